Context: an optimization exercise on an open-source flow, tuned for small area, a short achievable clock period and few clock cycles. The choices shown serve that exercise and are no tape-out recipe.
At most, simulation tests tie the RTL to the original design; equivalence was not proved.
The runs stand in the order in which they began. Some may have run side by side, so a run need not build on the results above it, and the first need not be the original design.
Some runs may be left out. An edit can pass the tests and still lose a function that they never use.
Function not checked in runs 3 and 4: the RTL went through the layout flow alone.
Power and IR drop assume default switching activity.

[flow/run.sh]
#!/bin/bash
# synth_recipe.tcl (not shown) runs the flow's synth.tcl, then flattens the netlist and writes it again
# the make line also repeats each setting of config.mk as NAME=value (left out here)
make -C /OpenROAD-flow-scripts/flow DESIGN_CONFIG=/design/flow/config.mk WORK_HOME=/design/flow/orfs CLKGATE_MAP_FILE= SYNTH_SCRIPT=/design/flow/synth_recipe.tcl finish
[flow/config.mk]
export PLATFORM = sky130hd
export DESIGN_NAME = mips_mc
export DESIGN_NICKNAME = mips_mc
export VERILOG_FILES = /design/flow/design.v
export SDC_FILE = /design/flow/constraint.sdc
export NUM_CORES = 4
export LEC_CHECK = 0
export CAP_MARGIN = 20
export CORE_MARGIN = 2
export CORE_UTILIZATION = 30
export GPL_ROUTABILITY_DRIVEN = 1
export SLEW_MARGIN = 20
[flow/constraint.sdc]
create_clock -name core_clock -period 5.5 [get_ports {clk}]
set_input_delay 1.1000 -clock core_clock [delete_from_list [all_inputs] [get_ports {clk}]]
set_output_delay 1.1000 -clock core_clock [all_outputs]
set_load 0.01 [all_outputs]
[flow/design.v]
module mips_mc #(
  parameter logic [31:0] RESET_PC = 32'h0000_3000,
  parameter int unsigned ADDR_W   = 32
) (
  input  logic              clk,
  input  logic              rst,
  output logic              mem_req,
  output logic              mem_we,
  output logic [ADDR_W-1:0] mem_addr,
  output logic [31:0]       mem_wdata,
  input  logic [31:0]       mem_rdata,
  input  logic              mem_ack,
  output logic [31:0]       pc_o,
  output logic              retire,
  output logic              halt
);
  localparam logic [5:0] OP_RTYPE = 6'h00;
  localparam logic [5:0] OP_J     = 6'h02;
  localparam logic [5:0] OP_JAL   = 6'h03;
  localparam logic [5:0] OP_BEQ   = 6'h04;
  localparam logic [5:0] OP_ADDI  = 6'h08;
  localparam logic [5:0] OP_ORI   = 6'h0D;
  localparam logic [5:0] OP_LUI   = 6'h0F;
  localparam logic [5:0] OP_LW    = 6'h23;
  localparam logic [5:0] OP_SW    = 6'h2B;
  localparam logic [5:0] FN_JR    = 6'h08;
  localparam logic [5:0] FN_ADDU  = 6'h21;
  localparam logic [5:0] FN_SUBU  = 6'h23;
  localparam logic [5:0] FN_SLT   = 6'h2A;
  logic s_go, s_fetch, s_exec, s_data, s_ret, s_halt;
  logic [31:0] pc, ir, a, b;
  logic [31:1] vld;
  logic [31:0] rf [1:31];
  logic [5:0]  op, funct;
  logic [4:0]  rs, rt, rd;
  logic [15:0] imm;
  assign op    = ir[31:26];
  assign rs    = ir[25:21];
  assign rt    = ir[20:16];
  assign rd    = ir[15:11];
  assign funct = ir[5:0];
  assign imm   = ir[15:0];
  logic is_r, is_jr, is_addu, is_subu, is_slt, is_beq, is_j, is_jal;
  logic is_addi, is_ori, is_lui, is_lw, is_sw, is_mem;
  assign is_r    = (op == OP_RTYPE);
  assign is_jr   = is_r && (funct == FN_JR);
  assign is_addu = is_r && (funct == FN_ADDU);
  assign is_subu = is_r && (funct == FN_SUBU);
  assign is_slt  = is_r && (funct == FN_SLT);
  assign is_beq  = (op == OP_BEQ);
  assign is_j    = (op == OP_J);
  assign is_jal  = (op == OP_JAL);
  assign is_addi = (op == OP_ADDI);
  assign is_ori  = (op == OP_ORI);
  assign is_lui  = (op == OP_LUI);
  assign is_lw   = (op == OP_LW);
  assign is_sw   = (op == OP_SW);
  assign is_mem  = is_lw || is_sw;
  function automatic logic legal_of(input logic [31:0] w);
    logic [5:0] o, f;
    o = w[31:26];
    f = w[5:0];
    if (o == OP_RTYPE)
      legal_of = (f == FN_ADDU) || (f == FN_SUBU) || (f == FN_SLT) || (f == FN_JR);
    else
      legal_of = (o == OP_J) || (o == OP_JAL) || (o == OP_BEQ) || (o == OP_ADDI) ||
                 (o == OP_ORI) || (o == OP_LUI) || (o == OP_LW) || (o == OP_SW);
  endfunction
  logic [31:0] simm, pc4, br_target, j_target, npc;
  logic [31:0] sum_i, sum_r, res;
  logic        addi_ovf, lt;
  assign simm      = {{16{imm[15]}}, imm};
  assign pc4       = pc + 32'd4;
  assign br_target = pc4 + {simm[29:0], 2'b00};
  assign j_target  = {pc4[31:28], ir[25:0], 2'b00};
  assign sum_i     = a + simm;
  assign sum_r     = is_subu || is_slt ? a - b : a + b;
  assign addi_ovf  = (a[31] == simm[31]) && (sum_i[31] != a[31]);
  assign lt        = (a[31] != b[31]) ? a[31] : sum_r[31];
  always_comb begin
    npc = pc4;
    if (is_beq && (a == b))    npc = br_target;
    else if (is_j || is_jal)   npc = j_target;
    else if (is_jr)            npc = a;
  end
  always_comb begin
    res = sum_r;
    if (is_slt)       res = {31'h0, lt};
    else if (is_addi) res = sum_i;
    else if (is_ori)  res = a | {16'h0000, imm};
    else if (is_lui)  res = {imm, 16'h0000};
    else if (is_jal)  res = pc4;
  end
  logic [4:0] dst;
  logic       alu_we;
  assign dst    = is_jal ? 5'd31 : (is_r ? rd : rt);
  assign alu_we = s_exec && !(is_addi && addi_ovf) && !is_mem && !is_beq && !is_j && !is_jr;
  logic fetch_npc, data_ph, done, fetch_done;
  assign fetch_npc  = (s_exec && !is_mem) || s_ret;
  assign data_ph    = (s_exec && is_mem) || s_data;
  assign mem_req    = s_fetch || fetch_npc || data_ph;
  assign mem_we     = data_ph && is_sw;
  assign mem_addr   = data_ph ? {sum_i[31:2], 2'b00} :
                      (fetch_npc ? {npc[31:2], 2'b00} : {pc[31:2], 2'b00});
  assign mem_wdata  = b;
  assign done       = mem_ack;
  assign fetch_done = (s_fetch || fetch_npc) && mem_ack;
  assign pc_o = pc;
  logic        rf_we;
  logic [4:0]  rf_wa;
  logic [31:0] rf_wd;
  assign rf_we = alu_we || (data_ph && is_lw && mem_ack);
  assign rf_wa = s_exec && !is_mem ? dst : rt;
  assign rf_wd = s_exec && !is_mem ? res : mem_rdata;
  logic [4:0]  n_rs, n_rt;
  logic [31:0] rd_a, rd_b;
  assign n_rs = mem_rdata[25:21];
  assign n_rt = mem_rdata[20:16];
  assign rd_a = (n_rs != 5'd0 && vld[n_rs]) ? rf[n_rs] : 32'h0;
  assign rd_b = (n_rt != 5'd0 && vld[n_rt]) ? rf[n_rt] : 32'h0;
  logic byp_a, byp_b;
  assign byp_a = alu_we && (dst == n_rs) && (n_rs != 5'd0);
  assign byp_b = alu_we && (dst == n_rt) && (n_rt != 5'd0);
  always_ff @(posedge clk or negedge rst) begin
    if (!rst) begin
      s_go    <= 1'b1;
      s_fetch <= 1'b0;
      s_exec  <= 1'b0;
      s_data  <= 1'b0;
      s_ret   <= 1'b0;
      s_halt  <= 1'b0;
      halt    <= 1'b0;
      retire  <= 1'b0;
      pc      <= RESET_PC;
      ir      <= '0;
      a       <= '0;
      b       <= '0;
    end else begin
      s_go    <= 1'b0;
      s_fetch <= s_go || ((s_fetch || fetch_npc) && !mem_ack);
      s_exec  <= fetch_done && legal_of(mem_rdata);
      s_data  <= data_ph && !mem_ack;
      s_ret   <= data_ph && mem_ack;
      s_halt  <= s_halt || (fetch_done && !legal_of(mem_rdata));
      halt    <= s_halt || (fetch_done && !legal_of(mem_rdata));
      retire  <= fetch_done && legal_of(mem_rdata) && !(mem_rdata[31:26] == OP_LW || mem_rdata[31:26] == OP_SW)
                 || (data_ph && mem_ack);
      if (fetch_npc) pc <= npc;
      if (fetch_done) begin
        ir <= mem_rdata;
        a  <= byp_a ? res : rd_a;
        b  <= byp_b ? res : rd_b;
      end
    end
  end
  always_ff @(posedge clk or negedge rst) begin
    if (!rst) vld <= '0;
    else if (rf_we && rf_wa != 5'd0) vld[rf_wa] <= 1'b1;
  end
  always_ff @(posedge clk) begin
    if (rf_we && rf_wa != 5'd0) rf[rf_wa] <= rf_wd;
  end
endmodule
==> impl_metrics.xml, run 1 <==
<?xml version="1.0" encoding="UTF-8"?>
<metrics>
  <group name="synth">
    <metric name="number_of_enable_flip_flop_cells_after_synthesis" unit="">992</metric>
    <metric name="avgSynthCellArea" unit="um2">14.4</metric>
    <metric name="post_synth_inst_count" unit="">4461</metric>
    <metric name="synth_comb_area_leader" unit="">multiplexers</metric>
    <metric name="synthesis.area" unit="um2">64200</metric>
    <metric name="yosys.area_share.adder" unit="%">3.07</metric>
    <metric name="synth_compound_area_share" unit="%">9.46</metric>
    <metric name="synth_top_area_share" unit="%">46.4</metric>
    <metric name="synth-seq-cells" unit="">1158</metric>
    <metric name="netlist-cell-type-count" unit="">104</metric>
    <metric name="simple_gate_portion_of_the_synthesized_area" unit="%">6.88</metric>
    <metric name="yosysSeqAreaShare" unit="%">52.9</metric>
    <metric name="syn_warnings" unit="">1</metric>
    <metric name="post_synth_mux_area_share" unit="%">23.4</metric>
    <metric name="post-synth-top-area-cell" unit="">edfxtp_1</metric>
    <metric name="yosys-top-cells-area" unit="">edfxtp_1, mux4_2, dfrtp_1, ha_1, a21oi_1</metric>
    <metric name="yosys.area_share.xor_xnor" unit="%">1.62</metric>
    <metric name="synth-async-reset-ratio" unit="%">14.3</metric>
    <metric name="synth_flop_cell" unit="">edfxtp_1</metric>
  </group>
  <group name="timing">
    <metric name="report.final.hold_viol_count" unit="">0</metric>
    <metric name="number_of_pins_with_negative_max_slew_slack_in_the_final_report" unit="">0</metric>
    <metric name="finClkSkew" unit="ns">0.0418</metric>
    <metric name="max_clock_freq" unit="MHz">180</metric>
    <metric name="period_needed" unit="ns">5.57</metric>
    <metric name="rsz0062_at_grt" unit="">true</metric>
    <metric name="timing.max_slew.rel_slack" unit="%">22.5</metric>
    <metric name="setup_viol_count_final" unit="">1</metric>
    <metric name="hold_ws" unit="ns">0.334</metric>
    <metric name="worst_slack" unit="ns">-0.0671</metric>
    <metric name="worst_slew_pin_slew" unit="ns">1.16</metric>
    <metric name="post-route-period-util" unit="%">101</metric>
  </group>
  <group name="global_route">
    <metric name="grtUsageMet3" unit="%">4.59</metric>
    <metric name="grt_antenna_before_repair" unit="">2</metric>
    <metric name="met2_usage" unit="%">33.5</metric>
    <metric name="globalRoute.totalOverflow" unit="">0</metric>
    <metric name="grt_first_pass_wirelength" unit="mm">340</metric>
    <metric name="groute.usage.overall" unit="%">21.7</metric>
    <metric name="grt_start_max_net_pins" unit="">139</metric>
    <metric name="grt_pass1_vias" unit="">45000</metric>
    <metric name="met1_track_demand_over_resource" unit="%">28.9</metric>
    <metric name="grt_most_used_layer" unit="">met2</metric>
  </group>
  <group name="pwr">
    <metric name="power.net_switching" unit="uW">7810</metric>
    <metric name="cellPowerDensity" unit="nW/um2">330</metric>
    <metric name="leakage" unit="uW">0.0268</metric>
    <metric name="power.share.clock" unit="%">34.2</metric>
    <metric name="fin_total_pwr" unit="uW">25400</metric>
    <metric name="p_sw_share" unit="%">30.8</metric>
    <metric name="sequentialPowerShare" unit="%">39.5</metric>
    <metric name="comb_power_share" unit="%">26.3</metric>
    <metric name="internal_power" unit="uW">17600</metric>
    <metric name="irDropWorstVdd" unit="uV">273</metric>
  </group>
  <group name="clock_tree">
    <metric name="cts_tree" unit="">built</metric>
    <metric name="max-clock-path-buffers" unit="">3</metric>
    <metric name="cts_root_buffer" unit="">clkbuf_16</metric>
    <metric name="clock_insertion_delay_at_the_later_pin_of_the_skew_report" unit="ns">0.80</metric>
    <metric name="clk_pin_slew_worst_paths" unit="ns">0.06</metric>
    <metric name="htree_num_levels" unit="">4</metric>
    <metric name="cts_hold_buffers" unit="">0</metric>
    <metric name="cts_buffers" unit="">132</metric>
    <metric name="clock_sink_count" unit="">1158</metric>
  </group>
  <group name="route">
    <metric name="routed_wire_length_per_instance" unit="um">31.0</metric>
    <metric name="avgViaCountPerCell" unit="">5.87</metric>
    <metric name="initialDrtViolationCount" unit="">5921</metric>
    <metric name="first_pass_iters" unit="">6</metric>
    <metric name="drt.antenna.violating_nets" unit="">0</metric>
    <metric name="drc_errors" unit="">0</metric>
    <metric name="via_count" unit="">45600</metric>
    <metric name="totalWireLength" unit="mm">241</metric>
  </group>
  <group name="worst_setup_path">
    <metric name="crit_path_start_kind" unit="">register</metric>
    <metric name="critPathKind" unit="">register to output port</metric>
    <metric name="critical_path.max_fanout" unit="">3</metric>
    <metric name="worstPathRequired" unit="ns">4.40</metric>
    <metric name="critical_path_arrival" unit="ns">4.47</metric>
    <metric name="reg2reg_slack" unit="ns">0.35</metric>
    <metric name="worstSetupEndpointType" unit="">output port</metric>
  </group>
  <group name="finish">
    <metric name="drive_gt1_share" unit="%">30.2</metric>
    <metric name="final_nets" unit="">5026</metric>
    <metric name="finish.cell_count_without_fillers" unit="">7768</metric>
    <metric name="layout-area-overhead-vs-synth" unit="%">19.9</metric>
  </group>
  <group name="place">
    <metric name="post-place-cells" unit="">7463</metric>
    <metric name="port_buffers" unit="">132</metric>
    <metric name="gp_congestion" unit="">1.01</metric>
    <metric name="detailed_place_hpwl" unit="mm">161</metric>
  </group>
  <group name="floorplanning">
    <metric name="die_area" unit="um2">218000</metric>
    <metric name="core.rowCount" unit="">169</metric>
    <metric name="start_util" unit="%">30.2</metric>
    <metric name="design.portCount" unit="">135</metric>
    <metric name="placeableCoreArea" unit="um2">212000</metric>
    <metric name="die_y" unit="um">466</metric>
    <metric name="die-width" unit="um">466</metric>
  </group>
  <group name="run_status">
    <metric name="status" unit="">complete, but fails checks</metric>
    <metric name="list_of_failed_layout_checks" unit="">negative setup slack</metric>
  </group>
  <group name="job">
    <metric name="timing.max_cap.violations" unit="">0</metric>
  </group>
  <group name="worst_hold_path">
    <metric name="holdCritPathClass" unit="">primary input to asynchronous set/reset pin</metric>
  </group>
</metrics>
==> critical path, cell delays in order (launching register included) <==
cell	delay, ns
dfstp_2	0.53
and2_4	0.15
nand4_1	0.23
nor3_2	0.30
xnor2_1	0.20
inv_1	0.14
ha_4	0.23
a21o_1	0.16
a21oi_2	0.19
o21ai_2	0.10
a221oi_4	0.32
buf_6	0.15
a21oi_4	0.07
nor3_4	0.16
mux2i_1	0.21
a31oi_1	0.11
a211oi_1	0.18
a21oi_1	0.08
buf_2	0.16
==> power groups by stage <==
| stage | sequential, uW | combinational, uW | clock, uW |
|---|---|---|---|
| 3_3_place_gp | 10200 | 5840 | 0 |
| 6_report | 10000 | 6670 | 8670 |
| 5_1_grt | 10000 | 7080 | 9150 |
| 3_5_place_dp | 10200 | 5820 | 0 |
| 4_1_cts | 10000 | 6310 | 8810 |
| 2_1_floorplan | 10200 | 3260 | 0 |
==> worst paths after layout <==
kind | start | end | cells past startpoint
max | pc[13]$_DFFE_PN1N_ | mem_addr[30] | 18
min | rst | pc[31]$_DFFE_PN0N_ | 1
max reg2reg | ir[15]$_DFFE_PN0P_ | rf[4][17]$_DFFE_PP_ | 12
min reg2reg | vld[23]$_DFFE_PN0P_ | vld[23]$_DFFE_PN0P_ | 1
max in group asynchronous | rst | b[14]$_DFFE_PN0P_ | 2
min in group core_clock | vld[23]$_DFFE_PN0P_ | vld[23]$_DFFE_PN0P_ | 1
==> cell usage after synthesis, types with 33 or more instances <==
master	n
edfxtp_1	992
nor3_1	81
inv_1	124
ha_1	150
clkbuf_1	184
mux4_2	591
a21oi_1	280
o21bai_1	33
xnor2_1	72
xor2_1	43
o21ai_0	191
nand2_1	268
nand3_1	76
a21o_1	66
buf_1	40
mux2i_1	137
nor2_1	283
buf_2	70
o211ai_1	33
dfrtp_1	163
==> timing repair <==
item	in CTS	in global routing
endpoints found under the setup margin	28	29
setup buffers	45	17
cloned	0	0
resized for setup	186	87
pin swaps	62	89
endpoints found under the hold margin	0	0
==> registers in the layout, summed over array words and instances, names as in the netlist <==
signal and cells:
retire 1, a 32, rf 992, b 32
s_go 1, vld 31, ir 32, halt 1
s_ret 1, s_fetch 1, s_exec 1, pc 32
s_data 1
==> layout make-up <==
type	instances	area [um2]
fillers	20100	135000
flip-flops and latches	1158	34000
multi-input cells	2879	29800
repair buffers	541	4960
well taps	2821	3530
clock buffers	165	3490
clock inverters	76	698
inverters	125	469
diodes	3	7.51
==> kinds of logic (layout without fill, tap and decap cells) <==
| group | after synthesis | in the layout |
|---|---|---|
| AO/OA/AOI/OAI | 926 | 926 |
| XOR/XNOR | 117 | 117 |
| adder cells (fa/ha/maj) | 155 | 155 |
| buffers and inverters | 426 | 907 |
| flip-flops | 1158 | 1158 |
| multiplexers | 755 | 755 |
| other | 1 | 6 |
| AND/OR/NAND/NOR | 923 | 923 |
==> through the flow <==
| stage | TNS [ns] | instance area (um2) | utilization [%] | setup WS, ns |
|---|---|---|---|---|
| 2_1_floorplan | 0 | 64200 | - | 0.254 |
| 3_3_place_gp | -0.0558 | 71300 | 33.6 | -0.0556 |
| 3_5_place_dp | -0.00366 | 71300 | 33.6 | -0.00366 |
| 4_1_cts | -0.412 | 76400 | 36.0 | -0.150 |
| 5_1_grt | -0.795 | 76900 | 36.2 | -0.150 |
| 6_report | -0.0671 | 76900 | 36.2 | -0.0671 |
==> routing by layer <==
layer  up-vias  part of all wire [%]
li1      18800                     -
met1     23700                    40
met2      2548                    45
met3       514                   8.8
met4         2                   5.5
met5         -                0.0066
==> cells in the final DEF (no fill, tap or decap), types with 20 or more instances in the layout <==
| master | n |
|---|---|
| nor2_1 | 247 |
| o221ai_1 | 20 |
| mux4_2 | 591 |
| mux2_2 | 21 |
| nor2_4 | 36 |
| a221o_1 | 25 |
| xnor2_1 | 61 |
| ha_1 | 127 |
| a21oi_2 | 20 |
| nor3_1 | 73 |
| nand2_1 | 261 |
| a22oi_1 | 21 |
| edfxtp_1 | 992 |
| clkinv_1 | 32 |
| a21oi_1 | 259 |
| xor2_1 | 32 |
| nor2b_1 | 20 |
| o21ai_0 | 158 |
| inv_1 | 122 |
| a211oi_1 | 30 |
| nand3_1 | 66 |
| buf_4 | 358 |
| and3_1 | 20 |
| clkbuf_16 | 133 |
| buf_12 | 45 |
| a21o_1 | 66 |
| a31oi_1 | 23 |
| dfrtp_1 | 151 |
| clkbuf_1 | 28 |
| mux2i_1 | 137 |
| o211ai_1 | 33 |
| o21a_1 | 25 |
| clkdlybuf4s50_1 | 101 |
| nand4_1 | 30 |
| o21bai_1 | 33 |
Testbench counts, summed over its fixed seeds: cycles 163,777.
==> run 2, diff against run 1 <==
==> flow/design.v (replaced) <==
module mips_mc #(
  parameter logic [31:0] RESET_PC = 32'h0000_3000,
  parameter int unsigned ADDR_W   = 32
) (
  input  logic              clk,
  input  logic              rst,
  output logic              mem_req,
  output logic              mem_we,
  output logic [ADDR_W-1:0] mem_addr,
  output logic [31:0]       mem_wdata,
  input  logic [31:0]       mem_rdata,
  input  logic              mem_ack,
  output logic [31:0]       pc_o,
  output logic              retire,
  output logic              halt
);
  localparam logic [5:0] OP_RTYPE = 6'h00;
  localparam logic [5:0] OP_J     = 6'h02;
  localparam logic [5:0] OP_JAL   = 6'h03;
  localparam logic [5:0] OP_BEQ   = 6'h04;
  localparam logic [5:0] OP_ADDI  = 6'h08;
  localparam logic [5:0] OP_ORI   = 6'h0D;
  localparam logic [5:0] OP_LUI   = 6'h0F;
  localparam logic [5:0] OP_LW    = 6'h23;
  localparam logic [5:0] OP_SW    = 6'h2B;
  localparam logic [5:0] FN_JR    = 6'h08;
  localparam logic [5:0] FN_ADDU  = 6'h21;
  localparam logic [5:0] FN_SUBU  = 6'h23;
  localparam logic [5:0] FN_SLT   = 6'h2A;
  logic s_go, s_fetch, s_exec, s_data, s_ret, s_halt;
  logic [31:0] pc, ir, a, b;
  logic c_addu, c_subu, c_slt, c_addi, c_ori, c_lui, c_jal, c_j, c_beq, c_jr;
  logic c_lw, c_sw, c_mem, c_wr;
  logic [4:0] c_dst;
  logic [5:0] f_op, f_fn;
  logic f_r, f_addu, f_subu, f_slt, f_jr, f_addi, f_ori, f_lui, f_jal, f_j, f_beq;
  logic f_lw, f_sw, f_legal, f_wr;
  logic [4:0] f_rs, f_rt, f_dst;
  assign f_op    = mem_rdata[31:26];
  assign f_fn    = mem_rdata[5:0];
  assign f_rs    = mem_rdata[25:21];
  assign f_rt    = mem_rdata[20:16];
  assign f_r     = (f_op == OP_RTYPE);
  assign f_addu  = f_r && (f_fn == FN_ADDU);
  assign f_subu  = f_r && (f_fn == FN_SUBU);
  assign f_slt   = f_r && (f_fn == FN_SLT);
  assign f_jr    = f_r && (f_fn == FN_JR);
  assign f_addi  = (f_op == OP_ADDI);
  assign f_ori   = (f_op == OP_ORI);
  assign f_lui   = (f_op == OP_LUI);
  assign f_jal   = (f_op == OP_JAL);
  assign f_j     = (f_op == OP_J);
  assign f_beq   = (f_op == OP_BEQ);
  assign f_lw    = (f_op == OP_LW);
  assign f_sw    = (f_op == OP_SW);
  assign f_legal = f_addu || f_subu || f_slt || f_jr || f_addi || f_ori || f_lui ||
                   f_jal || f_j || f_beq || f_lw || f_sw;
  assign f_dst   = f_jal ? 5'd31 : (f_r ? mem_rdata[15:11] : f_rt);
  assign f_wr    = (f_addu || f_subu || f_slt || f_addi || f_ori || f_lui || f_jal) &&
                   (f_dst != 5'd0);
  logic [15:0] imm;
  logic [31:0] simm, pc4, br_target, j_target, npc, pc_f, off_f;
  logic [31:0] pc4_r, brt_r;
  logic [31:0] sum_i, sum_r, dif_r, res;
  logic        addi_ovf, lt;
  assign imm       = ir[15:0];
  assign simm      = {{16{imm[15]}}, imm};
  assign pc4       = pc4_r;
  assign br_target = brt_r;
  assign j_target  = {pc4[31:28], ir[25:0], 2'b00};
  assign pc_f  = fetch_npc ? npc : pc;
  assign off_f = {{14{mem_rdata[15]}}, mem_rdata[15:0], 2'b00} + 32'd4;
  assign sum_i     = a + simm;
  assign sum_r     = a + b;
  assign dif_r     = a - b;
  assign addi_ovf  = (a[31] == imm[15]) && (sum_i[31] != a[31]);
  assign lt        = (a[31] != b[31]) ? a[31] : dif_r[31];
  always_comb begin
    npc = pc4;
    if (c_beq && (a == b)) npc = br_target;
    else if (c_j || c_jal) npc = j_target;
    else if (c_jr)         npc = a;
  end
  always_comb begin
    res = ({32{c_addu}} & sum_r) |
          ({32{c_subu}} & dif_r) |
          ({32{c_slt}}  & {31'h0, lt}) |
          ({32{c_addi}} & (addi_ovf ? b : sum_i)) |
          ({32{c_ori}}  & (a | {16'h0000, imm})) |
          ({32{c_lui}}  & {imm, 16'h0000}) |
          ({32{c_jal}}  & pc4);
  end
  logic fetch_npc, data_ph, fetch_done;
  assign fetch_npc  = (s_exec && !c_mem) || s_ret;
  assign data_ph    = (s_exec && c_mem) || s_data;
  assign mem_req    = s_fetch || fetch_npc || data_ph;
  assign mem_we     = data_ph && c_sw;
  assign mem_addr   = data_ph ? {sum_i[31:2], 2'b00} :
                      (fetch_npc ? {npc[31:2], 2'b00} : {pc[31:2], 2'b00});
  assign mem_wdata  = b;
  assign fetch_done = (s_fetch || fetch_npc) && mem_ack;
  assign pc_o = pc;
  logic        alu_we, ld_we;
  logic [4:0]  rf_wa;
  logic [31:0] rf_wd;
  assign alu_we = s_exec && c_wr;
  assign ld_we  = data_ph && c_lw && mem_ack;
  assign rf_wa  = c_dst;
  assign rf_wd  = c_lw ? mem_rdata : res;
  logic [31:1] vld;
  logic [31:0] q [1:31];
  logic [31:1] we_k, sel_a, sel_b;
  logic [31:0] rd_a, rd_b;
  always_comb begin
    rd_a = '0;
    rd_b = '0;
    for (int k = 1; k < 32; k++) begin
      we_k[k]  = (alu_we || ld_we) && (rf_wa == 5'(k));
      sel_a[k] = vld[k] && (f_rs == 5'(k));
      sel_b[k] = vld[k] && (f_rt == 5'(k));
      rd_a = rd_a | ({32{sel_a[k]}} & q[k]);
      rd_b = rd_b | ({32{sel_b[k]}} & q[k]);
    end
  end
  for (genvar k = 1; k < 32; k++) begin : g_rf
    logic [31:0] r;
    always_ff @(posedge clk) if (we_k[k]) r <= rf_wd;
    assign q[k] = r;
  end
  logic byp_a, byp_b;
  assign byp_a = alu_we && (c_dst == f_rs);
  assign byp_b = alu_we && (c_dst == f_rt);
  always_ff @(posedge clk or negedge rst) begin
    if (!rst) begin
      s_go    <= 1'b1;
      s_fetch <= 1'b0;
      s_exec  <= 1'b0;
      s_data  <= 1'b0;
      s_ret   <= 1'b0;
      s_halt  <= 1'b0;
      halt    <= 1'b0;
      retire  <= 1'b0;
      pc      <= RESET_PC;
      vld     <= '0;
    end else begin
      s_go    <= 1'b0;
      s_fetch <= s_go || ((s_fetch || fetch_npc) && !mem_ack);
      s_exec  <= fetch_done && f_legal;
      s_data  <= data_ph && !mem_ack;
      s_ret   <= data_ph && mem_ack;
      s_halt  <= s_halt || (fetch_done && !f_legal);
      halt    <= s_halt || (fetch_done && !f_legal);
      retire  <= (fetch_done && f_legal && !f_lw && !f_sw) || (data_ph && mem_ack);
      if (fetch_npc) pc <= npc;
      vld     <= vld | we_k;
    end
  end
  always_ff @(posedge clk or negedge rst) begin
    if (!rst) begin
      ir     <= '0;
      pc4_r  <= '0;
      brt_r  <= '0;
      a      <= '0;
      b      <= '0;
      c_addu <= 1'b0;
      c_subu <= 1'b0;
      c_slt  <= 1'b0;
      c_addi <= 1'b0;
      c_ori  <= 1'b0;
      c_lui  <= 1'b0;
      c_jal  <= 1'b0;
      c_j    <= 1'b0;
      c_beq  <= 1'b0;
      c_jr   <= 1'b0;
      c_lw   <= 1'b0;
      c_sw   <= 1'b0;
      c_mem  <= 1'b0;
      c_wr   <= 1'b0;
      c_dst  <= '0;
    end else if (fetch_done) begin
      ir     <= mem_rdata;
      pc4_r  <= pc_f + 32'd4;
      brt_r  <= pc_f + off_f;
      a      <= byp_a ? res : rd_a;
      b      <= byp_b ? res : rd_b;
      c_addu <= f_addu;
      c_subu <= f_subu;
      c_slt  <= f_slt;
      c_addi <= f_addi;
      c_ori  <= f_ori;
      c_lui  <= f_lui;
      c_jal  <= f_jal;
      c_j    <= f_j;
      c_beq  <= f_beq;
      c_jr   <= f_jr;
      c_lw   <= f_lw;
      c_sw   <= f_sw;
      c_mem  <= f_lw || f_sw;
      c_wr   <= f_wr;
      c_dst  <= f_lw ? f_rt : f_dst;
    end
  end
endmodule
==> run 2 against run 1 <==
Effect of this change: now clean on timing, DRC and antenna; clock skew rose by 0.029 ns; area after synthesis shrank 3.8%; clock power rose by 6.6%; highest routed layer unchanged.
==> impl_metrics.xml, run 2 <==
<?xml version="1.0" encoding="UTF-8"?>
<metrics>
  <group name="route">
    <metric name="drc_errors" unit="">0</metric>
    <metric name="drt.antenna.violating_nets" unit="">0</metric>
    <metric name="initialDrtViolationCount" unit="">12400</metric>
    <metric name="avgViaCountPerCell" unit="">6.87</metric>
    <metric name="totalWireLength" unit="mm">326</metric>
    <metric name="via_count" unit="">57100</metric>
    <metric name="first_pass_iters" unit="">13</metric>
    <metric name="routed_wire_length_per_instance" unit="um">39.3</metric>
  </group>
  <group name="pwr">
    <metric name="power.share.clock" unit="%">35.2</metric>
    <metric name="internal_power" unit="uW">18000</metric>
    <metric name="p_sw_share" unit="%">31.3</metric>
    <metric name="irDropWorstVdd" unit="uV">327</metric>
    <metric name="power.net_switching" unit="uW">8200</metric>
    <metric name="sequentialPowerShare" unit="%">42.8</metric>
    <metric name="leakage" unit="uW">0.0264</metric>
    <metric name="comb_power_share" unit="%">21.9</metric>
    <metric name="cellPowerDensity" unit="nW/um2">353</metric>
  </group>
  <group name="finish">
    <metric name="most-common-layout-cells" unit="">edfxtp_1, a22oi_1, buf_4, nand2_1, a221oi_1</metric>
    <metric name="final_cell_area" unit="um2">74400</metric>
    <metric name="layout.area.seq" unit="um2">35800</metric>
    <metric name="drive_gt1_share" unit="%">16.6</metric>
    <metric name="layout-area-overhead-vs-synth" unit="%">20.5</metric>
    <metric name="area_of_the_multi_input_gates" unit="um2">24700</metric>
    <metric name="layout.core_utilization" unit="%">36.3</metric>
    <metric name="finish.cell_count_without_fillers" unit="">8314</metric>
    <metric name="final_nets" unit="">5688</metric>
    <metric name="most_flop_heavy_register" unit="">g_rf.r</metric>
    <metric name="layout.cells.most_common" unit="">edfxtp_1</metric>
    <metric name="filler_instances" unit="">19800</metric>
    <metric name="largest_register_ff_count" unit="">992</metric>
  </group>
  <group name="timing">
    <metric name="worst_slack" unit="ns">0.0827</metric>
    <metric name="finClkSkew" unit="ns">0.0706</metric>
    <metric name="worst_slew_pin_slew" unit="ns">1.23</metric>
    <metric name="max_clock_freq" unit="MHz">185</metric>
    <metric name="period_needed" unit="ns">5.42</metric>
    <metric name="number_of_pins_with_negative_max_slew_slack_in_the_final_report" unit="">0</metric>
    <metric name="setup_viol_count_final" unit="">0</metric>
    <metric name="timing.max_slew.rel_slack" unit="%">18.2</metric>
    <metric name="post-route-period-util" unit="%">98.5</metric>
    <metric name="report.final.hold_viol_count" unit="">0</metric>
  </group>
  <group name="worst_hold_path">
    <metric name="holdCritPathClass" unit="">primary input to asynchronous set/reset pin</metric>
  </group>
  <group name="synth">
    <metric name="synth.most_common_cell" unit="">edfxtp_1</metric>
    <metric name="synthesis.area" unit="um2">61700</metric>
    <metric name="synth-seq-cells" unit="">1233</metric>
    <metric name="number_of_enable_flip_flop_cells_after_synthesis" unit="">992</metric>
    <metric name="synth_top_area_share" unit="%">48.3</metric>
    <metric name="synth_flop_cell" unit="">edfxtp_1</metric>
    <metric name="yosysSeqAreaShare" unit="%">58.1</metric>
    <metric name="syn_warnings" unit="">2</metric>
    <metric name="netlist_top_cells_count" unit="">edfxtp_1, a22oi_1, clkbuf_1</metric>
    <metric name="post-synth-top-area-cell" unit="">edfxtp_1</metric>
    <metric name="synth-async-reset-ratio" unit="%">19.5</metric>
    <metric name="yosys-top-cells-area" unit="">edfxtp_1, dfrtp_1, a22oi_1, a221oi_1, a22o_1</metric>
    <metric name="post_synth_inst_count" unit="">5211</metric>
    <metric name="avgSynthCellArea" unit="um2">11.8</metric>
    <metric name="netlist-cell-type-count" unit="">89</metric>
  </group>
  <group name="worst_setup_path">
    <metric name="critical_path_arrival" unit="ns">4.32</metric>
    <metric name="r2r-start" unit="">b[27]$_DFFE_PN0P_</metric>
    <metric name="critical_path.max_fanout" unit="">7</metric>
    <metric name="crit_top_cell" unit="">buf_4</metric>
    <metric name="crit_path_start_kind" unit="">register</metric>
    <metric name="critical_path.max_stage_delay" unit="ns">0.53</metric>
    <metric name="setup.worst_path.start" unit="">a[1]$_DFFE_PN0P_</metric>
    <metric name="critPathKind" unit="">register to output port</metric>
    <metric name="critPathSlowestCell" unit="">clkdlybuf4s50_1</metric>
    <metric name="cp_cell_sequence" unit="">inv_1 -&gt; fa_2 -&gt; nand2b_1 -&gt; a21o_1 -&gt; a21oi_4 -&gt; a21oi_4 -&gt; buf_4 -&gt; o21a_2 -&gt; o211ai_1 -&gt; buf_4 -&gt; nand2_1 -&gt; o21ai_2 -&gt; buf_4 -&gt; clkdlybuf4s50_1</metric>
    <metric name="worstPathRequired" unit="ns">4.40</metric>
    <metric name="worstSetupEndpointType" unit="">output port</metric>
  </group>
  <group name="clock_tree">
    <metric name="clk_pin_slew_worst_paths" unit="ns">0.07</metric>
    <metric name="cts_buffers" unit="">130</metric>
    <metric name="clock_sink_count" unit="">1233</metric>
    <metric name="cts_tree" unit="">built</metric>
    <metric name="max-clock-path-buffers" unit="">3</metric>
    <metric name="clock_insertion_delay_at_the_later_pin_of_the_skew_report" unit="ns">0.83</metric>
    <metric name="htree_num_levels" unit="">4</metric>
    <metric name="cts_hold_buffers" unit="">0</metric>
    <metric name="cts_root_buffer" unit="">clkbuf_16</metric>
  </group>
  <group name="floorplanning">
    <metric name="design.portCount" unit="">135</metric>
    <metric name="die-width" unit="um">457</metric>
    <metric name="placeableCoreArea" unit="um2">205000</metric>
    <metric name="start_util" unit="%">30.2</metric>
    <metric name="die_area" unit="um2">209000</metric>
    <metric name="die_y" unit="um">457</metric>
    <metric name="core.rowCount" unit="">166</metric>
  </group>
  <group name="global_route">
    <metric name="grt_first_pass_wirelength" unit="mm">438</metric>
    <metric name="grt_pass1_vias" unit="">52700</metric>
    <metric name="grt_start_max_net_pins" unit="">114</metric>
    <metric name="grt_antenna_before_repair" unit="">26</metric>
    <metric name="groute.usage.overall" unit="%">29.9</metric>
    <metric name="globalRoute.totalOverflow" unit="">0</metric>
  </group>
  <group name="place">
    <metric name="dp_worst_setup_slack" unit="ns">0.0528</metric>
    <metric name="detailed_place_hpwl" unit="mm">210</metric>
    <metric name="post-place-cells" unit="">8042</metric>
    <metric name="placedInstanceArea" unit="um2">69500</metric>
    <metric name="port_buffers" unit="">132</metric>
    <metric name="gp_congestion" unit="">0.991</metric>
  </group>
  <group name="job">
    <metric name="timing.max_cap.violations" unit="">0</metric>
  </group>
  <group name="run_status">
    <metric name="status" unit="">complete, no violations</metric>
  </group>
</metrics>
## run 2: changes by cell type after synthesis, sizes merged, moves of 134 or more
cell / before / now
a22oi: 23 / 395
mux4: 591 / 0
nand4: 30 / 164
a22o: 13 / 255
a221oi: 13 / 290
clkbuf: 184 / 356
## run 2: cells by family after synthesis
| kind of cell | share of synthesized area [%] |
|---|---|
| other | 0.00608 |
| muxes | 1.47 |
| xor gates and xnor gates | 1.09 |
| buffers and inverters | 3.49 |
| DFF | 58.1 |
| and+or+nand+nor | 10.9 |
| AOI/OAI and AO/OA | 21.9 |
| adders and majority gates | 3.06 |
## run 2: cell type report
class | count | area share, %
Timing Repair Buffer | 579 | 7.46
Sequential cell | 1233 | 48.2
Clock inverter | 76 | 1.24
Antenna cell | 15 | 0.0505
Multi-Input combinational cell | 3416 | 33.2
Clock buffer | 162 | 4.65
Tap cell | 2688 | 4.52
Inverter | 145 | 0.732
## run 2: layer usage
layer	up-vias	GRT usage, %	part of all wire [%]
met2	5875	42.6	40
met1	27900	37.2	35
met3	1627	13.7	17
li1	21700	-	-
met5	-	0.666	0.10
met4	28	16.4	7.5
## run 2: power groups by stage
| stage | sequential, uW | combinational [uW] | clock [uW] |
|---|---|---|---|
| floorplan | 11300 | 2900 | 0 |
| global placement | 11400 | 5400 | 0 |
| detailed placement | 11400 | 5410 | 0 |
| CTS | 11200 | 5520 | 9240 |
| global route | 11300 | 6120 | 9600 |
| finish | 11200 | 5750 | 9240 |
## run 2: worst paths after layout
| path | end | slack (ns) | cells past startpoint |
|---|---|---|---|
| max in group asynchronous | a[6]$_DFFE_PN0P_ | 3.93 | 2 |
| worst max-delay path | mem_addr[24] | 0.08 | 14 |
| worst max register to register | brt_r[31]$_DFFE_PN0P_ | 0.43 | 18 |
| worst min register to register | vld[18]$_DFF_PN0_ | 0.48 | 1 |
| worst min-delay path | brt_r[31]$_DFFE_PN0P_ | 0.29 | 1 |
| min in group core_clock | vld[18]$_DFF_PN0_ | 0.48 | 1 |
## run 2: per-stage QoR
| step | setup TNS, ns | total power, uW | hold WS [ns] |
|---|---|---|---|
| 2_1_floorplan | 0 | 14200 | 0.439 |
| 4_1_cts | -0.133 | 26000 | 0.304 |
| 3_5_place_dp | 0 | 16800 | 0.462 |
| 3_3_place_gp | 0 | 16800 | 0.457 |
| 5_1_grt | -0.00498 | 27000 | 0.347 |
| 6_report | 0 | 26200 | 0.292 |
## run 2: repair_timing
action	in CTS	in global routing
resized for setup	36	40
pin swaps	5	7
setup buffers	11	6
endpoints found under the setup margin	21	18
## run 2: critical path, delay by kind of cell (launching register included)
kind | cells | cell delay (ns)
buf+inv | 5 | 1.18
fa+ha+maj | 1 | 0.42
compound gates | 6 | 1.17
simple gates | 2 | 0.25
flops | 1 | 0.48
Testbench counts for the RTL of run 2, summed over its fixed seeds: cycles 163,777.
==> run 3, diff against run 2 <==
--- a/flow/design.v
+++ b/flow/design.v
@@ -60,7 +60,8 @@
                    (f_dst != 5'd0);
   logic [15:0] imm;
   logic [31:0] simm, pc4, br_target, j_target, npc, pc_f, off_f;
-  logic [31:0] pc4_r, brt_r;
+  logic [31:0] pc4_r, brt_r, daddr_r;
+  logic        eq_r, c_stall;
   logic [31:0] sum_i, sum_r, dif_r, res;
   logic        addi_ovf, lt;
   assign imm       = ir[15:0];
@@ -69,7 +70,7 @@
   assign br_target = brt_r;
   assign j_target  = {pc4[31:28], ir[25:0], 2'b00};
   assign pc_f  = fetch_npc ? npc : pc;
-  assign off_f = {{14{mem_rdata[15]}}, mem_rdata[15:0], 2'b00} + 32'd4;
+  assign off_f = {{14{mem_rdata[15]}}, mem_rdata[15:0], 2'b00};
   assign sum_i     = a + simm;
   assign sum_r     = a + b;
   assign dif_r     = a - b;
@@ -77,7 +78,7 @@
   assign lt        = (a[31] != b[31]) ? a[31] : dif_r[31];
   always_comb begin
     npc = pc4;
-    if (c_beq && (a == b)) npc = br_target;
+    if (c_beq && eq_r)     npc = br_target;
     else if (c_j || c_jal) npc = j_target;
     else if (c_jr)         npc = a;
   end
@@ -91,11 +92,11 @@
           ({32{c_jal}}  & pc4);
   end
   logic fetch_npc, data_ph, fetch_done;
-  assign fetch_npc  = (s_exec && !c_mem) || s_ret;
-  assign data_ph    = (s_exec && c_mem) || s_data;
+  assign fetch_npc  = (s_exec && !c_stall && !c_mem) || s_ret;
+  assign data_ph    = (s_exec && !c_stall && c_mem) || s_data;
   assign mem_req    = s_fetch || fetch_npc || data_ph;
   assign mem_we     = data_ph && c_sw;
-  assign mem_addr   = data_ph ? {sum_i[31:2], 2'b00} :
+  assign mem_addr   = data_ph ? {daddr_r[31:2], 2'b00} :
                       (fetch_npc ? {npc[31:2], 2'b00} : {pc[31:2], 2'b00});
   assign mem_wdata  = b;
   assign fetch_done = (s_fetch || fetch_npc) && mem_ack;
@@ -103,7 +104,7 @@
   logic        alu_we, ld_we;
   logic [4:0]  rf_wa;
   logic [31:0] rf_wd;
-  assign alu_we = s_exec && c_wr;
+  assign alu_we = s_exec && c_wr;    
   assign ld_we  = data_ph && c_lw && mem_ack;
   assign rf_wa  = c_dst;
   assign rf_wd  = c_lw ? mem_rdata : res;
@@ -130,6 +131,10 @@
   logic byp_a, byp_b;
   assign byp_a = alu_we && (c_dst == f_rs);
   assign byp_b = alu_we && (c_dst == f_rt);
+  logic stall_f;
+  logic [31:0] simm_f;
+  assign simm_f  = {{16{mem_rdata[15]}}, mem_rdata[15:0]};
+  assign stall_f = ((f_lw || f_sw) && byp_a) || (f_beq && (byp_a || byp_b));
   always_ff @(posedge clk or negedge rst) begin
     if (!rst) begin
       s_go    <= 1'b1;
@@ -145,12 +150,13 @@
     end else begin
       s_go    <= 1'b0;
       s_fetch <= s_go || ((s_fetch || fetch_npc) && !mem_ack);
-      s_exec  <= fetch_done && f_legal;
+      s_exec  <= (fetch_done && f_legal) || (s_exec && c_stall);
       s_data  <= data_ph && !mem_ack;
       s_ret   <= data_ph && mem_ack;
       s_halt  <= s_halt || (fetch_done && !f_legal);
       halt    <= s_halt || (fetch_done && !f_legal);
-      retire  <= (fetch_done && f_legal && !f_lw && !f_sw) || (data_ph && mem_ack);
+      retire  <= (fetch_done && f_legal && !f_lw && !f_sw && !stall_f) ||
+                 (s_exec && c_stall && !c_mem) || (data_ph && mem_ack);
       if (fetch_npc) pc <= npc;
       vld     <= vld | we_k;
     end
@@ -158,6 +164,9 @@
   always_ff @(posedge clk or negedge rst) begin
     if (!rst) begin
       ir     <= '0;
+      daddr_r <= '0;
+      eq_r   <= 1'b0;
+      c_stall <= 1'b0;
       pc4_r  <= '0;
       brt_r  <= '0;
       a      <= '0;
@@ -180,7 +189,7 @@
     end else if (fetch_done) begin
       ir     <= mem_rdata;
       pc4_r  <= pc_f + 32'd4;
-      brt_r  <= pc_f + off_f;
+      brt_r  <= {pc_f[31:2] - ~off_f[31:2], pc_f[1:0]};    
       a      <= byp_a ? res : rd_a;
       b      <= byp_b ? res : rd_b;
       c_addu <= f_addu;
@@ -198,6 +207,13 @@
       c_mem  <= f_lw || f_sw;
       c_wr   <= f_wr;
       c_dst  <= f_lw ? f_rt : f_dst;
+      daddr_r <= rd_a + simm_f;
+      eq_r   <= (rd_a == rd_b);
+      c_stall <= stall_f;
+    end else if (s_exec && c_stall) begin
+      daddr_r <= sum_i;
+      eq_r   <= (a == b);
+      c_stall <= 1'b0;
     end
   end
 endmodule
--- a/flow/config.mk
+++ b/flow/config.mk
@@ -9,4 +9,5 @@
 export CORE_MARGIN = 2
 export CORE_UTILIZATION = 30
 export GPL_ROUTABILITY_DRIVEN = 1
+export PLACE_DENSITY = 0.45
 export SLEW_MARGIN = 20
==> run 3 against run 2 <==
Effect of this change: clock power increased by 9%; sequential power is essentially flat; combinational power decreased by 34%; cell area is 7.7% higher; non-clock buffer count is 382 higher; worst setup slack better by 0.017 ns; total power is 4.2% lower; first-iteration DRC count fell by 23%; cell count rose by 9.2%; highest routed layer unchanged; maximum frequency rose by 0.32%; largest cell class unchanged; utilization up 1.5 points.
==> impl_metrics.xml, run 3 <==
<?xml version="1.0" encoding="UTF-8"?>
<metrics>
  <group name="route">
    <metric name="first_pass_iters" unit="">10</metric>
    <metric name="totalWireLength" unit="mm">396</metric>
    <metric name="avgViaCountPerCell" unit="">6.46</metric>
    <metric name="routed_wire_length_per_instance" unit="um">43.6</metric>
    <metric name="via_count" unit="">58700</metric>
    <metric name="drc_errors" unit="">0</metric>
    <metric name="initialDrtViolationCount" unit="">9604</metric>
    <metric name="drt.antenna.violating_nets" unit="">0</metric>
  </group>
  <group name="worst_setup_path">
    <metric name="critical_path_arrival" unit="ns">5.95</metric>
    <metric name="setup.worst_path.start" unit="">b[10]$_DFFE_PN0P_</metric>
    <metric name="r2r-start" unit="">b[10]$_DFFE_PN0P_</metric>
    <metric name="reg2reg_slack" unit="ns">0.1</metric>
    <metric name="ff_to_ff_end" unit="">g_rf[15].r[31]$_DFFE_PP_</metric>
    <metric name="worstSetupEndpointType" unit="">register</metric>
    <metric name="worstPathRequired" unit="ns">6.05</metric>
    <metric name="critPathKind" unit="">register to register</metric>
    <metric name="critical_path.max_fanout" unit="">31</metric>
    <metric name="crit_end" unit="">g_rf[15].r[31]$_DFFE_PP_</metric>
    <metric name="crit_path_start_kind" unit="">register</metric>
    <metric name="reg2reg_depth" unit="">22</metric>
  </group>
  <group name="clock_tree">
    <metric name="clk_pin_slew_worst_paths" unit="ns">0.06</metric>
    <metric name="htree_num_levels" unit="">4</metric>
    <metric name="cts_tree" unit="">built</metric>
    <metric name="max-clock-path-buffers" unit="">3</metric>
    <metric name="cts_root_buffer" unit="">clkbuf_16</metric>
    <metric name="clock_sink_count" unit="">1265</metric>
    <metric name="cts_buffers" unit="">148</metric>
    <metric name="clock_insertion_delay_at_the_later_pin_of_the_skew_report" unit="ns">0.84</metric>
  </group>
  <group name="synth">
    <metric name="yosys-top-cells-area" unit="">edfxtp_1, dfrtp_1, a22oi_1, ha_1, nand2_1</metric>
    <metric name="number_of_enable_flip_flop_cells_after_synthesis" unit="">992</metric>
    <metric name="synth-async-reset-ratio" unit="%">21.6</metric>
    <metric name="yosysSeqAreaShare" unit="%">57.4</metric>
    <metric name="post-synth-top-area-cell" unit="">edfxtp_1</metric>
    <metric name="synthesis.area" unit="um2">63800</metric>
    <metric name="avgSynthCellArea" unit="um2">11.8</metric>
    <metric name="syn_warnings" unit="">2</metric>
    <metric name="post_synth_inst_count" unit="">5420</metric>
    <metric name="synth_top_area_share" unit="%">46.7</metric>
    <metric name="netlist-cell-type-count" unit="">107</metric>
    <metric name="synth_flop_cell" unit="">edfxtp_1</metric>
    <metric name="netlist_top_cells_count" unit="">edfxtp_1, a22oi_1, nand2_1</metric>
    <metric name="synth-seq-cells" unit="">1265</metric>
    <metric name="synth.most_common_cell" unit="">edfxtp_1</metric>
  </group>
  <group name="finish">
    <metric name="most_flop_heavy_register" unit="">g_rf.r</metric>
    <metric name="final_cell_area" unit="um2">80100</metric>
    <metric name="layout.cells.most_common" unit="">edfxtp_1</metric>
    <metric name="final_nets" unit="">6339</metric>
    <metric name="largest_register_ff_count" unit="">992</metric>
    <metric name="finish.cell_count_without_fillers" unit="">9081</metric>
    <metric name="most-common-layout-cells" unit="">edfxtp_1, buf_4, a22oi_1, nand2_1, dfrtp_1</metric>
    <metric name="drive_gt1_share" unit="%">21.1</metric>
    <metric name="area_of_the_multi_input_gates" unit="um2">25600</metric>
    <metric name="filler_instances" unit="">20600</metric>
    <metric name="layout.area.seq" unit="um2">36600</metric>
    <metric name="layout-area-overhead-vs-synth" unit="%">25.5</metric>
  </group>
  <group name="global_route">
    <metric name="grt_antenna_before_repair" unit="">23</metric>
    <metric name="grt_start_max_net_pins" unit="">166</metric>
    <metric name="grt_first_pass_wirelength" unit="mm">521</metric>
    <metric name="groute.usage.overall" unit="%">35.5</metric>
    <metric name="globalRoute.totalOverflow" unit="">0</metric>
    <metric name="grt_pass1_vias" unit="">56300</metric>
  </group>
  <group name="floorplanning">
    <metric name="die_area" unit="um2">216000</metric>
    <metric name="die-width" unit="um">465</metric>
    <metric name="design.portCount" unit="">135</metric>
    <metric name="placeableCoreArea" unit="um2">212000</metric>
    <metric name="die_y" unit="um">465</metric>
    <metric name="core.rowCount" unit="">169</metric>
    <metric name="start_util" unit="%">30.1</metric>
  </group>
  <group name="pwr">
    <metric name="leakage" unit="uW">0.0305</metric>
    <metric name="cellPowerDensity" unit="nW/um2">314</metric>
    <metric name="irDropWorstVdd" unit="uV">349</metric>
  </group>
  <group name="timing">
    <metric name="period_needed" unit="ns">5.40</metric>
    <metric name="post-route-period-util" unit="%">98.2</metric>
    <metric name="max_clock_freq" unit="MHz">185</metric>
    <metric name="setup_viol_count_final" unit="">0</metric>
    <metric name="worst_slew_pin_slew" unit="ns">1.34</metric>
    <metric name="fin_setup_tns" unit="ns">0</metric>
    <metric name="number_of_pins_with_negative_max_slew_slack_in_the_final_report" unit="">0</metric>
    <metric name="timing.max_slew.rel_slack" unit="%">10.8</metric>
    <metric name="report.final.hold_viol_count" unit="">0</metric>
    <metric name="finClkSkew" unit="ns">0.0461</metric>
    <metric name="rsz0062_at_grt" unit="">false</metric>
  </group>
  <group name="job">
    <metric name="timing.max_cap.violations" unit="">0</metric>
  </group>
  <group name="place">
    <metric name="detailed_place_hpwl" unit="mm">278</metric>
    <metric name="placedInstanceArea" unit="um2">75000</metric>
    <metric name="post-place-cells" unit="">8798</metric>
    <metric name="port_buffers" unit="">132</metric>
    <metric name="gp_congestion" unit="">1.01</metric>
  </group>
  <group name="worst_hold_path">
    <metric name="holdCritPathClass" unit="">primary input to asynchronous set/reset pin</metric>
  </group>
  <group name="run_status">
    <metric name="status" unit="">complete, no violations</metric>
  </group>
</metrics>
==> run 3: worst min-delay path by stage <==
| stage | startpoint | endpoint | cells after the start |
|---|---|---|---|
| floorplan | c_sw$_DFFE_PN0P_ | c_sw$_DFFE_PN0P_ | 2 |
| global placement | c_wr$_DFFE_PN0P_ | c_wr$_DFFE_PN0P_ | 1 |
| detailed placement | c_wr$_DFFE_PN0P_ | c_wr$_DFFE_PN0P_ | 1 |
| CTS | rst | brt_r[18]$_DFFE_PN0P_ | 1 |
| global route | rst | brt_r[20]$_DFFE_PN0P_ | 1 |
| finish | rst | pc[24]$_DFF_PN0_ | 1 |
==> run 3: worst max-delay path, cell delays in order, from the launching register on <==
cell,delay (ns)
dfrtp_1,0.41
inv_1,0.18
ha_1,0.32
a21o_1,0.21
a21oi_2,0.18
o31ai_2,0.12
nor3_2,0.21
a211oi_2,0.11
o32a_1,0.32
a21o_1,0.22
a21o_1,0.21
a21oi_1,0.16
o21bai_1,0.09
buf_4,0.16
fa_1,0.49
a22oi_2,0.19
nand2_2,0.13
a21oi_2,0.17
o2111ai_2,0.18
a311o_1,0.40
buf_12,0.16
mux2_2,0.29
buf_12,0.18
==> run 3: repair_timing <==
| action | CTS | global route |
|---|---|---|
| gates resized for setup | 13 | 34 |
| hold buffers | 0 | 0 |
| setup endpoints to repair | 45 | 50 |
| cloned | 0 | 0 |
| pin swaps | 0 | 5 |
| setup buffers | 0 | 3 |
==> run 3: per-layer routing <==
layer | vias up | GRT usage [%] | share of wire, %
li1 | 23000 | - | -
met1 | 29700 | 44.4 | 38
met2 | 4610 | 55.2 | 44
met3 | 1353 | 8.68 | 10
met4 | 24 | 21.8 | 7.8
met5 | - | 0 | 0.044
==> run 3: cell type report <==
class / instances / area share, %
repair buffers: 961 / 11.0
flip-flops and latches: 1265 / 45.7
multi-input cells: 3614 / 32.0
well taps: 2821 / 4.41
diodes: 12 / 0.0375
clock inverters: 87 / 1.26
clock buffers: 181 / 4.84
inverters: 140 / 0.656
==> run 3: cell families (layout without fill, tap and decap cells) <==
| logic type | Yosys count | after routing | synth area share [%] |
|---|---|---|---|
| compound gates | 1842 | 1842 | 21.5 |
| mux | 100 | 100 | 1.65 |
| fa+ha+maj | 174 | 174 | 3.47 |
| simple gates | 1344 | 1344 | 10.5 |
| xor+xnor | 151 | 151 | 2.07 |
| buf+inv | 543 | 1369 | 3.36 |
| other cells | 1 | 15 | 0.00588 |
| flops | 1265 | 1265 | 57.4 |
==> run 3: power by group <==
group          switching [uW]  total (uW)  internal (uW)
clock network            4440       10100           5700
registers                 435       11200          10700
logic                    2310        3810           1500
total                    7180       25100          17900
==> run 3: per-stage QoR <==
step	setup slack (ns)	total power, uW	hold slack, ns	utilization, %
floorplan	0.413	13100	0.435	-
global placement	-0.970	15100	0.458	35.4
detailed placement	-0.988	15100	0.465	35.4
CTS	0.00625	25100	0.267	37.7
global route	0.00169	25900	0.278	37.8
finish	0.0998	25100	0.242	37.8
==> run 4, diff against run 3 <==
--- a/flow/design.v
+++ b/flow/design.v
@@ -161,32 +161,8 @@
       vld     <= vld | we_k;
     end
   end
-  always_ff @(posedge clk or negedge rst) begin
-    if (!rst) begin
-      ir     <= '0;
-      daddr_r <= '0;
-      eq_r   <= 1'b0;
-      c_stall <= 1'b0;
-      pc4_r  <= '0;
-      brt_r  <= '0;
-      a      <= '0;
-      b      <= '0;
-      c_addu <= 1'b0;
-      c_subu <= 1'b0;
-      c_slt  <= 1'b0;
-      c_addi <= 1'b0;
-      c_ori  <= 1'b0;
-      c_lui  <= 1'b0;
-      c_jal  <= 1'b0;
-      c_j    <= 1'b0;
-      c_beq  <= 1'b0;
-      c_jr   <= 1'b0;
-      c_lw   <= 1'b0;
-      c_sw   <= 1'b0;
-      c_mem  <= 1'b0;
-      c_wr   <= 1'b0;
-      c_dst  <= '0;
-    end else if (fetch_done) begin
+  always_ff @(posedge clk) begin
+    if (fetch_done) begin
       ir     <= mem_rdata;
       pc4_r  <= pc_f + 32'd4;
       brt_r  <= {pc_f[31:2] - ~off_f[31:2], pc_f[1:0]};    
--- a/flow/config.mk
+++ b/flow/config.mk
@@ -10,4 +10,5 @@
 export CORE_UTILIZATION = 30
 export GPL_ROUTABILITY_DRIVEN = 1
 export PLACE_DENSITY = 0.45
+export SETUP_SLACK_MARGIN = 1.2
 export SLEW_MARGIN = 20
==> run 4 against run 3 <==
Effect of this change: the layout now fails its checks (max-capacitance violations, max-slew violations); combinational power is about 80% higher; maximum frequency is 12% higher; area after synthesis is 1.5% lower; via count is 0.80% lower; total power is 14% higher; synthesized cell count is 7.2% lower; clock-buffer cell count is 8 lower; critical path type unchanged; critical endpoint is now g_rf[23].r[31]$_DFFE_PP_.
==> impl_metrics.xml, run 4 <==
<?xml version="1.0" encoding="UTF-8"?>
<metrics>
  <group name="route">
    <metric name="initialDrtViolationCount" unit="">10700</metric>
    <metric name="drc_errors" unit="">0</metric>
    <metric name="drt.antenna.violating_nets" unit="">0</metric>
    <metric name="avgViaCountPerCell" unit="">6.55</metric>
    <metric name="totalWireLength" unit="mm">384</metric>
    <metric name="routed_wire_length_per_instance" unit="um">43.2</metric>
    <metric name="first_pass_iters" unit="">13</metric>
    <metric name="via_count" unit="">58200</metric>
  </group>
  <group name="finish">
    <metric name="largest_register_ff_count" unit="">992</metric>
    <metric name="final_nets" unit="">6159</metric>
    <metric name="area_of_the_multi_input_gates" unit="um2">27600</metric>
    <metric name="filler_instances" unit="">19700</metric>
    <metric name="finish.cell_count_without_fillers" unit="">8886</metric>
    <metric name="most-common-layout-cells" unit="">edfxtp_1, buf_4, a22oi_1, nand2_1, nand3_1</metric>
    <metric name="layout.cells.most_common" unit="">edfxtp_1</metric>
    <metric name="layout-area-overhead-vs-synth" unit="%">36.2</metric>
    <metric name="most_flop_heavy_register" unit="">g_rf.r</metric>
    <metric name="drive_gt1_share" unit="%">30.1</metric>
    <metric name="layout.area.seq" unit="um2">37600</metric>
  </group>
  <group name="place">
    <metric name="gp_congestion" unit="">1.00</metric>
    <metric name="post-place-cells" unit="">8328</metric>
    <metric name="port_buffers" unit="">132</metric>
    <metric name="detailed_place_hpwl" unit="mm">248</metric>
    <metric name="dp_worst_setup_slack" unit="ns">-0.841</metric>
  </group>
  <group name="floorplanning">
    <metric name="die-width" unit="um">462</metric>
    <metric name="die_area" unit="um2">213000</metric>
    <metric name="core.rowCount" unit="">168</metric>
    <metric name="design.portCount" unit="">135</metric>
    <metric name="start_util" unit="%">30.1</metric>
    <metric name="placeableCoreArea" unit="um2">209000</metric>
    <metric name="die_y" unit="um">462</metric>
  </group>
  <group name="synth">
    <metric name="synth_flop_cell" unit="">edfxtp_1</metric>
    <metric name="syn_warnings" unit="">2</metric>
    <metric name="synth.most_common_cell" unit="">edfxtp_1</metric>
    <metric name="synth-seq-cells" unit="">1265</metric>
    <metric name="yosys-top-cells-area" unit="">edfxtp_1, a22oi_1, ha_1, dfrtp_1, a221oi_1</metric>
    <metric name="yosysSeqAreaShare" unit="%">59.9</metric>
    <metric name="synth-async-reset-ratio" unit="%">5.53</metric>
    <metric name="avgSynthCellArea" unit="um2">12.5</metric>
    <metric name="netlist_top_cells_count" unit="">edfxtp_1, a22oi_1, nand2_1</metric>
    <metric name="synth_top_area_share" unit="%">57.1</metric>
    <metric name="number_of_enable_flip_flop_cells_after_synthesis" unit="">1195</metric>
    <metric name="netlist-cell-type-count" unit="">96</metric>
    <metric name="synthesis.area" unit="um2">62900</metric>
    <metric name="post-synth-top-area-cell" unit="">edfxtp_1</metric>
    <metric name="post_synth_inst_count" unit="">5032</metric>
  </group>
  <group name="pwr">
    <metric name="leakage" unit="uW">0.0313</metric>
    <metric name="cellPowerDensity" unit="nW/um2">333</metric>
    <metric name="irDropWorstVdd" unit="uV">349</metric>
  </group>
  <group name="global_route">
    <metric name="met2_usage" unit="%">51.0</metric>
    <metric name="grt_most_used_layer" unit="">met2</metric>
    <metric name="grt_antenna_before_repair" unit="">15</metric>
    <metric name="groute.usage.overall" unit="%">33.9</metric>
    <metric name="grt_start_max_net_pins" unit="">94</metric>
    <metric name="met1_track_demand_over_resource" unit="%">42.2</metric>
    <metric name="grt_first_pass_wirelength" unit="mm">489</metric>
    <metric name="grtUsageMet3" unit="%">10.2</metric>
    <metric name="grt_pass1_vias" unit="">54200</metric>
    <metric name="globalRoute.totalOverflow" unit="">0</metric>
  </group>
  <group name="worst_setup_path">
    <metric name="reg2reg_slack" unit="ns">0.68</metric>
    <metric name="critical_path.max_stage_delay" unit="ns">0.49</metric>
    <metric name="worstSetupEndpointType" unit="">register</metric>
    <metric name="critical_path_arrival" unit="ns">5.42</metric>
    <metric name="path_delay_family" unit="">compound AO/OA/AOI/OAI gates</metric>
    <metric name="worstPathRequired" unit="ns">6.10</metric>
    <metric name="critPathKind" unit="">register to register</metric>
    <metric name="reg2reg_depth" unit="">21</metric>
    <metric name="crit_path_start_kind" unit="">register</metric>
    <metric name="cp_cell_sequence" unit="">ha_4 -&gt; nor2b_4 -&gt; o21ai_2 -&gt; a211oi_2 -&gt; buf_4 -&gt; o211ai_1 -&gt; buf_4 -&gt; a21oi_4 -&gt; o221ai_4 -&gt; and3_4 -&gt; o21ai_4 -&gt; a21oi_2 -&gt; o21bai_1 -&gt; buf_4 -&gt; fa_1 -&gt; a222oi_1 -&gt; o21a_1 -&gt; buf_12 -&gt; a41oi_4 -&gt; buf_12 -&gt; buf_12</metric>
    <metric name="ff_to_ff_end" unit="">g_rf[23].r[31]$_DFFE_PP_</metric>
    <metric name="critPathSlowestCell" unit="">edfxtp_1</metric>
    <metric name="r2r-start" unit="">a[1]$_DFFE_PP_</metric>
    <metric name="critical_path.max_fanout" unit="">8</metric>
    <metric name="critPathBufInv" unit="">6</metric>
  </group>
  <group name="job">
    <metric name="timing.max_cap.violations" unit="">1</metric>
  </group>
  <group name="run_status">
    <metric name="status" unit="">complete, but fails checks</metric>
    <metric name="list_of_failed_layout_checks" unit="">max-capacitance violations, max-slew violations</metric>
  </group>
  <group name="timing">
    <metric name="rsz0062_at_grt" unit="">true</metric>
    <metric name="report.final.hold_viol_count" unit="">0</metric>
    <metric name="period_needed" unit="ns">4.82</metric>
    <metric name="worst_slack" unit="ns">0.684</metric>
    <metric name="post-route-period-util" unit="%">87.6</metric>
    <metric name="timing.max_slew.rel_slack" unit="%">-6.58</metric>
    <metric name="max_clock_freq" unit="MHz">208</metric>
    <metric name="worst_slew_pin_slew" unit="ns">1.60</metric>
    <metric name="setup_viol_count_final" unit="">0</metric>
    <metric name="finClkSkew" unit="ns">0.0847</metric>
    <metric name="number_of_pins_with_negative_max_slew_slack_in_the_final_report" unit="">42</metric>
  </group>
  <group name="clock_tree">
    <metric name="clock_sink_count" unit="">1265</metric>
    <metric name="cts_tree" unit="">built</metric>
    <metric name="clk_pin_slew_worst_paths" unit="ns">0.06</metric>
    <metric name="max-clock-path-buffers" unit="">3</metric>
    <metric name="cts_buffers" unit="">146</metric>
    <metric name="clock_insertion_delay_at_the_later_pin_of_the_skew_report" unit="ns">0.89</metric>
    <metric name="cts_root_buffer" unit="">clkbuf_16</metric>
    <metric name="htree_num_levels" unit="">4</metric>
    <metric name="cts_hold_buffers" unit="">0</metric>
  </group>
  <group name="worst_hold_path">
    <metric name="holdCritPathClass" unit="">primary input to asynchronous set/reset pin</metric>
  </group>
</metrics>
[run 4: area by class of cell]
class,instances,share of cell area (%)
diodes,10,0.0292
clock buffers,173,4.49
clock inverters,96,1.16
inverters,142,0.636
multi-input cells,3328,32.2
flip-flops and latches,1265,44.0
well taps,2805,4.10
repair buffers,1067,13.4
[run 4: stage by stage]
| step | util, % | hold WS [ns] | area [um2] | total power (uW) | setup TNS, ns |
|---|---|---|---|---|---|
| after CTS | 38.8 | 0.142 | 81100 | 27400 | 0 |
| after floorplan | - | 0.446 | 63400 | 14400 | 0 |
| after global routing | 41.0 | 0.151 | 85600 | 29300 | 0 |
| after detailed placement | 35.4 | 0.468 | 73900 | 17100 | -17.51 |
| final | 41.0 | 0.143 | 85600 | 28500 | 0 |
| after global placement | 35.3 | 0.466 | 73800 | 17100 | -17.46 |
[run 4: kinds of logic (layout without fill, tap and decap cells)]
kind of cell,count (synthesis),in the layout,synth area share [%]
adders and majority gates,174,174,3.52
buffers and inverters,487,1478,3.05
AOI/OAI and AO/OA,1635,1641,19.8
and+or+nand+nor,1216,1220,9.89
xor gates and xnor gates,149,149,2.08
DFF,1265,1265,59.9
other,1,13,0.00597
muxes,105,141,1.82
[run 4: how the worst max path moves through the flow]
stage	depth (start not counted)	end	start
finish	21	g_rf[23].r[31]$_DFFE_PP_	a[1]$_DFFE_PP_
global route	21	g_rf[23].r[31]$_DFFE_PP_	a[1]$_DFFE_PP_
CTS	21	g_rf[16].r[31]$_DFFE_PP_	a[1]$_DFFE_PP_
detailed placement	20	daddr_r[15]$_DFFE_PP_	mem_rdata[21]
global placement	22	daddr_r[16]$_DFFE_PP_	mem_rdata[23]
floorplan	20	daddr_r[30]$_DFFE_PP_	mem_rdata[23]
[run 4: metal layers]
layer,vias to the layer above,part of all wire (%),wire length [um]
met5,-,0.022,86
li1,22300,-,-
met1,29300,37,141000
met3,1552,12,47000
met4,10,8.5,32500
met2,5069,42,163000
[run 4: report_power, final]
part	internal (uW)	leakage (uW)	switching, uW	total (uW)
combinational	2960	0.0173	3890	6850
sequential	11300	0.0116	363	11700
clock	5590	0.00235	4420	10000
total	19900	0.0313	8670	28500
[run 4: what timing repair did]
| item | 4_1_cts | 5_1_grt |
|---|---|---|
| pin swaps | 105 | 162 |
| setup buffers | 71 | 126 |
| gates resized for setup | 302 | 520 |
| cloned | 28 | 53 |
| endpoints found under the setup margin | 1128 | 1117 |
==> run 5, diff against run 4 <==
--- a/flow/design.v
+++ b/flow/design.v
@@ -30,7 +30,7 @@
   logic s_go, s_fetch, s_exec, s_data, s_ret, s_halt;
   logic [31:0] pc, ir, a, b;
   logic c_addu, c_subu, c_slt, c_addi, c_ori, c_lui, c_jal, c_j, c_beq, c_jr;
-  logic c_lw, c_sw, c_mem, c_wr;
+  logic c_lw, c_sw, c_mem, c_wr, c_sub;
   logic [4:0] c_dst;
   logic [5:0] f_op, f_fn;
   logic f_r, f_addu, f_subu, f_slt, f_jr, f_addi, f_ori, f_lui, f_jal, f_j, f_beq;
@@ -62,8 +62,7 @@
   logic [31:0] simm, pc4, br_target, j_target, npc, pc_f, off_f;
   logic [31:0] pc4_r, brt_r, daddr_r;
   logic        eq_r, c_stall;
-  logic [31:0] sum_i, sum_r, dif_r, res;
-  logic        addi_ovf, lt;
+  logic [31:0] sum_i, res;
   assign imm       = ir[15:0];
   assign simm      = {{16{imm[15]}}, imm};
   assign pc4       = pc4_r;
@@ -71,26 +70,18 @@
   assign j_target  = {pc4[31:28], ir[25:0], 2'b00};
   assign pc_f  = fetch_npc ? npc : pc;
   assign off_f = {{14{mem_rdata[15]}}, mem_rdata[15:0], 2'b00};
-  assign sum_i     = a + simm;
-  assign sum_r     = a + b;
-  assign dif_r     = a - b;
-  assign addi_ovf  = (a[31] == imm[15]) && (sum_i[31] != a[31]);
-  assign lt        = (a[31] != b[31]) ? a[31] : dif_r[31];
   always_comb begin
     npc = pc4;
     if (c_beq && eq_r)     npc = br_target;
     else if (c_j || c_jal) npc = j_target;
     else if (c_jr)         npc = a;
   end
-  always_comb begin
-    res = ({32{c_addu}} & sum_r) |
-          ({32{c_subu}} & dif_r) |
-          ({32{c_slt}}  & {31'h0, lt}) |
-          ({32{c_addi}} & (addi_ovf ? b : sum_i)) |
-          ({32{c_ori}}  & (a | {16'h0000, imm})) |
-          ({32{c_lui}}  & {imm, 16'h0000}) |
-          ({32{c_jal}}  & pc4);
-  end
+  mips_mc_alu u_alu (
+    .a(a), .b(b), .imm(imm), .pc4(pc4),
+    .c_sub(c_sub), .c_addu(c_addu), .c_subu(c_subu), .c_slt(c_slt),
+    .c_addi(c_addi), .c_ori(c_ori), .c_lui(c_lui), .c_jal(c_jal),
+    .sum(sum_i), .res(res)
+  );
   logic fetch_npc, data_ph, fetch_done;
   assign fetch_npc  = (s_exec && !c_stall && !c_mem) || s_ret;
   assign data_ph    = (s_exec && !c_stall && c_mem) || s_data;
@@ -104,7 +95,7 @@
   logic        alu_we, ld_we;
   logic [4:0]  rf_wa;
   logic [31:0] rf_wd;
-  assign alu_we = s_exec && c_wr;    
+  assign alu_we = s_exec && c_wr;
   assign ld_we  = data_ph && c_lw && mem_ack;
   assign rf_wa  = c_dst;
   assign rf_wd  = c_lw ? mem_rdata : res;
@@ -181,6 +172,7 @@
       c_lw   <= f_lw;
       c_sw   <= f_sw;
       c_mem  <= f_lw || f_sw;
+      c_sub  <= f_subu || f_slt;
       c_wr   <= f_wr;
       c_dst  <= f_lw ? f_rt : f_dst;
       daddr_r <= rd_a + simm_f;
@@ -193,3 +185,33 @@
     end
   end
 endmodule
+module mips_mc_alu (
+  input  logic [31:0] a,
+  input  logic [31:0] b,
+  input  logic [15:0] imm,
+  input  logic [31:0] pc4,
+  input  logic        c_sub,
+  input  logic        c_addu,
+  input  logic        c_subu,
+  input  logic        c_slt,
+  input  logic        c_addi,
+  input  logic        c_ori,
+  input  logic        c_lui,
+  input  logic        c_jal,
+  output logic [31:0] sum,
+  output logic [31:0] res
+);
+  logic [31:0] simm, sum_r;
+  logic        addi_ovf, lt;
+  assign simm     = {{16{imm[15]}}, imm};
+  assign sum      = a + simm;
+  assign sum_r    = a + (b ^ {32{c_sub}}) + {31'h0, c_sub};
+  assign addi_ovf = (a[31] == imm[15]) && (sum[31] != a[31]);
+  assign lt       = (a[31] != b[31]) ? a[31] : sum_r[31];
+  assign res = ({32{c_addu || c_subu}} & sum_r) |
+               ({32{c_slt}}  & {31'h0, lt}) |
+               ({32{c_addi}} & (addi_ovf ? b : sum)) |
+               ({32{c_ori}}  & (a | {16'h0000, imm})) |
+               ({32{c_lui}}  & {imm, 16'h0000}) |
+               ({32{c_jal}}  & pc4);
+endmodule
==> flow/flow/run.sh (new file) <==
#!/bin/bash
# The standard layout (standard.sh: the standard flow's own synthesis and ORFS flow), with
# plain buf_2 cells as the port buffers instead of the delay buffers the port
# buffering picks by default. Every port still gets its buffer.
set -euo pipefail
export BUFFER_PORTS_ARGS="-buffer_cell sky130_fd_sc_hd__buf_2"
bash standard.sh > standard.log 2>&1
==> flow/standard.sh (new file) <==
#!/bin/bash
# synth_recipe.tcl (not shown) runs the flow's synth.tcl, then flattens the netlist and writes it again
# the make line also repeats each setting of config.mk as NAME=value (left out here)
make -C /OpenROAD-flow-scripts/flow DESIGN_CONFIG=/design/flow/config.mk WORK_HOME=/design/flow/orfs CLKGATE_MAP_FILE= SYNTH_SCRIPT=/design/flow/synth_recipe.tcl "${@:-finish}"
--- a/flow/config.mk
+++ b/flow/config.mk
@@ -8,7 +8,8 @@
 export CAP_MARGIN = 20
 export CORE_MARGIN = 2
 export CORE_UTILIZATION = 30
+export CTS_BUF_LIST = sky130_fd_sc_hd__clkbuf_8
 export GPL_ROUTABILITY_DRIVEN = 1
-export PLACE_DENSITY = 0.45
-export SETUP_SLACK_MARGIN = 1.2
+export PLACE_DENSITY = 0.72
+export SETUP_SLACK_MARGIN = 0.8
 export SLEW_MARGIN = 20
removed: flow/run.sh
==> run 5 against run 4 <==
Effect of this change: the run now finishes clean; area after synthesis down 1.8%; combinational power down 27%; non-clock buffer count down 226; largest cell class unchanged; cell area down 10%; die area down 1.8%; critical path depth down 1.
==> impl_metrics.xml, run 5 <==
<?xml version="1.0" encoding="UTF-8"?>
<metrics>
  <group name="run_status">
    <metric name="status" unit="">complete, no violations</metric>
  </group>
  <group name="clock_tree">
    <metric name="max-clock-path-buffers" unit="">3</metric>
    <metric name="clock_sink_count" unit="">1266</metric>
    <metric name="clock_insertion_delay_at_the_later_pin_of_the_skew_report" unit="ns">1.01</metric>
    <metric name="cts_buffers" unit="">203</metric>
    <metric name="clk_pin_slew_worst_paths" unit="ns">0.07</metric>
    <metric name="htree_num_levels" unit="">4</metric>
    <metric name="cts_hold_buffers" unit="">0</metric>
    <metric name="cts_tree" unit="">built</metric>
    <metric name="cts_root_buffer" unit="">clkbuf_8</metric>
  </group>
  <group name="synth">
    <metric name="synth_flop_cell" unit="">edfxtp_1</metric>
    <metric name="yosysSeqAreaShare" unit="%">61.0</metric>
    <metric name="synth-async-reset-ratio" unit="%">5.53</metric>
    <metric name="synth-seq-cells" unit="">1266</metric>
    <metric name="netlist_top_cells_count" unit="">edfxtp_1, a22oi_1, clkbuf_1</metric>
    <metric name="synth_top_area_share" unit="%">58.2</metric>
    <metric name="synth.most_common_cell" unit="">edfxtp_1</metric>
    <metric name="number_of_enable_flip_flop_cells_after_synthesis" unit="">1196</metric>
    <metric name="post-synth-top-area-cell" unit="">edfxtp_1</metric>
    <metric name="syn_warnings" unit="">2</metric>
    <metric name="avgSynthCellArea" unit="um2">12.8</metric>
    <metric name="post_synth_inst_count" unit="">4812</metric>
    <metric name="yosys-top-cells-area" unit="">edfxtp_1, a22oi_1, ha_1, dfrtp_1, a221oi_1</metric>
    <metric name="netlist-cell-type-count" unit="">91</metric>
    <metric name="synthesis.area" unit="um2">61700</metric>
  </group>
  <group name="global_route">
    <metric name="globalRoute.totalOverflow" unit="">0</metric>
    <metric name="grt_pass1_vias" unit="">52200</metric>
    <metric name="grt_antenna_before_repair" unit="">13</metric>
    <metric name="groute.usage.overall" unit="%">29.2</metric>
    <metric name="grt_first_pass_wirelength" unit="mm">427</metric>
    <metric name="grt_start_max_net_pins" unit="">95</metric>
  </group>
  <group name="floorplanning">
    <metric name="die-width" unit="um">458</metric>
    <metric name="design.portCount" unit="">135</metric>
    <metric name="core.rowCount" unit="">166</metric>
    <metric name="die_area" unit="um2">209000</metric>
    <metric name="placeableCoreArea" unit="um2">205000</metric>
    <metric name="die_y" unit="um">458</metric>
    <metric name="start_util" unit="%">30.2</metric>
  </group>
  <group name="timing">
    <metric name="max_clock_freq" unit="MHz">213</metric>
    <metric name="period_needed" unit="ns">4.71</metric>
    <metric name="post-route-period-util" unit="%">85.6</metric>
    <metric name="number_of_pins_with_negative_max_slew_slack_in_the_final_report" unit="">0</metric>
    <metric name="rsz0062_at_grt" unit="">true</metric>
    <metric name="fin_setup_tns" unit="ns">0</metric>
    <metric name="worst_slew_pin_slew" unit="ns">1.19</metric>
    <metric name="report.final.hold_viol_count" unit="">0</metric>
    <metric name="finClkSkew" unit="ns">0.0963</metric>
    <metric name="setup_viol_count_final" unit="">0</metric>
    <metric name="worst_slack" unit="ns">0.794</metric>
    <metric name="timing.max_slew.rel_slack" unit="%">20.5</metric>
  </group>
  <group name="finish">
    <metric name="layout-area-overhead-vs-synth" unit="%">24.3</metric>
    <metric name="layout.core_utilization" unit="%">37.5</metric>
    <metric name="filler_instances" unit="">19500</metric>
    <metric name="largest_register_ff_count" unit="">992</metric>
    <metric name="final_nets" unit="">5707</metric>
    <metric name="most_flop_heavy_register" unit="">g_rf.r</metric>
    <metric name="layout.area.seq" unit="um2">37700</metric>
    <metric name="layout.cells.most_common" unit="">edfxtp_1</metric>
    <metric name="drive_gt1_share" unit="%">26.0</metric>
    <metric name="most-common-layout-cells" unit="">edfxtp_1, buf_4, a22oi_1, nand3_1, clkbuf_8</metric>
    <metric name="area_of_the_multi_input_gates" unit="um2">23800</metric>
  </group>
  <group name="worst_setup_path">
    <metric name="setup.worst_path.start" unit="">mem_rdata[25]</metric>
    <metric name="critPathKind" unit="">primary input to register</metric>
    <metric name="worstPathRequired" unit="ns">6.19</metric>
    <metric name="ff_to_ff_end" unit="">g_rf[8].r[30]$_DFFE_PP_</metric>
    <metric name="reg2reg_depth" unit="">16</metric>
    <metric name="r2r-start" unit="">ir[10]$_DFFE_PP_</metric>
    <metric name="critical_path_arrival" unit="ns">5.40</metric>
    <metric name="crit_end" unit="">daddr_r[23]$_DFFE_PP_</metric>
    <metric name="crit_path_start_kind" unit="">primary input</metric>
    <metric name="reg2reg_slack" unit="ns">0.84</metric>
    <metric name="critical_path.max_fanout" unit="">9</metric>
    <metric name="worstSetupEndpointType" unit="">register</metric>
  </group>
  <group name="route">
    <metric name="top_metal_used" unit="">met5</metric>
    <metric name="wirelength_met1" unit="mm">110</metric>
    <metric name="totalWireLength" unit="mm">319</metric>
    <metric name="first_pass_iters" unit="">10</metric>
    <metric name="wl_met2" unit="mm">131</metric>
    <metric name="avgViaCountPerCell" unit="">6.58</metric>
    <metric name="detailroute.wirelength.met3" unit="mm">51.0</metric>
    <metric name="routed_wire_length_per_instance" unit="um">38.0</metric>
    <metric name="drc_errors" unit="">0</metric>
    <metric name="drt.antenna.violating_nets" unit="">0</metric>
    <metric name="via_count" unit="">55400</metric>
    <metric name="initialDrtViolationCount" unit="">11400</metric>
  </group>
  <group name="place">
    <metric name="gp_congestion" unit="">1.05</metric>
    <metric name="dp_worst_setup_slack" unit="ns">-0.476</metric>
    <metric name="detailed_place_hpwl" unit="mm">215</metric>
    <metric name="port_buffers" unit="">132</metric>
  </group>
  <group name="job">
    <metric name="timing.max_cap.violations" unit="">0</metric>
  </group>
  <group name="pwr">
    <metric name="leakage" unit="uW">0.0280</metric>
    <metric name="cellPowerDensity" unit="nW/um2">328</metric>
    <metric name="irDropWorstVdd" unit="uV">229</metric>
  </group>
  <group name="worst_hold_path">
    <metric name="holdCritPathClass" unit="">primary input to asynchronous set/reset pin</metric>
  </group>
</metrics>
run 5: cell types whose count changed after synthesis, sizes merged, moves of 21 or more:
cell   delta
mux2i    +22
inv      -46
and3     -25
xor2     +49
nand2    -96
a22oi    +21
xnor2    +31
ha       -32
nand3    +31
run 5: cells by family after synthesis:
kind of cell               Yosys count  share of synthesized area, %
buffers and inverters              429                          2.73
muxes                              132                          2.28
other                                1                       0.00608
AOI/OAI and AO/OA                 1539                          18.7
adders and majority gates          140                          2.87
and+or+nand+nor                   1076                          9.12
DFF                               1266                          61.0
xor gates and xnor gates           229                          3.25
run 5: power breakdown:
part | total [uW] | switching [uW] | internal (uW)
logic | 5030 | 3150 | 1890
clock network | 8420 | 4150 | 4260
registers | 11700 | 285 | 11400
total | 25100 | 7580 | 17500
run 5: worst max-delay path, cell delays in order:
cell,delay (ns)
buf_6,0.14
and3b_4,0.21
buf_4,0.15
and2_4,0.21
buf_12,0.16
a222oi_1,0.50
nand3_1,0.19
or4_1,0.60
buf_12,0.17
ha_4,0.20
and3_1,0.21
nand3_2,0.13
nor3_2,0.05
o31ai_2,0.10
o211ai_4,0.19
buf_6,0.17
o311a_4,0.32
nand2b_1,0.18
xnor2_2,0.26
a21oi_1,0.11
run 5: worst min path at each step:
stage	depth (start not counted)	endpoint	slack, ns
2_1_floorplan	1	vld[26]$_DFF_PN0_	0.45
3_3_place_gp	1	vld[1]$_DFF_PN0_	0.50
3_5_place_dp	1	vld[23]$_DFF_PN0_	0.48
4_1_cts	1	pc[23]$_DFF_PN0_	0.30
5_1_grt	1	s_exec$_DFF_PN0_	0.23
6_report	1	pc[23]$_DFF_PN0_	0.20
run 5: final cells by class:
class	instances	area share (%)
diodes	16	0.0522
clock buffers	215	3.86
clock inverters	166	1.45
inverters	95	0.475
multi-input cells	3125	31.0
flip-flops and latches	1266	49.1
well taps	2688	4.38
repair buffers	841	9.63
run 5: repair_timing:
| action | CTS | global route |
|---|---|---|
| gates resized for setup | 19 | 110 |
| pin swaps | 7 | 38 |
| setup buffers | 12 | 31 |
| setup endpoints to repair | 838 | 552 |
| gates cloned | 3 | 3 |
run 5: metal layers:
metal	vias up	track usage, %
met5	-	0.161
met4	12	18.3
met3	1675	12.2
met2	5799	42.6
met1	26800	35.5
li1	21100	-
run 5: metrics by stage:
stage,power [uW],hold slack [ns],instances,instance area (um2)
detailed placement,16600,0.484,7966,71600
CTS,24900,0.300,8362,75900
global route,25900,0.227,8399,76700
global placement,16500,0.500,7966,71600
floorplan,14500,0.446,4814,62400
finish,25100,0.197,8412,76700
Testbench counts for the RTL of run 5, summed over its fixed seeds: cycles 166,438.
==> run 6, diff against run 5 <==
--- a/flow/design.v
+++ b/flow/design.v
@@ -60,8 +60,7 @@
                    (f_dst != 5'd0);
   logic [15:0] imm;
   logic [31:0] simm, pc4, br_target, j_target, npc, pc_f, off_f;
-  logic [31:0] pc4_r, brt_r, daddr_r;
-  logic        eq_r, c_stall;
+  logic [31:0] pc4_r, brt_r;
   logic [31:0] sum_i, res;
   assign imm       = ir[15:0];
   assign simm      = {{16{imm[15]}}, imm};
@@ -72,7 +71,7 @@
   assign off_f = {{14{mem_rdata[15]}}, mem_rdata[15:0], 2'b00};
   always_comb begin
     npc = pc4;
-    if (c_beq && eq_r)     npc = br_target;
+    if (c_beq && (a == b)) npc = br_target;
     else if (c_j || c_jal) npc = j_target;
     else if (c_jr)         npc = a;
   end
@@ -83,11 +82,11 @@
     .sum(sum_i), .res(res)
   );
   logic fetch_npc, data_ph, fetch_done;
-  assign fetch_npc  = (s_exec && !c_stall && !c_mem) || s_ret;
-  assign data_ph    = (s_exec && !c_stall && c_mem) || s_data;
+  assign fetch_npc  = (s_exec && !c_mem) || s_ret;
+  assign data_ph    = (s_exec && c_mem) || s_data;
   assign mem_req    = s_fetch || fetch_npc || data_ph;
   assign mem_we     = data_ph && c_sw;
-  assign mem_addr   = data_ph ? {daddr_r[31:2], 2'b00} :
+  assign mem_addr   = data_ph ? {sum_i[31:2], 2'b00} :
                       (fetch_npc ? {npc[31:2], 2'b00} : {pc[31:2], 2'b00});
   assign mem_wdata  = b;
   assign fetch_done = (s_fetch || fetch_npc) && mem_ack;
@@ -122,10 +121,6 @@
   logic byp_a, byp_b;
   assign byp_a = alu_we && (c_dst == f_rs);
   assign byp_b = alu_we && (c_dst == f_rt);
-  logic stall_f;
-  logic [31:0] simm_f;
-  assign simm_f  = {{16{mem_rdata[15]}}, mem_rdata[15:0]};
-  assign stall_f = ((f_lw || f_sw) && byp_a) || (f_beq && (byp_a || byp_b));
   always_ff @(posedge clk or negedge rst) begin
     if (!rst) begin
       s_go    <= 1'b1;
@@ -141,13 +136,12 @@
     end else begin
       s_go    <= 1'b0;
       s_fetch <= s_go || ((s_fetch || fetch_npc) && !mem_ack);
-      s_exec  <= (fetch_done && f_legal) || (s_exec && c_stall);
+      s_exec  <= fetch_done && f_legal;
       s_data  <= data_ph && !mem_ack;
       s_ret   <= data_ph && mem_ack;
       s_halt  <= s_halt || (fetch_done && !f_legal);
       halt    <= s_halt || (fetch_done && !f_legal);
-      retire  <= (fetch_done && f_legal && !f_lw && !f_sw && !stall_f) ||
-                 (s_exec && c_stall && !c_mem) || (data_ph && mem_ack);
+      retire  <= (fetch_done && f_legal && !f_lw && !f_sw) || (data_ph && mem_ack);
       if (fetch_npc) pc <= npc;
       vld     <= vld | we_k;
     end
@@ -175,13 +169,6 @@
       c_sub  <= f_subu || f_slt;
       c_wr   <= f_wr;
       c_dst  <= f_lw ? f_rt : f_dst;
-      daddr_r <= rd_a + simm_f;
-      eq_r   <= (rd_a == rd_b);
-      c_stall <= stall_f;
-    end else if (s_exec && c_stall) begin
-      daddr_r <= sum_i;
-      eq_r   <= (a == b);
-      c_stall <= 1'b0;
     end
   end
 endmodule
==> flow/config.mk (replaced) <==
export PLATFORM = sky130hd
export DESIGN_NAME = mips_mc
export DESIGN_NICKNAME = mips_mc
export VERILOG_FILES = /design/flow/design.v
export SDC_FILE = /design/flow/constraint.sdc
export NUM_CORES = 4
export LEC_CHECK = 0
export CAP_MARGIN = 35
export CORE_MARGIN = 2
export CORE_UTILIZATION = 30
export CTS_BUF_LIST = sky130_fd_sc_hd__clkbuf_8
export GPL_ROUTABILITY_DRIVEN = 1
export SETUP_SLACK_MARGIN = 0.15
export SLEW_MARGIN = 35
==> run 6 against run 5 <==
Effect of this change: area after synthesis decreased by 5.2%; flip-flop and latch count fell by 32; critical path depth fell by 9; register-to-register slack got worse by 0.62 ns; utilization fell by 1.7 points; via count down 7.5%; die area shrank 5.1%; cell area down 9.3%; clock skew is 0.023 ns lower; non-clock buffer count decreased by 284; largest cell class unchanged; highest routed layer unchanged.
==> impl_metrics.xml, run 6 <==
<?xml version="1.0" encoding="UTF-8"?>
<metrics>
  <group name="run_status">
    <metric name="status" unit="">complete, no violations</metric>
  </group>
  <group name="global_route">
    <metric name="grtUsageMet3" unit="%">14.5</metric>
    <metric name="grt_first_pass_wirelength" unit="mm">389</metric>
    <metric name="grt_most_used_layer" unit="">met2</metric>
    <metric name="met1_track_demand_over_resource" unit="%">34.2</metric>
    <metric name="groute.usage.overall" unit="%">28.0</metric>
    <metric name="grt_start_max_net_pins" unit="">132</metric>
    <metric name="grt_antenna_before_repair" unit="">30</metric>
    <metric name="met2_usage" unit="%">38.6</metric>
    <metric name="globalRoute.totalOverflow" unit="">0</metric>
    <metric name="grt_pass1_vias" unit="">47600</metric>
  </group>
  <group name="finish">
    <metric name="filler_instances" unit="">18600</metric>
    <metric name="layout.core_utilization" unit="%">35.8</metric>
    <metric name="area_of_the_multi_input_gates" unit="um2">21100</metric>
    <metric name="layout.area.seq" unit="um2">36700</metric>
    <metric name="largest_register_ff_count" unit="">992</metric>
    <metric name="final_nets" unit="">4947</metric>
    <metric name="layout-area-overhead-vs-synth" unit="%">18.8</metric>
    <metric name="drive_gt1_share" unit="%">22.4</metric>
    <metric name="most-common-layout-cells" unit="">edfxtp_1, a221oi_1, a22o_1, buf_4, clkbuf_8</metric>
    <metric name="layout.cells.most_common" unit="">edfxtp_1</metric>
    <metric name="most_flop_heavy_register" unit="">g_rf.r</metric>
  </group>
  <group name="floorplanning">
    <metric name="placeableCoreArea" unit="um2">194000</metric>
    <metric name="core.rowCount" unit="">162</metric>
    <metric name="die_y" unit="um">446</metric>
    <metric name="start_util" unit="%">30.1</metric>
    <metric name="die-width" unit="um">446</metric>
    <metric name="die_area" unit="um2">199000</metric>
    <metric name="design.portCount" unit="">135</metric>
  </group>
  <group name="synth">
    <metric name="netlist_top_cells_count" unit="">edfxtp_1, a221oi_1, a22o_1</metric>
    <metric name="synthesis.area" unit="um2">58500</metric>
    <metric name="avgSynthCellArea" unit="um2">13.4</metric>
    <metric name="synth_top_area_share" unit="%">59.7</metric>
    <metric name="synth_flop_cell" unit="">edfxtp_1</metric>
    <metric name="syn_warnings" unit="">2</metric>
    <metric name="netlist-cell-type-count" unit="">87</metric>
    <metric name="synth-seq-cells" unit="">1234</metric>
    <metric name="synth-async-reset-ratio" unit="%">5.67</metric>
    <metric name="yosys-top-cells-area" unit="">edfxtp_1, a221oi_1, a22o_1, dfrtp_1, ha_1</metric>
    <metric name="post-synth-top-area-cell" unit="">edfxtp_1</metric>
    <metric name="synth.most_common_cell" unit="">edfxtp_1</metric>
    <metric name="number_of_enable_flip_flop_cells_after_synthesis" unit="">1164</metric>
    <metric name="post_synth_inst_count" unit="">4378</metric>
    <metric name="yosysSeqAreaShare" unit="%">62.7</metric>
  </group>
  <group name="timing">
    <metric name="period_needed" unit="ns">5.37</metric>
    <metric name="post-route-period-util" unit="%">97.6</metric>
    <metric name="max_clock_freq" unit="MHz">186</metric>
    <metric name="number_of_pins_with_negative_max_slew_slack_in_the_final_report" unit="">0</metric>
    <metric name="report.final.hold_viol_count" unit="">0</metric>
    <metric name="finClkSkew" unit="ns">0.0729</metric>
    <metric name="rsz0062_at_grt" unit="">true</metric>
    <metric name="worst_slew_pin_slew" unit="ns">1.20</metric>
    <metric name="hold_ws" unit="ns">0.160</metric>
    <metric name="timing.max_slew.rel_slack" unit="%">19.5</metric>
    <metric name="setup_viol_count_final" unit="">0</metric>
  </group>
  <group name="route">
    <metric name="initialDrtViolationCount" unit="">11300</metric>
    <metric name="drc_errors" unit="">0</metric>
    <metric name="avgViaCountPerCell" unit="">6.81</metric>
    <metric name="totalWireLength" unit="mm">290</metric>
    <metric name="routed_wire_length_per_instance" unit="um">38.6</metric>
    <metric name="via_count" unit="">51200</metric>
    <metric name="drt.antenna.violating_nets" unit="">0</metric>
    <metric name="first_pass_iters" unit="">15</metric>
  </group>
  <group name="worst_hold_path">
    <metric name="holdCritPathClass" unit="">primary input to asynchronous set/reset pin</metric>
  </group>
  <group name="pwr">
    <metric name="internal_power" unit="uW">16400</metric>
    <metric name="sequentialPowerShare" unit="%">48.4</metric>
    <metric name="cellPowerDensity" unit="nW/um2">331</metric>
    <metric name="power.share.clock" unit="%">34.4</metric>
    <metric name="p_sw_share" unit="%">28.8</metric>
    <metric name="fin_total_pwr" unit="uW">23000</metric>
    <metric name="irDropWorstVdd" unit="uV">259</metric>
    <metric name="leakage" unit="uW">0.0248</metric>
    <metric name="comb_power_share" unit="%">17.2</metric>
    <metric name="power.net_switching" unit="uW">6640</metric>
  </group>
  <group name="clock_tree">
    <metric name="htree_num_levels" unit="">4</metric>
    <metric name="max-clock-path-buffers" unit="">3</metric>
    <metric name="clk_pin_slew_worst_paths" unit="ns">0.07</metric>
    <metric name="clock_insertion_delay_at_the_later_pin_of_the_skew_report" unit="ns">1.05</metric>
    <metric name="cts_tree" unit="">built</metric>
    <metric name="cts_root_buffer" unit="">clkbuf_8</metric>
    <metric name="clock_sink_count" unit="">1234</metric>
    <metric name="cts_hold_buffers" unit="">0</metric>
    <metric name="cts_buffers" unit="">196</metric>
  </group>
  <group name="job">
    <metric name="timing.max_cap.violations" unit="">0</metric>
  </group>
  <group name="place">
    <metric name="port_buffers" unit="">132</metric>
    <metric name="detailed_place_hpwl" unit="mm">181</metric>
    <metric name="gp_congestion" unit="">1.02</metric>
  </group>
  <group name="worst_setup_path">
    <metric name="worstPathRequired" unit="ns">4.40</metric>
    <metric name="critical_path_arrival" unit="ns">4.27</metric>
    <metric name="crit_path_start_kind" unit="">register</metric>
    <metric name="worstSetupEndpointType" unit="">output port</metric>
    <metric name="critPathKind" unit="">register to output port</metric>
    <metric name="critical_path.max_fanout" unit="">13</metric>
  </group>
</metrics>
==> run 6: cell count changes after synthesis, sizes merged, moves of 30 or more <==
| cell | previous run | this run |
|---|---|---|
| a22o | 154 | 384 |
| a22oi | 580 | 131 |
| edfxtp | 1196 | 1164 |
| xnor2 | 135 | 99 |
| a221oi | 160 | 390 |
| nand4 | 67 | 155 |
| or4 | 65 | 6 |
| nor3 | 37 | 87 |
| nand3 | 263 | 56 |
| ha | 137 | 107 |
| nor2 | 200 | 162 |
==> run 6: critical path, cell delays in order (launching register included) <==
cell,delay [ns]
edfxtp_1,0.44
xnor2_2,0.26
nand4_1,0.21
or4_4,0.56
or4_4,0.55
buf_12,0.19
buf_16,0.16
mux2i_1,0.15
o21ai_1,0.09
buf_4,0.19
mux2_2,0.30
buf_2,0.15
==> run 6: timing repair <==
action                     4_1_cts  5_1_grt
pin swaps                       20       27
cloned                           2        0
setup buffers                   32       21
resized for setup               58       54
setup endpoints to repair       38       35
==> run 6: stage by stage <==
stage                     cells  setup slack, ns  TNS (ns)  cell area [um2]
after detailed placement   7087           -0.223    -0.618            64700
after CTS                  7476           0.0440         0            69000
after global placement     7080           -0.258    -0.611            64500
after global routing       7505           0.0621         0            69500
final                      7515            0.131         0            69600
after floorplan            4380            0.281         0            58500
==> run 6: cell type report <==
type                       count  share of cell area (%)
timing repair buffer         557                    6.34
clock inverter               151                    1.42
antenna                       14                  0.0504
sequential                  1234                    52.8
multi-input combinational   2735                    30.4
tap                         2542                    4.57
clock buffer                 204                    4.04
inverter                      78                   0.439
==> run 6: final timing paths <==
path	from	endpoint	slack, ns	cells past startpoint
worst max-delay path	a[2]$_DFFE_PP_	mem_addr[25]	0.13	11
worst min-delay path	rst	vld[14]$_DFF_PN0_	0.16	1
worst max register to register	a[2]$_DFFE_PP_	brt_r[27]$_DFFE_PP_	0.22	21
worst min register to register	s_halt$_DFF_PN0_	s_halt$_DFF_PN0_	0.47	1
max in group asynchronous	rst	vld[22]$_DFF_PN0_	4.80	1
min in group core_clock	mem_ack	s_data$_DFF_PN0_	0.36	2
==> run 6: per-layer routing <==
metal	vias to the layer above	routed length [um]
met4	32	24500
met2	5812	113000
met5	-	264
li1	19000	-
met3	1729	53500
met1	24600	98300
==> run 6: kinds of logic (layout without fill, tap and decap cells) <==
group           count (synthesis)  in the layout  synth area share [%]
mux                           111            111                  1.97
buf+inv                       411            990                  2.82
simple gates                  861            861                  7.61
compound gates               1468           1468                  19.7
xor+xnor                      181            181                  2.73
fa+ha+maj                     111            111                  2.41
other cells                     1             17               0.00641
flops                        1234           1234                  62.7
==> run 6: power by group through the flow <==
stage	clock, uW	sequential (uW)	combinational [uW]
2_1_floorplan	0	11300	1960
3_3_place_gp	0	11300	3390
3_5_place_dp	0	11300	3440
4_1_cts	7900	11100	3640
5_1_grt	8320	11200	4190
6_report	7920	11200	3950
Testbench counts for the RTL of run 6, summed over its fixed seeds: cycles 163,777.
==> run 7, diff against run 6 <==
--- a/flow/config.mk
+++ b/flow/config.mk
@@ -10,5 +10,6 @@
 export CORE_UTILIZATION = 30
 export CTS_BUF_LIST = sky130_fd_sc_hd__clkbuf_8
 export GPL_ROUTABILITY_DRIVEN = 1
-export SETUP_SLACK_MARGIN = 0.15
+export PLACE_DENSITY = 0.72
+export SETUP_SLACK_MARGIN = 0.3
 export SLEW_MARGIN = 35
==> run 7 against run 6 <==
Effect of this change: register-to-register slack worse by 0.07 ns; clock power is 5.3% higher; hold slack better by 0.0070 ns; routed wire length is 4.0% lower; worst setup slack better by 0.023 ns; non-clock buffer count is 12 lower; critical path depth is 9 higher; utilization is 0.25 points higher; first-iteration DRC count is 7.9% higher; total power is 1.8% higher; die area stayed put.
==> impl_metrics.xml, run 7 <==
<?xml version="1.0" encoding="UTF-8"?>
<metrics>
  <group name="global_route">
    <metric name="groute.usage.overall" unit="%">26.7</metric>
    <metric name="grt_first_pass_wirelength" unit="mm">375</metric>
    <metric name="globalRoute.totalOverflow" unit="">0</metric>
    <metric name="grt_most_used_layer" unit="">met2</metric>
    <metric name="met1_track_demand_over_resource" unit="%">31.6</metric>
    <metric name="grtUsageMet3" unit="%">14.8</metric>
    <metric name="grt_pass1_vias" unit="">47800</metric>
    <metric name="met2_usage" unit="%">36.8</metric>
    <metric name="grt_start_max_net_pins" unit="">97</metric>
    <metric name="grt_antenna_before_repair" unit="">24</metric>
  </group>
  <group name="worst_setup_path">
    <metric name="critical_path.max_stage_delay" unit="ns">0.58</metric>
    <metric name="critPathKind" unit="">register to register</metric>
    <metric name="worstSetupEndpointType" unit="">register</metric>
    <metric name="r2r-start" unit="">a[2]$_DFFE_PP_</metric>
    <metric name="cp_cell_sequence" unit="">xnor2_2 -&gt; nand4_1 -&gt; or4_4 -&gt; or4_4 -&gt; buf_6 -&gt; mux2_4 -&gt; mux2i_4 -&gt; ha_2 -&gt; inv_2 -&gt; fa_2 -&gt; a21o_1 -&gt; a21oi_2 -&gt; o21ai_1 -&gt; o211a_1 -&gt; a31oi_4 -&gt; o21ai_4 -&gt; a31oi_2 -&gt; o21ai_2 -&gt; or4_1 -&gt; nand3_1</metric>
    <metric name="worstPathRequired" unit="ns">6.28</metric>
    <metric name="critical_path.max_fanout" unit="">4</metric>
    <metric name="setup.worst_path.start" unit="">a[2]$_DFFE_PP_</metric>
    <metric name="crit_path_start_kind" unit="">register</metric>
    <metric name="critical_path_arrival" unit="ns">6.13</metric>
    <metric name="crit_top_cell" unit="">or4_4</metric>
    <metric name="critPathSlowestCell" unit="">or4_4</metric>
  </group>
  <group name="floorplanning">
    <metric name="die_area" unit="um2">199000</metric>
    <metric name="start_util" unit="%">30.1</metric>
    <metric name="placeableCoreArea" unit="um2">194000</metric>
    <metric name="die-width" unit="um">446</metric>
    <metric name="design.portCount" unit="">135</metric>
    <metric name="die_y" unit="um">446</metric>
    <metric name="core.rowCount" unit="">162</metric>
  </group>
  <group name="pwr">
    <metric name="leakage" unit="uW">0.0248</metric>
    <metric name="fin_total_pwr" unit="uW">23400</metric>
    <metric name="cellPowerDensity" unit="nW/um2">335</metric>
    <metric name="irDropWorstVdd" unit="uV">170</metric>
  </group>
  <group name="clock_tree">
    <metric name="cts_root_buffer" unit="">clkbuf_8</metric>
    <metric name="clk_pin_slew_worst_paths" unit="ns">0.08</metric>
    <metric name="clock_sink_count" unit="">1234</metric>
    <metric name="clock_insertion_delay_at_the_later_pin_of_the_skew_report" unit="ns">1.02</metric>
    <metric name="cts_buffers" unit="">189</metric>
    <metric name="max-clock-path-buffers" unit="">3</metric>
    <metric name="cts_tree" unit="">built</metric>
    <metric name="htree_num_levels" unit="">4</metric>
  </group>
  <group name="route">
    <metric name="totalWireLength" unit="mm">278</metric>
    <metric name="drc_errors" unit="">0</metric>
    <metric name="via_count" unit="">51900</metric>
    <metric name="routed_wire_length_per_instance" unit="um">37.1</metric>
    <metric name="avgViaCountPerCell" unit="">6.92</metric>
    <metric name="first_pass_iters" unit="">14</metric>
    <metric name="drt.antenna.violating_nets" unit="">0</metric>
    <metric name="initialDrtViolationCount" unit="">12200</metric>
  </group>
  <group name="synth">
    <metric name="synth-async-reset-ratio" unit="%">5.67</metric>
    <metric name="post-synth-top-area-cell" unit="">edfxtp_1</metric>
    <metric name="synth_flop_cell" unit="">edfxtp_1</metric>
    <metric name="yosysSeqAreaShare" unit="%">62.7</metric>
    <metric name="netlist_top_cells_count" unit="">edfxtp_1, a221oi_1, a22o_1</metric>
    <metric name="yosys-top-cells-area" unit="">edfxtp_1, a221oi_1, a22o_1, dfrtp_1, ha_1</metric>
    <metric name="synth_top_area_share" unit="%">59.7</metric>
    <metric name="avgSynthCellArea" unit="um2">13.4</metric>
    <metric name="post_synth_inst_count" unit="">4378</metric>
    <metric name="synth.most_common_cell" unit="">edfxtp_1</metric>
    <metric name="synthesis.area" unit="um2">58500</metric>
    <metric name="syn_warnings" unit="">2</metric>
    <metric name="netlist-cell-type-count" unit="">87</metric>
    <metric name="synth-seq-cells" unit="">1234</metric>
    <metric name="number_of_enable_flip_flop_cells_after_synthesis" unit="">1164</metric>
  </group>
  <group name="timing">
    <metric name="report.final.hold_viol_count" unit="">0</metric>
    <metric name="rsz0062_at_grt" unit="">true</metric>
    <metric name="max_clock_freq" unit="MHz">187</metric>
    <metric name="number_of_pins_with_negative_max_slew_slack_in_the_final_report" unit="">0</metric>
    <metric name="post-route-period-util" unit="%">97.2</metric>
    <metric name="setup_viol_count_final" unit="">0</metric>
    <metric name="finClkSkew" unit="ns">0.0991</metric>
    <metric name="period_needed" unit="ns">5.35</metric>
    <metric name="worst_slew_pin_slew" unit="ns">1.15</metric>
    <metric name="timing.max_slew.rel_slack" unit="%">23.0</metric>
  </group>
  <group name="finish">
    <metric name="layout.cells.most_common" unit="">edfxtp_1</metric>
    <metric name="finish.cell_count_without_fillers" unit="">7504</metric>
    <metric name="filler_instances" unit="">18400</metric>
    <metric name="layout.area.seq" unit="um2">36700</metric>
    <metric name="most_flop_heavy_register" unit="">g_rf.r</metric>
    <metric name="largest_register_ff_count" unit="">992</metric>
    <metric name="final_nets" unit="">4928</metric>
    <metric name="layout-area-overhead-vs-synth" unit="%">19.7</metric>
    <metric name="most-common-layout-cells" unit="">edfxtp_1, a221oi_1, a22o_1, buf_4, clkbuf_8</metric>
    <metric name="drive_gt1_share" unit="%">22.6</metric>
    <metric name="area_of_the_multi_input_gates" unit="um2">21200</metric>
  </group>
  <group name="place">
    <metric name="gp_congestion" unit="">1.03</metric>
    <metric name="detailed_place_hpwl" unit="mm">171</metric>
    <metric name="post-place-cells" unit="">7045</metric>
    <metric name="port_buffers" unit="">132</metric>
  </group>
  <group name="run_status">
    <metric name="status" unit="">complete, no violations</metric>
  </group>
  <group name="worst_hold_path">
    <metric name="holdCritPathClass" unit="">primary input to asynchronous set/reset pin</metric>
  </group>
  <group name="job">
    <metric name="timing.max_cap.violations" unit="">0</metric>
  </group>
</metrics>
-- run 7: cell counts after synthesis --
Identical to the previous run, type by type.
-- run 7: final timing paths --
check	slack [ns]	end	cells after the start
max	0.15	brt_r[24]$_DFFE_PP_	20
min	0.17	vld[9]$_DFF_PN0_	1
max reg2reg	0.15	brt_r[24]$_DFFE_PP_	20
min reg2reg	0.49	s_halt$_DFF_PN0_	1
max in group asynchronous	4.78	pc[7]$_DFF_PN0_	1
min in group core_clock	0.42	ir[0]$_DFFE_PP_	1
-- run 7: worst max-delay path: cells and delay by family, from the launching register on --
kind | cells | cell delay, ns
AO/OA/AOI/OAI | 8 | 1.33
AND/OR/NAND/NOR | 5 | 1.89
multiplexers | 2 | 0.47
adder cells (fa/ha/maj) | 2 | 0.58
XOR/XNOR | 1 | 0.26
buffers and inverters | 2 | 0.21
flip-flops | 1 | 0.44
-- run 7: kinds of logic after synthesis --
logic type               after synthesis  share of synthesized area (%)
XOR/XNOR                             181                           2.73
flip-flops                          1234                           62.7
AO/OA/AOI/OAI                       1468                           19.7
buffers and inverters                411                           2.82
AND/OR/NAND/NOR                      861                           7.61
adder cells (fa/ha/maj)              111                           2.41
other                                  1                        0.00641
multiplexers                         111                           1.97
-- run 7: where the power goes --
| part | internal [uW] | switching [uW] | leakage [uW] |
|---|---|---|---|
| Sequential | 10900 | 227 | 0.0114 |
| Combinational | 1530 | 2410 | 0.0112 |
| Clock | 4310 | 4020 | 0.00219 |
| Total | 16800 | 6660 | 0.0248 |
-- run 7: stage by stage --
stage / util (%) / cell area [um2] / hold WS (ns) / worst slack (ns) / TNS (ns)
6_report: 36.0 / 70100 / 0.167 / 0.154 / 0
5_1_grt: 36.0 / 70000 / 0.260 / 0.0469 / 0
4_1_cts: 35.6 / 69200 / 0.152 / 0.192 / 0
3_5_place_dp: 33.2 / 64600 / 0.464 / -0.278 / -1.06
3_3_place_gp: 33.1 / 64400 / 0.459 / -0.340 / -1.57
2_1_floorplan: - / 58600 / 0.446 / 0.342 / 0
-- run 7: per-layer routing --
metal / share of wire, % / up-vias
met2: 39 / 6234
li1: - / 19000
met4: 9.3 / 28
met5: 0.25 / -
met1: 32 / 24700
met3: 19 / 2009
-- run 7: final cells by class --
cell class	count	area share, %
Tap cell	2542	4.54
Multi-Input combinational cell	2735	30.3
Antenna cell	16	0.0571
Clock buffer	193	3.79
Clock inverter	161	1.90
Timing Repair Buffer	545	6.59
Sequential cell	1234	52.4
Inverter	78	0.429
-- run 7: what timing repair did --
item | 4_1_cts | 5_1_grt
pin swaps | 25 | 53
hold buffers | 0 | 0
gates cloned | 1 | 1
setup buffers | 40 | 39
endpoints found under the setup margin | 42 | 37
gates resized for setup | 59 | 94

-- what the ideal ports hide --
The results above use ideal ports. As a check the final layouts listed here were re-extracted and re-timed, cells and wires unchanged. Step 1, drivers: a clkbuf_16 drives clk and a buf_2 each remaining input, both assumed. Step 2 moves the port delays by t, midway between the first and last clock arrival at a register: inputs arrive t later, outputs are due t later. That takes back most of the time a late clock gives input paths. a / b / c = no drivers / after step 1 / after step 2; a / b = the first two.
run	t, ns	slack for setup (ns)	hold WS [ns]	worst slew at a driven data input, ns	pins driven straight from the clock port
run 1	0.876	-0.067 / -0.160 / 0.349	0.334 / 0.281 / 0.476	0.09	1
run 2	0.879	0.083 / -0.005 / 0.060	0.292 / 0.255 / 0.481	0.11	1
run 3	0.911	0.100 / 0.100 / -0.703	0.242 / 0.207 / 0.478	0.17	1
run 4	0.931	0.684 / 0.684 / -0.064	0.143 / 0.091 / 0.478	0.06	1
run 5	1.043	0.794 / 0.732 / -0.311	0.197 / 0.155 / 0.513	0.23	1
run 6	1.082	0.131 / 0.055 / 0.220	0.160 / 0.125 / 0.471	0.11	1
run 7	1.038	0.154 / 0.107 / 0.154	0.167 / 0.132 / 0.488	0.09	1
The setup slack of run 5, which loses most, moves by -0.062 ns with the drivers and by -1.105 ns with both steps.
